This design comes from an exercise in tuning for small area on the open sky130 flow, not from production work.
Only simulation tests tie the RTL to the original design; equivalence was not proved.
The runs stand in the order in which they began. Some may have run side by side, so a run need not build on the results above it, and the first need not be the original design.
The series may have gaps, and a smaller design here may also do less where the tests do not look.
Power figures rest on the tool's default switching activity, not on a simulated workload.

==> flow/design.v <==
package rosetta_pkg;
    localparam int LANES_DEF = 16;
    localparam int WORD_DEF  = 8;
    localparam int INST_W    = 28;
    localparam int PC_W      = 8;
    localparam int VPTR_W    = 4;
    localparam int FP_W      = 2;
    typedef enum logic [1:0] {
        OP_ADD  = 2'd0,
        OP_SUB  = 2'd1,
        OP_MUL  = 2'd2,
        OP_HALT = 2'd3
    } opcode_t;
    typedef struct packed {
        logic [VPTR_W-1:0] dst_ptr;
        logic [VPTR_W-1:0] src0_ptr;
        logic [VPTR_W-1:0] src1_ptr;
        opcode_t           op;
        logic [FP_W-1:0]   fp_shift;
        logic [11:0]       unused;
    } inst_t;
    typedef struct packed {
        logic              valid;
        logic              halt;
        opcode_t           op;
        logic [FP_W-1:0]   fp_shift;
        logic [VPTR_W-1:0] dst_ptr;
    } stage_ctx_t;
endpackage
`timescale 1ns/10ps
module rosetta_lane_alu #(
    parameter int WORD = rosetta_pkg::WORD_DEF
) (
    input  logic [WORD-1:0]               a,
    input  logic [WORD-1:0]               b,
    input  rosetta_pkg::opcode_t          op,
    input  logic [rosetta_pkg::FP_W-1:0]  fp_shift,
    output logic [WORD-1:0]               y
);
    localparam int WIDE = 2 * WORD;
    logic signed [WIDE-1:0] a_ext;
    logic signed [WIDE-1:0] b_ext;
    logic signed [WIDE-1:0] sum;
    logic signed [WIDE-1:0] diff;
    logic signed [WIDE-1:0] prod;
    logic signed [WIDE-1:0] prod_shr;
    logic signed [WIDE-1:0] pick;
    function automatic logic [WORD-1:0] saturate(input logic signed [WIDE-1:0] v);
        logic overflow;
        overflow = (v[WIDE-1:WORD-1] != {(WORD+1){v[WIDE-1]}});
        if (!overflow) begin
            saturate = v[WORD-1:0];
        end else begin
            saturate = v[WIDE-1] ? {1'b1, {(WORD-1){1'b0}}} : {1'b0, {(WORD-1){1'b1}}};
        end
    endfunction
    assign a_ext = {{WORD{a[WORD-1]}}, a};
    assign b_ext = {{WORD{b[WORD-1]}}, b};
    assign sum  = a_ext + b_ext;
    assign diff = a_ext - b_ext;
    assign prod = a_ext * b_ext;
    assign prod_shr = prod >>> fp_shift;
    always_comb begin
        case (op)
            rosetta_pkg::OP_ADD: pick = sum;
            rosetta_pkg::OP_SUB: pick = diff;
            rosetta_pkg::OP_MUL: pick = prod_shr;
            default:             pick = '0;
        endcase
    end
    assign y = saturate(pick);
endmodule
`timescale 1ns/10ps
module rosetta_vector_unit #(
    parameter int LANES = rosetta_pkg::LANES_DEF,
    parameter int WORD  = rosetta_pkg::WORD_DEF
) (
    input  logic                     clk,
    input  logic                     rst,
    input  rosetta_pkg::stage_ctx_t  ctx_msk,
    input  logic [LANES-1:0]         lane_sel_msk,
    input  logic [LANES*WORD-1:0]    am_src0_rdata,
    input  logic [LANES*WORD-1:0]    am_src1_rdata,
    output rosetta_pkg::stage_ctx_t  ctx_com,
    output logic [LANES-1:0]         lane_sel_com,
    output logic [LANES*WORD-1:0]    result,
    output logic [LANES-1:0]         nz_mask
);
    rosetta_pkg::stage_ctx_t ctx_rm;
    logic [LANES-1:0]        lane_sel_rm;
    logic [LANES*WORD-1:0]   opnd0_rm;
    logic [LANES*WORD-1:0]   opnd1_rm;
    logic [LANES*WORD-1:0]   lane_y;
    always_ff @(posedge clk) begin
        opnd0_rm <= am_src0_rdata;
        opnd1_rm <= am_src1_rdata;
    end
    always_ff @(posedge clk) begin
        if (rst) begin
            ctx_rm      <= '0;
            lane_sel_rm <= '0;
        end else begin
            ctx_rm      <= ctx_msk;
            lane_sel_rm <= lane_sel_msk;
        end
    end
    for (genvar i = 0; i < LANES; i++) begin : g_lane
        rosetta_lane_alu #(
            .WORD (WORD)
        ) u_lane_alu (
            .a        (opnd0_rm[i*WORD +: WORD]),
            .b        (opnd1_rm[i*WORD +: WORD]),
            .op       (ctx_rm.op),
            .fp_shift (ctx_rm.fp_shift),
            .y        (lane_y[i*WORD +: WORD])
        );
    end
    always_ff @(posedge clk) begin
        for (int i = 0; i < LANES; i++) begin
            result[i*WORD +: WORD] <= lane_sel_rm[i] ? lane_y[i*WORD +: WORD] : '0;
            nz_mask[i]             <= lane_sel_rm[i] & (|lane_y[i*WORD +: WORD]);
        end
    end
    always_ff @(posedge clk) begin
        if (rst) begin
            ctx_com      <= '0;
            lane_sel_com <= '0;
        end else begin
            ctx_com      <= ctx_rm;
            lane_sel_com <= lane_sel_rm;
        end
    end
endmodule
`timescale 1ns/10ps
module rosetta_fetch_decode (
    input  logic                             clk,
    input  logic                             rst,
    input  logic [rosetta_pkg::INST_W-1:0]   im_rdata,
    output logic                             im_ren,
    output logic [rosetta_pkg::PC_W-1:0]     im_ptr,
    output logic                             pam_src0_ren,
    output logic [rosetta_pkg::VPTR_W-1:0]   pam_src0_ptr,
    output logic                             pam_src1_ren,
    output logic [rosetta_pkg::VPTR_W-1:0]   pam_src1_ptr,
    output rosetta_pkg::stage_ctx_t          ctx_dec
);
    logic [rosetta_pkg::PC_W-1:0] pc;
    logic                         started;
    logic                         halted;
    logic                         dec_valid;
    logic                         dec_halt;
    logic                         dec_issue;
    rosetta_pkg::inst_t           dec_inst;
    assign im_ren = started & ~halted;
    assign im_ptr = pc;
    always_ff @(posedge clk) begin
        if (rst) begin
            pc      <= '0;
            started <= 1'b0;
        end else begin
            started <= 1'b1;
            if (im_ren) begin
                pc <= pc + 1'b1;
            end
        end
    end
    assign dec_inst  = rosetta_pkg::inst_t'(im_rdata);
    assign dec_halt  = dec_valid & (dec_inst.op == rosetta_pkg::OP_HALT);
    assign dec_issue = dec_valid & ~dec_halt;
    assign pam_src0_ren = dec_issue;
    assign pam_src0_ptr = dec_inst.src0_ptr;
    assign pam_src1_ren = dec_issue;
    assign pam_src1_ptr = dec_inst.src1_ptr;
    always_ff @(posedge clk) begin
        if (rst) begin
            dec_valid <= 1'b0;
            halted    <= 1'b0;
        end else begin
            dec_valid <= im_ren & ~dec_halt;
            if (dec_halt) begin
                halted <= 1'b1;
            end
        end
    end
    always_ff @(posedge clk) begin
        if (rst) begin
            ctx_dec <= '0;
        end else begin
            ctx_dec.valid    <= dec_valid;
            ctx_dec.halt     <= dec_halt;
            ctx_dec.op       <= dec_inst.op;
            ctx_dec.fp_shift <= dec_inst.fp_shift;
            ctx_dec.dst_ptr  <= dec_inst.dst_ptr;
        end
    end
endmodule
`timescale 1ns/10ps
module rosetta_mask_stage #(
    parameter int LANES = rosetta_pkg::LANES_DEF
) (
    input  logic                             clk,
    input  logic                             rst,
    input  rosetta_pkg::stage_ctx_t          ctx_dec,
    input  logic [rosetta_pkg::VPTR_W-1:0]   pam_src0_ptr,
    input  logic [rosetta_pkg::VPTR_W-1:0]   pam_src1_ptr,
    input  logic [LANES-1:0]                 pam_src0_rdata,
    input  logic [LANES-1:0]                 pam_src1_rdata,
    output logic                             am_src0_ren,
    output logic [rosetta_pkg::VPTR_W-1:0]   am_src0_ptr,
    output logic [LANES-1:0]                 am_src0_cs,
    output logic                             am_src1_ren,
    output logic [rosetta_pkg::VPTR_W-1:0]   am_src1_ptr,
    output logic [LANES-1:0]                 am_src1_cs,
    output rosetta_pkg::stage_ctx_t          ctx_msk,
    output logic [LANES-1:0]                 lane_sel_msk
);
    logic [rosetta_pkg::VPTR_W-1:0] src0_ptr_q;
    logic [rosetta_pkg::VPTR_W-1:0] src1_ptr_q;
    logic                           rd_en;
    logic [LANES-1:0]               lane_sel;
    always_ff @(posedge clk) begin
        src0_ptr_q <= pam_src0_ptr;
        src1_ptr_q <= pam_src1_ptr;
    end
    assign rd_en    = ctx_dec.valid & ~ctx_dec.halt;
    assign lane_sel = rd_en ? (pam_src0_rdata & pam_src1_rdata) : '0;
    assign am_src0_ren = rd_en;
    assign am_src0_ptr = src0_ptr_q;
    assign am_src0_cs  = lane_sel;
    assign am_src1_ren = rd_en;
    assign am_src1_ptr = src1_ptr_q;
    assign am_src1_cs  = lane_sel;
    always_ff @(posedge clk) begin
        if (rst) begin
            ctx_msk      <= '0;
            lane_sel_msk <= '0;
        end else begin
            ctx_msk      <= ctx_dec;
            lane_sel_msk <= lane_sel;
        end
    end
endmodule
`timescale 1ns/10ps
module rosetta_writeback #(
    parameter int LANES = rosetta_pkg::LANES_DEF,
    parameter int WORD  = rosetta_pkg::WORD_DEF
) (
    input  logic                             clk,
    input  logic                             rst,
    input  rosetta_pkg::stage_ctx_t          ctx_com,
    input  logic [LANES-1:0]                 lane_sel_com,
    input  logic [LANES*WORD-1:0]            result,
    input  logic [LANES-1:0]                 nz_mask,
    output logic                             am_dst_wen,
    output logic [rosetta_pkg::VPTR_W-1:0]   am_dst_ptr,
    output logic [LANES-1:0]                 am_dst_cs,
    output logic [LANES*WORD-1:0]            am_dst_wdata,
    output logic                             pam_dst_wen,
    output logic [rosetta_pkg::VPTR_W-1:0]   pam_dst_ptr,
    output logic [LANES-1:0]                 pam_dst_wdata,
    output logic                             done
);
    logic wr;
    assign wr = ctx_com.valid & ~ctx_com.halt;
    assign am_dst_wen    = wr;
    assign am_dst_ptr    = ctx_com.dst_ptr;
    assign am_dst_cs     = lane_sel_com;
    assign am_dst_wdata  = result;
    assign pam_dst_wen   = wr;
    assign pam_dst_ptr   = ctx_com.dst_ptr;
    assign pam_dst_wdata = nz_mask;
    always_ff @(posedge clk) begin
        if (rst) begin
            done <= 1'b0;
        end else if (ctx_com.valid && ctx_com.halt) begin
            done <= 1'b1;
        end
    end
endmodule
`timescale 1ns/10ps
module rosetta_core #(
    parameter int LANES = rosetta_pkg::LANES_DEF,
    parameter int WORD  = rosetta_pkg::WORD_DEF
) (
    input  logic                             clk,
    input  logic                             rst,
    output logic                             im_ren,
    output logic [rosetta_pkg::PC_W-1:0]     im_ptr,
    input  logic [rosetta_pkg::INST_W-1:0]   im_rdata,
    output logic                             pam_src0_ren,
    output logic [rosetta_pkg::VPTR_W-1:0]   pam_src0_ptr,
    input  logic [LANES-1:0]                 pam_src0_rdata,
    output logic                             pam_src1_ren,
    output logic [rosetta_pkg::VPTR_W-1:0]   pam_src1_ptr,
    input  logic [LANES-1:0]                 pam_src1_rdata,
    output logic                             am_src0_ren,
    output logic [rosetta_pkg::VPTR_W-1:0]   am_src0_ptr,
    output logic [LANES-1:0]                 am_src0_cs,
    input  logic [LANES*WORD-1:0]            am_src0_rdata,
    output logic                             am_src1_ren,
    output logic [rosetta_pkg::VPTR_W-1:0]   am_src1_ptr,
    output logic [LANES-1:0]                 am_src1_cs,
    input  logic [LANES*WORD-1:0]            am_src1_rdata,
    output logic                             pam_dst_wen,
    output logic [rosetta_pkg::VPTR_W-1:0]   pam_dst_ptr,
    output logic [LANES-1:0]                 pam_dst_wdata,
    output logic                             am_dst_wen,
    output logic [rosetta_pkg::VPTR_W-1:0]   am_dst_ptr,
    output logic [LANES-1:0]                 am_dst_cs,
    output logic [LANES*WORD-1:0]            am_dst_wdata,
    output logic                             done
);
    rosetta_pkg::stage_ctx_t ctx_dec;
    rosetta_pkg::stage_ctx_t ctx_msk;
    rosetta_pkg::stage_ctx_t ctx_com;
    logic [LANES-1:0]        lane_sel_msk;
    logic [LANES-1:0]        lane_sel_com;
    logic [LANES*WORD-1:0]   result;
    logic [LANES-1:0]        nz_mask;
    rosetta_fetch_decode u_fetch_decode (
        .clk          (clk),
        .rst          (rst),
        .im_rdata     (im_rdata),
        .im_ren       (im_ren),
        .im_ptr       (im_ptr),
        .pam_src0_ren (pam_src0_ren),
        .pam_src0_ptr (pam_src0_ptr),
        .pam_src1_ren (pam_src1_ren),
        .pam_src1_ptr (pam_src1_ptr),
        .ctx_dec      (ctx_dec)
    );
    rosetta_mask_stage #(
        .LANES (LANES)
    ) u_mask_stage (
        .clk            (clk),
        .rst            (rst),
        .ctx_dec        (ctx_dec),
        .pam_src0_ptr   (pam_src0_ptr),
        .pam_src1_ptr   (pam_src1_ptr),
        .pam_src0_rdata (pam_src0_rdata),
        .pam_src1_rdata (pam_src1_rdata),
        .am_src0_ren    (am_src0_ren),
        .am_src0_ptr    (am_src0_ptr),
        .am_src0_cs     (am_src0_cs),
        .am_src1_ren    (am_src1_ren),
        .am_src1_ptr    (am_src1_ptr),
        .am_src1_cs     (am_src1_cs),
        .ctx_msk        (ctx_msk),
        .lane_sel_msk   (lane_sel_msk)
    );
    rosetta_vector_unit #(
        .LANES (LANES),
        .WORD  (WORD)
    ) u_vector_unit (
        .clk           (clk),
        .rst           (rst),
        .ctx_msk       (ctx_msk),
        .lane_sel_msk  (lane_sel_msk),
        .am_src0_rdata (am_src0_rdata),
        .am_src1_rdata (am_src1_rdata),
        .ctx_com       (ctx_com),
        .lane_sel_com  (lane_sel_com),
        .result        (result),
        .nz_mask       (nz_mask)
    );
    rosetta_writeback #(
        .LANES (LANES),
        .WORD  (WORD)
    ) u_writeback (
        .clk           (clk),
        .rst           (rst),
        .ctx_com       (ctx_com),
        .lane_sel_com  (lane_sel_com),
        .result        (result),
        .nz_mask       (nz_mask),
        .am_dst_wen    (am_dst_wen),
        .am_dst_ptr    (am_dst_ptr),
        .am_dst_cs     (am_dst_cs),
        .am_dst_wdata  (am_dst_wdata),
        .pam_dst_wen   (pam_dst_wen),
        .pam_dst_ptr   (pam_dst_ptr),
        .pam_dst_wdata (pam_dst_wdata),
        .done          (done)
    );
endmodule
==> flow/run.sh <==
#!/bin/bash
# synth_recipe.tcl (not shown) runs the flow's synth.tcl, then flattens the netlist and writes it again
# the make line also repeats each setting of config.mk as NAME=value (left out here)
make -C /OpenROAD-flow-scripts/flow DESIGN_CONFIG=/design/flow/config.mk WORK_HOME=/design/flow/orfs CLKGATE_MAP_FILE= SYNTH_SCRIPT=/design/flow/synth_recipe.tcl finish
==> flow/config.mk <==
export PLATFORM = sky130hd
export DESIGN_NAME = rosetta_core
export DESIGN_NICKNAME = rosetta_core
export VERILOG_FILES = /design/flow/design.v
export SDC_FILE = /design/flow/constraint.sdc
export NUM_CORES = 4
export LEC_CHECK = 0
export CAP_MARGIN = 20
export CORE_MARGIN = 2
export CORE_UTILIZATION = 40
export SLEW_MARGIN = 20
==> flow/constraint.sdc <==
create_clock -name core_clock -period 8.0 [get_ports {clk}]
set_input_delay 1.6000 -clock core_clock [delete_from_list [all_inputs] [get_ports {clk}]]
set_output_delay 1.6000 -clock core_clock [all_outputs]
set_load 0.01 [all_outputs]
==> results of run 1 <==
-- worst max-delay path: cells and delay by family (launching register included) --
family | cells | cell delay, ns
fa+ha+maj | 6 | 2.60
compound gates | 7 | 2.51
simple gates | 2 | 0.68
flops | 1 | 0.56
buf+inv | 2 | 0.14
-- area by class of cell --
type | instances | share of cell area
multi-input cells | 5827 | 0.664
flip-flops and latches | 504 | 0.128
inverters | 1544 | 0.0734
repair buffers | 574 | 0.0718
well taps | 2310 | 0.0366
clock buffers | 77 | 0.0211
clock inverters | 35 | 0.00506
diodes | 20 | 0.000633
-- sequential cells by signal (all words and copies together) (netlist names) --
name	cells
u_fetch_decode.ctx_dec	10
u_fetch_decode.dec_valid	1
u_fetch_decode.halted	1
u_fetch_decode.pc	8
u_fetch_decode.started	1
u_mask_stage.ctx_msk	10
u_mask_stage.lane_sel_msk	16
u_mask_stage.src0_ptr_q	4
u_mask_stage.src1_ptr_q	4
u_vector_unit.ctx_com	6
u_vector_unit.ctx_rm	10
u_vector_unit.lane_sel_com	16
u_vector_unit.lane_sel_rm	16
u_vector_unit.nz_mask	16
u_vector_unit.opnd0_rm	128
u_vector_unit.opnd1_rm	128
u_vector_unit.result	128
u_writeback.done	1
-- cell families after synthesis --
family,after synthesis,share of synthesized area
simple gates,2162,0.149
buf+inv,1754,0.0973
fa+ha+maj,1649,0.397
compound gates,1572,0.149
flops,504,0.146
xor+xnor,311,0.0395
mux,133,0.0227
-- Yosys cell counts (35+ instances only) --
cell and number:
inv_1 1540, fa_1 912, ha_1 737, nand2_1 644, nor2_1 607, dfxtp_1 504, a21oi_1 423, and2_1 294
o21ai_0 288, xnor2_1 242, nor2b_1 130, a21o_1 113, clkbuf_1 111, nor3_1 102, mux2i_1 100, nand2b_1 92
a211oi_1 79, nand3_1 77, o21a_1 69, xor2_1 68, a31oi_1 57, o21ai_1 55, and3_1 54, buf_1 49
o211ai_1 46, o22ai_1 39, o31ai_1 38, buf_4 35
-- power by group --
part | switching, W | internal (W) | leakage (nW)
Combinational | 0.00964 | 0.00697 | 31.3
Clock | 0.00125 | 0.00165 | 1.00
Sequential | 0.000215 | 0.00260 | 4.17
-- through the flow --
stage	total power (W)	setup WS (ns)	hold WS [ns]	instance area, um^2
2_1_floorplan	0.0154	2.46	0.414	69300
3_3_place_gp	0.0189	1.72	0.418	76900
3_5_place_dp	0.0192	1.63	0.426	76900
4_1_cts	0.0223	1.58	0.439	79000
5_1_grt	0.0246	1.16	0.452	79000
6_report	0.0223	1.44	0.435	79000
-- worst max-delay path by stage --
stage | endpoint | depth (start not counted) | slack [ns]
floorplan | u_vector_unit.result[64] | 19 | 2.46
CTS | u_vector_unit.result[58] | 19 | 1.58
global route | u_vector_unit.result[93] | 20 | 1.16
global placement | u_vector_unit.result[93] | 20 | 1.72
finish | u_vector_unit.result[112] | 17 | 1.44
detailed placement | u_vector_unit.result[93] | 20 | 1.63
-- routing by layer --
metal | global-route usage | up-vias
met5 | 0 | -
met4 | 0.114 | 6
met3 | 0.0239 | 323
met2 | 0.398 | 1427
met1 | 0.314 | 28100
li1 | - | 27200
==> run_results.csv, run 1 <==
group,metric,value,unit
synth,synth.distinct_cells,105,
timing,finalSetupViolCount,0,
clocking,cts_buffer_depth,3,
grt,grt_first_pass_wirelength,332,mm
placement,place_congestion,0.953,
critical_path,crit_start,"u_vector_unit.opnd1_rm[116]",
routing,wl,213,mm
routing,drtPass1Iterations,6,
timing,period_needed,6.56,ns
floorplan,die_h,420,um
critical_path,cpPeakStageDelay,0.85,ns
synth,synth_top_area_share,0.264,
timing,report.final.slew_viol_count,0,
placement,portBuffers,537,
synth,synth-edff-count,0,
clocking,cts_tree,"built",
synth,synth.area.top_cells,"fa_1 (26%), dfxtp_1 (15%), ha_1 (13%), inv_1 (8.3%), nand2_1 (3.5%)",
clocking,cts_buffers,61,
critical_path,reg2reg_from,"u_vector_unit.opnd1_rm[116]",
floorplan,dieArea,176000,um^2
grt,grt_overflow,0,
grt,grt_pass1_vias,58700,
timing,tns,0,ns
critical_path,arrival,7.22,ns
hold_path,min_path_cells,1,
clocking,cts.sinks,504,
placement,dp.final_hpwl,172,mm
layout,utilization,0.460,
floorplan,io_pins,550,
timing,hold_violations,0,
synth,synth-seq-cells,504,
synth,ys_warn_count,5,
layout,fin_cells,10900,
routing,ant_nets,0,
clocking,insertion_delay,0.72,ns
routing,routed-wl-met3,9.30,mm
critical_path,worstSetupPathType,"register to register",
critical_path,end_kind,"register",
floorplan,initial_core_util,0.403,
status,status,"complete, no violations",
critical_path,required,8.65,ns
synth,synth_area_leader_cell,"fa_1",
layout,nFillCells,16800,
pwr,power_density,282,nW/um^2
timing,worst_clock_skew,0.0358,ns
routing,wl_per_cell,19.5,um
clocking,post-cts-setup-buffers,0,
critical_path,cp_cell_sequence,"ha_1 -> inv_1 -> fa_1 -> fa_1 -> fa_1 -> fa_1 -> inv_1 -> ha_1 -> or4_1 -> a2111oi_0 -> o21ai_1 -> nand2_1 -> o21ai_0 -> a2111o_1 -> o41ai_1 -> o211ai_1 -> o21ai_1",
critical_path,ff2ff_setup_slack,1.44,ns
layout,drive_above_1_share,0.0271,
clocking,root_buffer,"clkbuf_16",
flow_run,drv_cap,0,
timing,slew_headroom,0.295,
clocking,post_cts_resized,0,
critical_path,worst_path_max_delay_cell,"o41ai_1",
routing,routed-via-count,57000,
layout,areaGrowthSynthToFinish,14.1,%
placement,placedCellCount,10800,
critical_path,reg2regPathDepth,17,
synth,ys_async_sr_fraction,0,
hold_path,min_path_type,"register to register",
floorplan,std_cell_rows,152,
layout,multi_input_area,52500,um^2
synth,synthCells,8085,
grt,grt_antenna_before_repair,13,
grt,grt_max_degree,129,
hold_path,min-delay-start,"u_fetch_decode.ctx_dec[6]",
floorplan,core_area,172000,um^2
critical_path,cp_common_cell,"fa_1",
routing,route.detailed.drc,0,
synth,synth_flop_cell,"dfxtp_1",
floorplan,die_w,420,um
layout,seq_area,10100,um^2
critical_path,crit_path_max_fanout,8,
synth,syn_avg_cell_area,8.57,um^2
timing,clock.fmax,152,MHz
clocking,clk_pin_slew,0.06,ns
pwr,ir_drop,0.198,mV
critical_path,r2r_end,"u_vector_unit.result[112]",
timing,finalCritPeriodShare,0.821,
routing,top_layer,"met5",
clocking,hold_buffers,0,
synth,syn-cell-area,69300,um^2
timing,worst_pin_slew,1.04,ns
layout,mostFrequentLayoutCells,"inv_1 (1538), fa_1 (912), ha_1 (737)",
routing,dr_wl_met2,99.6,mm
critical_path,crit_path_start_kind,"register",
layout,layout_commonest_cell,"inv_1",
hold_path,min_to,"u_mask_stage.ctx_msk[6]",
routing,drt_iter0_drc,3646,
pwr,p_leak,36.5,nW
layout,final_nets,10500,
routing,wl_met1,92.8,mm
routing,viasPerCell,5.24,
clocking,htree_levels,2,
grt,grt.total_usage,0.240,
timing,rsz0062_at_grt,"false",
synth,seq_area_frac_synth,0.146,
==> run 2: changes to the inputs <==
==> flow/design.v (replaced) <==
package rosetta_pkg;
    localparam int LANES_DEF = 16;
    localparam int WORD_DEF  = 8;
    localparam int INST_W    = 28;
    localparam int PC_W      = 8;
    localparam int VPTR_W    = 4;
    localparam int FP_W      = 2;
    typedef enum logic [1:0] {
        OP_ADD  = 2'd0,
        OP_SUB  = 2'd1,
        OP_MUL  = 2'd2,
        OP_HALT = 2'd3
    } opcode_t;
    typedef struct packed {
        logic [VPTR_W-1:0] dst_ptr;
        logic [VPTR_W-1:0] src0_ptr;
        logic [VPTR_W-1:0] src1_ptr;
        opcode_t           op;
        logic [FP_W-1:0]   fp_shift;
        logic [11:0]       unused;
    } inst_t;
    typedef struct packed {
        logic              valid;
        logic              halt;
        opcode_t           op;
        logic [FP_W-1:0]   fp_shift;
        logic [VPTR_W-1:0] dst_ptr;
    } stage_ctx_t;
endpackage
`timescale 1ns/10ps
module rosetta_lane_alu (
    input  logic [7:0] a,
    input  logic [7:0] b,
    input  logic       mul,       
    input  logic       add,       
    input  logic       sub,       
    input  logic [3:0] sh,        
    input  logic       sel,
    output logic [7:0] y
);
    logic [7:0] m;
    assign m[0]   = b[0] | ~mul;
    assign m[7:1] = b[7:1] & {7{mul}};
    logic [7:0] cb;
    logic       cbn0;
    assign cb[6:1] = (b[6:1] & {6{add}}) | (~b[6:1] & {6{sub}});
    assign cb[7]   = (~b[7] & add) | (b[7] & sub);
    assign cbn0    = ~((b[0] & add) | (~b[0] & sub));
    logic [8:0] k_n;
    assign k_n[0]   = ~sub;
    assign k_n[6:1] = '1;
    assign k_n[7]   = mul;
    assign k_n[8]   = ~mul;
    logic [15:0] pn;
    logic ppn0_0;
    logic ppn0_1;
    logic ppn0_2;
    logic ppn0_3;
    logic ppn0_4;
    logic ppn0_5;
    logic ppn0_6;
    logic ppn0_7;
    logic ppn1_0;
    logic ppn1_1;
    logic ppn1_2;
    logic ppn1_3;
    logic ppn1_4;
    logic ppn1_5;
    logic ppn1_6;
    logic ppn1_7;
    logic ppn2_0;
    logic ppn2_1;
    logic ppn2_2;
    logic ppn2_3;
    logic ppn2_4;
    logic ppn2_5;
    logic ppn2_6;
    logic ppn2_7;
    logic ppn3_0;
    logic ppn3_1;
    logic ppn3_2;
    logic ppn3_3;
    logic ppn3_4;
    logic ppn3_5;
    logic ppn3_6;
    logic ppn3_7;
    logic ppn4_0;
    logic ppn4_1;
    logic ppn4_2;
    logic ppn4_3;
    logic ppn4_4;
    logic ppn4_5;
    logic ppn4_6;
    logic ppn4_7;
    logic ppn5_0;
    logic ppn5_1;
    logic ppn5_2;
    logic ppn5_3;
    logic ppn5_4;
    logic ppn5_5;
    logic ppn5_6;
    logic ppn5_7;
    logic ppn6_0;
    logic ppn6_1;
    logic ppn6_2;
    logic ppn6_3;
    logic ppn6_4;
    logic ppn6_5;
    logic ppn6_6;
    logic ppn6_7;
    logic ppn7_0;
    logic ppn7_1;
    logic ppn7_2;
    logic ppn7_3;
    logic ppn7_4;
    logic ppn7_5;
    logic ppn7_6;
    logic ppn7_7;
    logic sn1;
    logic cn2;
    logic sn3;
    logic cn4;
    logic sn5;
    logic cn6;
    logic sn7;
    logic cn8;
    logic sn9;
    logic cn10;
    logic sn11;
    logic cn12;
    logic sn13;
    logic cn14;
    logic sn15;
    logic cn16;
    logic sn17;
    logic cn18;
    logic sn19;
    logic cn20;
    logic sn21;
    logic cn22;
    logic sn23;
    logic cn24;
    logic sn25;
    logic cn26;
    logic sn27;
    logic cn28;
    logic sn29;
    logic cn30;
    logic sn31;
    logic cn32;
    logic sn33;
    logic cn34;
    logic sn35;
    logic cn36;
    logic sn37;
    logic cn38;
    logic sn39;
    logic cn40;
    logic sn41;
    logic cn42;
    logic sn43;
    logic cn44;
    logic sn45;
    logic cn46;
    logic sn47;
    logic cn48;
    logic sn49;
    logic cn50;
    logic sn51;
    logic cn52;
    logic sn53;
    logic cn54;
    logic sn55;
    logic cn56;
    logic sn57;
    logic cn58;
    logic sn59;
    logic cn60;
    logic sn61;
    logic cn62;
    logic sn63;
    logic cn64;
    logic sn65;
    logic cn66;
    logic sn67;
    logic cn68;
    logic sn69;
    logic cn70;
    logic sn71;
    logic cn72;
    logic sn73;
    logic cn74;
    logic sn75;
    logic cn76;
    logic sn77;
    logic cn78;
    logic sn79;
    logic cn80;
    logic sn81;
    logic cn82;
    logic sn83;
    logic cn84;
    logic sn85;
    logic cn86;
    logic sn87;
    logic cn88;
    logic sn89;
    logic cn90;
    logic sn91;
    logic cn92;
    logic sn93;
    logic cn94;
    logic sn95;
    logic cn96;
    logic [11:0] tx;
    logic [11:0] ty;
    logic [11:0] ts;
    logic tc;
    assign ppn0_0 = ~(a[0] & m[0]);
    assign ppn0_1 = ~((a[0] & m[1]) | cb[1]);
    assign ppn0_2 = ~(a[0] & m[2]);
    assign ppn0_3 = ~(a[0] & m[3]);
    assign ppn0_4 = ~(a[0] & m[4]);
    assign ppn0_5 = ~(a[0] & m[5]);
    assign ppn0_6 = ~(a[0] & m[6]);
    assign ppn0_7 = a[0] & m[7];
    assign ppn1_0 = ~(a[1] & m[0]);
    assign ppn1_1 = ~((a[1] & m[1]) | cb[2]);
    assign ppn1_2 = ~(a[1] & m[2]);
    assign ppn1_3 = ~(a[1] & m[3]);
    assign ppn1_4 = ~(a[1] & m[4]);
    assign ppn1_5 = ~(a[1] & m[5]);
    assign ppn1_6 = ~(a[1] & m[6]);
    assign ppn1_7 = a[1] & m[7];
    assign ppn2_0 = ~(a[2] & m[0]);
    assign ppn2_1 = ~((a[2] & m[1]) | cb[3]);
    assign ppn2_2 = ~(a[2] & m[2]);
    assign ppn2_3 = ~(a[2] & m[3]);
    assign ppn2_4 = ~(a[2] & m[4]);
    assign ppn2_5 = ~(a[2] & m[5]);
    assign ppn2_6 = ~(a[2] & m[6]);
    assign ppn2_7 = a[2] & m[7];
    assign ppn3_0 = ~(a[3] & m[0]);
    assign ppn3_1 = ~((a[3] & m[1]) | cb[4]);
    assign ppn3_2 = ~(a[3] & m[2]);
    assign ppn3_3 = ~(a[3] & m[3]);
    assign ppn3_4 = ~(a[3] & m[4]);
    assign ppn3_5 = ~(a[3] & m[5]);
    assign ppn3_6 = ~(a[3] & m[6]);
    assign ppn3_7 = a[3] & m[7];
    assign ppn4_0 = ~(a[4] & m[0]);
    assign ppn4_1 = ~((a[4] & m[1]) | cb[5]);
    assign ppn4_2 = ~(a[4] & m[2]);
    assign ppn4_3 = ~(a[4] & m[3]);
    assign ppn4_4 = ~(a[4] & m[4]);
    assign ppn4_5 = ~(a[4] & m[5]);
    assign ppn4_6 = ~(a[4] & m[6]);
    assign ppn4_7 = a[4] & m[7];
    assign ppn5_0 = ~(a[5] & m[0]);
    assign ppn5_1 = ~((a[5] & m[1]) | cb[6]);
    assign ppn5_2 = ~(a[5] & m[2]);
    assign ppn5_3 = ~(a[5] & m[3]);
    assign ppn5_4 = ~(a[5] & m[4]);
    assign ppn5_5 = ~(a[5] & m[5]);
    assign ppn5_6 = ~(a[5] & m[6]);
    assign ppn5_7 = a[5] & m[7];
    assign ppn6_0 = ~(a[6] & m[0]);
    assign ppn6_1 = ~((a[6] & m[1]) | cb[7]);
    assign ppn6_2 = ~(a[6] & m[2]);
    assign ppn6_3 = ~(a[6] & m[3]);
    assign ppn6_4 = ~(a[6] & m[4]);
    assign ppn6_5 = ~(a[6] & m[5]);
    assign ppn6_6 = ~(a[6] & m[6]);
    assign ppn6_7 = a[6] & m[7];
    assign ppn7_0 = a[7] & m[0];
    assign ppn7_1 = a[7] & m[1];
    assign ppn7_2 = a[7] & m[2];
    assign ppn7_3 = a[7] & m[3];
    assign ppn7_4 = a[7] & m[4];
    assign ppn7_5 = a[7] & m[5];
    assign ppn7_6 = a[7] & m[6];
    assign ppn7_7 = ~(a[7] & m[7]);
    rosetta_fa u_sn1 (.x(ppn0_6), .y(ppn1_5), .z(1'b1), .s(sn1), .c(cn2));
    rosetta_fa u_sn3 (.x(k_n[7]), .y(ppn0_7), .z(ppn1_6), .s(sn3), .c(cn4));
    rosetta_fa u_sn5 (.x(ppn2_5), .y(ppn3_4), .z(ppn4_3), .s(sn5), .c(cn6));
    rosetta_fa u_sn7 (.x(k_n[8]), .y(ppn1_7), .z(ppn2_6), .s(sn7), .c(cn8));
    rosetta_fa u_sn9 (.x(ppn3_5), .y(ppn4_4), .z(ppn5_3), .s(sn9), .c(cn10));
    rosetta_fa u_sn11 (.x(ppn2_7), .y(ppn3_6), .z(ppn4_5), .s(sn11), .c(cn12));
    rosetta_fa u_sn13 (.x(ppn0_4), .y(ppn1_3), .z(1'b1), .s(sn13), .c(cn14));
    rosetta_fa u_sn15 (.x(ppn0_5), .y(ppn1_4), .z(ppn2_3), .s(sn15), .c(cn16));
    rosetta_fa u_sn17 (.x(ppn3_2), .y(ppn5_0), .z(1'b1), .s(sn17), .c(cn18));
    rosetta_fa u_sn19 (.x(ppn2_4), .y(ppn3_3), .z(ppn4_2), .s(sn19), .c(cn20));
    rosetta_fa u_sn21 (.x(ppn6_0), .y(ppn5_1), .z(sn1), .s(sn21), .c(cn22));
    rosetta_fa u_sn23 (.x(ppn5_2), .y(ppn7_0), .z(ppn6_1), .s(sn23), .c(cn24));
    rosetta_fa u_sn25 (.x(cn2), .y(sn3), .z(sn5), .s(sn25), .c(cn26));
    rosetta_fa u_sn27 (.x(ppn6_2), .y(ppn7_1), .z(cn4), .s(sn27), .c(cn28));
    rosetta_fa u_sn29 (.x(cn6), .y(sn7), .z(sn9), .s(sn29), .c(cn30));
    rosetta_fa u_sn31 (.x(ppn5_4), .y(ppn6_3), .z(ppn7_2), .s(sn31), .c(cn32));
    rosetta_fa u_sn33 (.x(cn8), .y(cn10), .z(sn11), .s(sn33), .c(cn34));
    rosetta_fa u_sn35 (.x(ppn3_7), .y(ppn4_6), .z(ppn5_5), .s(sn35), .c(cn36));
    rosetta_fa u_sn37 (.x(ppn6_4), .y(ppn7_3), .z(cn12), .s(sn37), .c(cn38));
    rosetta_fa u_sn39 (.x(ppn4_7), .y(ppn5_6), .z(ppn6_5), .s(sn39), .c(cn40));
    rosetta_fa u_sn41 (.x(ppn0_3), .y(ppn1_2), .z(1'b1), .s(sn41), .c(cn42));
    rosetta_fa u_sn43 (.x(ppn2_2), .y(ppn4_0), .z(ppn3_1), .s(sn43), .c(cn44));
    rosetta_fa u_sn45 (.x(ppn4_1), .y(cn14), .z(sn15), .s(sn45), .c(cn46));
    rosetta_fa u_sn47 (.x(cn16), .y(cn18), .z(sn19), .s(sn47), .c(cn48));
    rosetta_fa u_sn49 (.x(cn20), .y(sn23), .z(cn22), .s(sn49), .c(cn50));
    rosetta_fa u_sn51 (.x(cn24), .y(sn27), .z(cn26), .s(sn51), .c(cn52));
    rosetta_fa u_sn53 (.x(sn31), .y(cn28), .z(cn30), .s(sn53), .c(cn54));
    rosetta_fa u_sn55 (.x(cn32), .y(sn35), .z(sn37), .s(sn55), .c(cn56));
    rosetta_fa u_sn57 (.x(ppn7_4), .y(cn36), .z(sn39), .s(sn57), .c(cn58));
    rosetta_fa u_sn59 (.x(ppn5_7), .y(ppn6_6), .z(ppn7_5), .s(sn59), .c(cn60));
    rosetta_fa u_sn61 (.x(k_n[0]), .y(ppn0_0), .z(1'b1), .s(sn61), .c(cn62));
    rosetta_fa u_sn63 (.x(ppn1_0), .y(ppn0_1), .z(1'b1), .s(sn63), .c(cn64));
    rosetta_fa u_sn65 (.x(ppn0_2), .y(ppn2_0), .z(ppn1_1), .s(sn65), .c(cn66));
    rosetta_fa u_sn67 (.x(ppn3_0), .y(ppn2_1), .z(sn41), .s(sn67), .c(cn68));
    rosetta_fa u_sn69 (.x(cn42), .y(sn13), .z(sn43), .s(sn69), .c(cn70));
    rosetta_fa u_sn71 (.x(sn17), .y(cn44), .z(sn45), .s(sn71), .c(cn72));
    rosetta_fa u_sn73 (.x(cn46), .y(sn21), .z(sn47), .s(sn73), .c(cn74));
    rosetta_fa u_sn75 (.x(cn48), .y(sn25), .z(sn49), .s(sn75), .c(cn76));
    rosetta_fa u_sn77 (.x(sn29), .y(cn50), .z(sn51), .s(sn77), .c(cn78));
    rosetta_fa u_sn79 (.x(sn33), .y(cn52), .z(sn53), .s(sn79), .c(cn80));
    rosetta_fa u_sn81 (.x(cn34), .y(cn54), .z(sn55), .s(sn81), .c(cn82));
    rosetta_fa u_sn83 (.x(cn38), .y(sn57), .z(cn56), .s(sn83), .c(cn84));
    rosetta_fa u_sn85 (.x(cn40), .y(sn59), .z(cn58), .s(sn85), .c(cn86));
    rosetta_fa u_sn87 (.x(ppn6_7), .y(ppn7_6), .z(cn60), .s(sn87), .c(cn88));
    rosetta_fa u_sn89 (.x(cbn0), .y(sn61), .z(1'b1), .s(sn89), .c(cn90));
    rosetta_fa u_sn91 (.x(cn62), .y(sn63), .z(cn90), .s(sn91), .c(cn92));
    rosetta_fa u_sn93 (.x(cn64), .y(sn65), .z(cn92), .s(sn93), .c(cn94));
    rosetta_fa u_sn95 (.x(cn66), .y(sn67), .z(cn94), .s(sn95), .c(cn96));
    assign tx = {1'b1, ~ppn7_7, ~sn87, ~sn85, ~sn83, ~cn80, ~cn78, ~cn76, ~cn74, ~cn72, ~cn70, ~cn68};
    assign ty = {1'b0, ~cn88, ~cn86, ~cn84, ~cn82, ~sn81, ~sn79, ~sn77, ~sn75, ~sn73, ~sn71, ~sn69};
    assign tc = ~cn96;
    rosetta_sklansky #(.N(12), .L(4)) u_top (.x(tx), .y(ty), .ci(tc), .s(ts));
    assign pn[0] = sn89;
    assign pn[1] = sn91;
    assign pn[2] = sn93;
    assign pn[3] = sn95;
    assign pn[4] = ~ts[0];
    assign pn[5] = ~ts[1];
    assign pn[6] = ~ts[2];
    assign pn[7] = ~ts[3];
    assign pn[8] = ~ts[4];
    assign pn[9] = ~ts[5];
    assign pn[10] = ~ts[6];
    assign pn[11] = ~ts[7];
    assign pn[12] = ~ts[8];
    assign pn[13] = ~ts[9];
    assign pn[14] = ~ts[10];
    assign pn[15] = ~ts[11];
    logic [15:0] p;
    assign p = ~pn;
    logic [7:0] q;
    logic [7:0] d;
    logic       ovf;
    assign q = ({8{sh[0]}} & p[7:0]) | ({8{sh[1]}} & p[8:1])
             | ({8{sh[2]}} & p[9:2]) | ({8{sh[3]}} & p[10:3]);
    assign d   = p[14:7] ^ {8{p[15]}};
    assign ovf = (|d[7:3]) | (d[2] & ~sh[3]) | (d[1] & (sh[0] | sh[1]))
               | (d[0] & sh[0]);
    always_comb begin
        if (!sel)     y = 8'h00;
        else if (ovf) y = p[15] ? 8'h80 : 8'h7f;
        else          y = q;
    end
endmodule
module rosetta_fa (
    input  logic x,
    input  logic y,
    input  logic z,
    output logic s,
    output logic c
);
    assign s = x ^ y ^ z;
    assign c = (x & y) | (x & z) | (y & z);
endmodule
module rosetta_ha (
    input  logic x,
    input  logic y,
    output logic s,
    output logic c
);
    assign s = x ^ y;
    assign c = x & y;
endmodule
module rosetta_maj (
    input  logic x,
    input  logic y,
    input  logic z,
    output logic c
);
    assign c = (x & y) | (x & z) | (y & z);
endmodule
module rosetta_sklansky #(
    parameter int N = 8,
    parameter int L = 4      
) (
    input  logic [N-1:0] x,
    input  logic [N-1:0] y,
    input  logic         ci,
    output logic [N-1:0] s
);
    logic [N:0] g [0:L];
    logic [N:0] p [0:L];
    assign g[0] = {x & y, ci};
    assign p[0] = {x ^ y, 1'b0};
    for (genvar l = 0; l < L; l++) begin : g_lvl
        for (genvar i = 0; i <= N; i++) begin : g_pos
            if (((i >> l) & 1) == 1) begin : g_op
                localparam int J = ((i >> l) << l) - 1;
                assign g[l+1][i] = g[l][i] | (p[l][i] & g[l][J]);
                assign p[l+1][i] = p[l][i] & p[l][J];
            end else begin : g_pass
                assign g[l+1][i] = g[l][i];
                assign p[l+1][i] = p[l][i];
            end
        end
    end
    assign s = p[0][N:1] ^ g[L][N-1:0];
endmodule
`timescale 1ns/10ps
module rosetta_core #(
    parameter int LANES = rosetta_pkg::LANES_DEF,
    parameter int WORD  = rosetta_pkg::WORD_DEF
) (
    input  logic                             clk,
    input  logic                             rst,
    output logic                             im_ren,
    output logic [rosetta_pkg::PC_W-1:0]     im_ptr,
    input  logic [rosetta_pkg::INST_W-1:0]   im_rdata,
    output logic                             pam_src0_ren,
    output logic [rosetta_pkg::VPTR_W-1:0]   pam_src0_ptr,
    input  logic [LANES-1:0]                 pam_src0_rdata,
    output logic                             pam_src1_ren,
    output logic [rosetta_pkg::VPTR_W-1:0]   pam_src1_ptr,
    input  logic [LANES-1:0]                 pam_src1_rdata,
    output logic                             am_src0_ren,
    output logic [rosetta_pkg::VPTR_W-1:0]   am_src0_ptr,
    output logic [LANES-1:0]                 am_src0_cs,
    input  logic [LANES*WORD-1:0]            am_src0_rdata,
    output logic                             am_src1_ren,
    output logic [rosetta_pkg::VPTR_W-1:0]   am_src1_ptr,
    output logic [LANES-1:0]                 am_src1_cs,
    input  logic [LANES*WORD-1:0]            am_src1_rdata,
    output logic                             pam_dst_wen,
    output logic [rosetta_pkg::VPTR_W-1:0]   pam_dst_ptr,
    output logic [LANES-1:0]                 pam_dst_wdata,
    output logic                             am_dst_wen,
    output logic [rosetta_pkg::VPTR_W-1:0]   am_dst_ptr,
    output logic [LANES-1:0]                 am_dst_cs,
    output logic [LANES*WORD-1:0]            am_dst_wdata,
    output logic                             done
);
    logic [7:0] pc;
    logic       started;
    logic       halted;
    assign im_ren = started & ~halted;
    assign im_ptr = pc;
    always_ff @(posedge clk) begin
        if (rst) begin
            pc      <= '0;
            started <= 1'b0;
        end else begin
            started <= 1'b1;
            if (im_ren) pc <= pc + 1'b1;
        end
    end
    logic dec_valid;
    logic dec_halt;
    logic dec_issue;
    assign dec_halt  = dec_valid & (im_rdata[15:14] == 2'd3);
    assign dec_issue = dec_valid & (im_rdata[15:14] != 2'd3);
    assign pam_src0_ren = dec_issue;
    assign pam_src0_ptr = im_rdata[23:20];
    assign pam_src1_ren = dec_issue;
    assign pam_src1_ptr = im_rdata[19:16];
    always_ff @(posedge clk) begin
        if (rst) begin
            dec_valid <= 1'b0;
            halted    <= 1'b0;
        end else begin
            dec_valid <= im_ren & ~dec_halt;
            if (dec_halt) halted <= 1'b1;
        end
    end
    logic       v_msk, v_rm, v_com;
    logic [3:0] src0_msk, src1_msk;
    logic [3:0] dst_msk, dst_rm, dst_com, dst_wm;
    logic [1:0] op_msk, op_rm;
    logic [1:0] sh_msk, sh_rm;
    logic       v_wm;
    always_ff @(posedge clk) begin
        src0_msk <= im_rdata[23:20];
        src1_msk <= im_rdata[19:16];
        dst_msk  <= im_rdata[27:24];
        op_msk   <= im_rdata[15:14];
        sh_msk   <= im_rdata[13:12];
    end
    logic [LANES-1:0] lane_sel;
    assign lane_sel = v_msk ? (pam_src0_rdata & pam_src1_rdata) : '0;
    assign am_src0_ren = v_msk;
    assign am_src0_ptr = src0_msk;
    assign am_src0_cs  = lane_sel;
    assign am_src1_ren = v_msk;
    assign am_src1_ptr = src1_msk;
    assign am_src1_cs  = lane_sel;
    logic [LANES-1:0]      sel_rm, sel_com, sel_wm;
    logic [LANES*WORD-1:0] lane_y;
    logic [LANES*WORD-1:0] res_com, res_wm;
    always_ff @(posedge clk) begin
        sel_rm <= lane_sel;
        dst_rm <= dst_msk;
        op_rm  <= op_msk;
        sh_rm  <= sh_msk;
    end
    logic       alu_mul, alu_add, alu_sub;
    logic [3:0] alu_sh;
    assign alu_mul = op_rm[1];
    assign alu_add = (op_rm == 2'd0);
    assign alu_sub = (op_rm == 2'd1);
    assign alu_sh  = alu_mul ? (4'b0001 << sh_rm) : 4'b0001;
    for (genvar i = 0; i < LANES; i++) begin : g_lane
        rosetta_lane_alu u_lane_alu (
            .a        (am_src0_rdata[i*WORD +: WORD]),
            .b        (am_src1_rdata[i*WORD +: WORD]),
            .mul      (alu_mul),
            .add      (alu_add),
            .sub      (alu_sub),
            .sh       (alu_sh),
            .sel      (sel_rm[i]),
            .y        (lane_y[i*WORD +: WORD])
        );
    end
    always_ff @(posedge clk) begin
        res_com <= lane_y;
        sel_com <= sel_rm;
        dst_com <= dst_rm;
        res_wm  <= res_com;
        sel_wm  <= sel_com;
        dst_wm  <= dst_com;
    end
    logic halt_rm, halt_com, halt_wm;
    always_ff @(posedge clk) begin
        if (rst) begin
            v_msk    <= 1'b0;
            v_rm     <= 1'b0;
            v_com    <= 1'b0;
            v_wm     <= 1'b0;
            halt_rm  <= 1'b0;
            halt_com <= 1'b0;
            halt_wm  <= 1'b0;
            done     <= 1'b0;
        end else begin
            v_msk    <= dec_issue;
            v_rm     <= v_msk;
            v_com    <= v_rm;
            v_wm     <= v_com;
            halt_rm  <= halted;
            halt_com <= halt_rm;
            halt_wm  <= halt_com;
            done     <= halt_wm;
        end
    end
    assign am_dst_wen  = v_wm;
    assign pam_dst_wen = v_wm;
    assign am_dst_ptr  = dst_wm;
    assign pam_dst_ptr = dst_wm;
    assign am_dst_cs   = v_wm ? sel_wm : '0;
    assign am_dst_wdata = res_wm;
    for (genvar i = 0; i < LANES; i++) begin : g_nz
        assign pam_dst_wdata[i] = |res_wm[i*WORD +: WORD];
    end
endmodule
--- a/flow/config.mk
+++ b/flow/config.mk
@@ -8,4 +8,6 @@
 export CAP_MARGIN = 20
 export CORE_MARGIN = 2
-export CORE_UTILIZATION = 40
+export CORE_UTILIZATION = 50
 export SLEW_MARGIN = 20
+export SYNTH_HIERARCHICAL = 1
+export SYNTH_MINIMUM_KEEP_SIZE = 0
==> run_results.csv, run 2 <==
group,metric,value,unit
clocking,htree_levels,2,
clocking,post-cts-setup-buffers,0,
timing,finalCritPeriodShare,0.880,
placement,placedInstanceArea,51300,um^2
flow_run,drv_cap,0,
placement,place_congestion,0.897,
placement,portBuffers,537,
clocking,cts_buffer_depth,3,
layout,final_nets,6626,
pwr,power_density,244,nW/um^2
pwr,total_power,0.0129,W
clocking,insertion_delay,0.61,ns
synth,synth-edff-count,0,
synth,synthAdderAreaFrac,0.414,
critical_path,required,8.52,ns
synth,synthCells,4925,
routing,wl_per_cell,18.5,um
timing,slew_headroom,0.313,
pwr,ir_drop,0.157,mV
pwr,p_leak,22.6,nW
layout,fin_cells,6559,
layout,design_area,53000,um^2
critical_path,reg2regPathDepth,18,
synth,synth_area_leader_cell,"fa_1",
grt,grtUsageMet1,0.359,
routing,wl,121,mm
synth,ys_warn_count,11,
clocking,cts_tree,"built",
timing,tns,0,ns
critical_path,worst_path_max_delay_cell,"fa_1",
synth,synth.area.top_cells,"fa_1 (37%), dfxtp_1 (16%), nand2_1 (6.4%), inv_1 (5.2%), ha_1 (4.5%)",
timing,clock.fmax,142,MHz
grt,grt_pass1_vias,36800,
critical_path,crit_path_start_kind,"input pin",
floorplan,initial_core_util,0.503,
layout,nFillCells,8120,
critical_path,cpPeakStageDelay,0.52,ns
timing,finalSetupViolCount,0,
timing,worst_clock_skew,0.0301,ns
placement,pre_cts_ws,0.386,ns
synth,yosysMostFrequentCell,"fa_1",
timing,report.final.slew_viol_count,0,
grt,grt_antenna_before_repair,38,
hold_path,min_path_type,"register to register",
timing,hold_violations,0,
grt,grt_first_pass_wirelength,199,mm
clocking,post_cts_resized,0,
placement,dp.final_hpwl,97.3,mm
critical_path,crit_family,"adder cells",
critical_path,crit_buf_inv,3,
grt,met3_usage,0.0422,
grt,grt_max_degree,96,
status,status,"complete, no violations",
placement,placedCellCount,6445,
layout,drive_above_1_share,0.0447,
synth,syn_avg_cell_area,9.17,um^2
routing,drt_iter0_drc,2099,
clocking,root_buffer,"clkbuf_16",
layout,top_regs,"res_com (128), res_wm (128)",
layout,mostFrequentLayoutCells,"fa_1 (832), nand2_1 (773), inv_1 (627)",
timing,rsz0062_at_grt,"false",
floorplan,io_pins,550,
synth,synth.distinct_cells,54,
critical_path,cp_cell_sequence,"clkdlybuf4s50_1 -> nand2b_1 -> nand2_1 -> fa_1 -> fa_1 -> fa_1 -> fa_1 -> fa_1 -> inv_1 -> inv_1 -> fa_1 -> nor2b_1 -> o2111ai_2 -> a21boi_0 -> o21ai_0 -> nand2b_1 -> fa_1 -> nand4_1 -> a2bb2o_1 -> a211o_2 -> o21ai_1",
grt,busiest_layer,"met2",
grt,grtUsageMet2,0.438,
timing,setup_slack,0.963,ns
synth,synth-simple-area-share,0.168,
synth,ys_top_cells_by_count,"fa_1 (832), nand2_1 (773), inv_1 (627)",
critical_path,cp_num_cells,21,
clocking,clk_pin_slew,0.06,ns
routing,route.detailed.drc,0,
layout,layout_commonest_cell,"fa_1",
synth,synth.area.mux_share,0.00734,
synth,synth_xor_area_frac,0.0314,
grt,grt_overflow,0,
layout,areaGrowthSynthToFinish,17.4,%
floorplan,die_w,304,um
clocking,hold_buffers,0,
clocking,cts.sinks,355,
hold_path,min_path_cells,0,
synth,synth_comb_area_leader,"adder cells",
critical_path,crit_path_max_fanout,8,
floorplan,core_area,89700,um^2
floorplan,std_cell_rows,110,
grt,grt.total_usage,0.267,
clocking,cts_buffers,44,
floorplan,dieArea,92700,um^2
critical_path,worstSetupPathType,"input pin to register",
synth,syn-cell-area,45100,um^2
critical_path,cp_common_cell,"fa_1",
synth,seq_area_frac_synth,0.157,
critical_path,arrival,7.56,ns
synth,synth-seq-cells,355,
routing,drtPass1Iterations,6,
timing,worst_pin_slew,1.03,ns
synth,synth_top_area_share,0.369,
synth,synth_compound_area_frac,0.132,
floorplan,die_h,304,um
synth,synth_flop_cell,"dfxtp_1",
routing,routed-via-count,36100,
synth,ys_async_sr_fraction,0,
timing,period_needed,7.04,ns
routing,ant_nets,0,
critical_path,end_kind,"register",
routing,viasPerCell,5.50,
## run 2: changes by cell type after synthesis, moves of 165 or more
| cell | delta |
|---|---|
| inv_1 | -913 |
| ha_1 | -576 |
| nor2_1 | -425 |
| a21oi_1 | -355 |
| o21ai_0 | -221 |
| a221oi_1 | +208 |
| and3_1 | +203 |
| xnor2_1 | -177 |
| and2_1 | -165 |
## run 2: per-module statistics from Yosys (local to each module, per instance), excerpt
| module | cell area (um^2) | cells |
|---|---|---|
| rosetta_core | 8150 | 525 |
| rosetta_fa | 20.0 | 1 |
| rosetta_lane_alu | 877 | 171 |
## run 2: layout make-up
type	instances	area [um^2]	share of cell area
multi-input combinational	3700	34600	0.652
sequential	355	7110	0.134
timing repair buffer	587	5840	0.110
inverter	627	2350	0.0444
tap	1176	1470	0.0278
clock buffer	55	1280	0.0241
clock inverter	27	297	0.00560
antenna	32	80.1	0.00151
## run 2: final timing paths
check,startpoint,end,slack [ns]
setup / recovery,am_src1_rdata[0],res_com[5],0.96
hold / removal,res_com[72],res_wm[72],0.31
setup reg to reg,op_rm[1],res_com[84],1.27
hold reg to reg,res_com[72],res_wm[72],0.31
## run 2: logic make-up (layout without fill, tap and decap cells)
logic type	after synthesis	after routing
AND/OR/NAND/NOR	1587	1587
adder cells (fa/ha/maj)	993	993
buffers and inverters	982	1296
AO/OA/AOI/OAI	781	781
flip-flops	355	355
XOR/XNOR	162	162
multiplexers	33	33
other	32	176
## run 2: power breakdown
| group | total, W | internal [W] | leakage [nW] | switching (W) |
|---|---|---|---|---|
| Combinational | 0.00896 | 0.00377 | 18.9 | 0.00519 |
| Clock | 0.00213 | 0.00125 | 0.753 | 0.000877 |
| Sequential | 0.00185 | 0.00181 | 2.88 | 0.0000331 |
## run 2: per-stage QoR
step                      hold WS (ns)   util
after detailed placement         0.312  0.572
after floorplan                  0.310      -
after global placement           0.310  0.572
after global routing             0.322  0.590
final                            0.313  0.590
after CTS                        0.312  0.590
## run 2: metal layers
metal	routed length [um]	vias to the layer above
met5	70	-
met4	4080	12
met3	7590	185
met2	58200	1108
met1	51300	18000
li1	-	16800
## run 2: worst register-to-register path, stage by stage, from the launching register on
cell	delay [ns]
dfxtp_4	0.78
buf_4	0.54
and2_1	0.42
nand2_1	0.13
fa_1	0.53
fa_1	0.43
fa_1	0.49
fa_1	0.52
inv_1	0.07
ha_1	0.32
a21o_1	0.20
a21oi_2	0.19
a21oi_2	0.10
o41ai_2	0.25
xnor2_1	0.43
xor2_1	0.16
a222oi_1	0.63
nand3_2	0.25
o21ai_1	0.20
==> run 3: changes to the inputs <==
--- a/flow/design.v
+++ b/flow/design.v
@@ -213,7 +213,15 @@
     logic sn95;
     logic cn96;
-    logic [11:0] tx;
-    logic [11:0] ty;
-    logic [11:0] ts;
+    logic sn97;
+    logic cn98;
+    logic sn99;
+    logic cn100;
+    logic sn101;
+    logic cn102;
+    logic [8:0] txn;
+    logic [8:0] tyn;
+    logic [8:0] tsn;
+    logic [8:0] tp;
+    logic [8:0] tcy;
     logic tc;
     assign ppn0_0 = ~(a[0] & m[0]);
@@ -329,39 +337,44 @@
     rosetta_fa u_sn93 (.x(cn64), .y(sn65), .z(cn92), .s(sn93), .c(cn94));
     rosetta_fa u_sn95 (.x(cn66), .y(sn67), .z(cn94), .s(sn95), .c(cn96));
-    assign tx = {1'b1, ~ppn7_7, ~sn87, ~sn85, ~sn83, ~cn80, ~cn78, ~cn76, ~cn74, ~cn72, ~cn70, ~cn68};
-    assign ty = {1'b0, ~cn88, ~cn86, ~cn84, ~cn82, ~sn81, ~sn79, ~sn77, ~sn75, ~sn73, ~sn71, ~sn69};
-    assign tc = ~cn96;
-    rosetta_sklansky #(.N(12), .L(4)) u_top (.x(tx), .y(ty), .ci(tc), .s(ts));
+    rosetta_fa u_sn97 (.x(cn68), .y(sn69), .z(cn96), .s(sn97), .c(cn98));
+    rosetta_fa u_sn99 (.x(cn70), .y(sn71), .z(cn98), .s(sn99), .c(cn100));
+    rosetta_fa u_sn101 (.x(cn72), .y(sn73), .z(cn100), .s(sn101), .c(cn102));
+    assign txn = {1'b0, ppn7_7, sn87, sn85, sn83, cn80, cn78, cn76, cn74};
+    assign tyn = {1'b1, cn88, cn86, cn84, cn82, sn81, sn79, sn77, sn75};
+    assign tc = ~cn102;
+    assign tp = txn ^ tyn;
+    rosetta_prefix #(.N(9), .L(4)) u_top (.xn(txn), .yn(tyn), .p(tp), .ci(tc), .c(tcy));
+    assign tsn = ~(tp ^ tcy);
     assign pn[0] = sn89;
     assign pn[1] = sn91;
     assign pn[2] = sn93;
     assign pn[3] = sn95;
-    assign pn[4] = ~ts[0];
-    assign pn[5] = ~ts[1];
-    assign pn[6] = ~ts[2];
-    assign pn[7] = ~ts[3];
-    assign pn[8] = ~ts[4];
-    assign pn[9] = ~ts[5];
-    assign pn[10] = ~ts[6];
-    assign pn[11] = ~ts[7];
-    assign pn[12] = ~ts[8];
-    assign pn[13] = ~ts[9];
-    assign pn[14] = ~ts[10];
-    assign pn[15] = ~ts[11];
+    assign pn[4] = sn97;
+    assign pn[5] = sn99;
+    assign pn[6] = sn101;
+    assign pn[7] = tsn[0];
+    assign pn[8] = tsn[1];
+    assign pn[9] = tsn[2];
+    assign pn[10] = tsn[3];
+    assign pn[11] = tsn[4];
+    assign pn[12] = tsn[5];
+    assign pn[13] = tsn[6];
+    assign pn[14] = tsn[7];
+    assign pn[15] = tsn[8];
     logic [15:0] p;
     assign p = ~pn;
-    logic [7:0] q;
-    logic [7:0] d;
-    logic       ovf;
-    assign q = ({8{sh[0]}} & p[7:0]) | ({8{sh[1]}} & p[8:1])
-             | ({8{sh[2]}} & p[9:2]) | ({8{sh[3]}} & p[10:3]);
-    assign d   = p[14:7] ^ {8{p[15]}};
-    assign ovf = (|d[7:3]) | (d[2] & ~sh[3]) | (d[1] & (sh[0] | sh[1]))
-               | (d[0] & sh[0]);
-    always_comb begin
-        if (!sel)     y = 8'h00;
-        else if (ovf) y = p[15] ? 8'h80 : 8'h7f;
-        else          y = q;
-    end
+    logic       all1, all0, ovf;
+    logic       pass, satv;
+    logic [6:0] q;
+    assign all1 = (&p[14:10]) & (p[9] | sh[3]) & (p[8] | sh[3] | sh[2])
+                & (p[7] | ~sh[0]);
+    assign all0 = ~(|p[14:10]) & (~p[9] | sh[3]) & (~p[8] | sh[3] | sh[2])
+                & (~p[7] | ~sh[0]);
+    assign ovf  = p[15] ? ~all1 : ~all0;
+    assign q    = ({7{sh[0]}} & p[6:0]) | ({7{sh[1]}} & p[7:1])
+                | ({7{sh[2]}} & p[8:2]) | ({7{sh[3]}} & p[9:3]);
+    assign pass = sel & ~ovf;
+    assign satv = sel & ovf & ~p[15];
+    assign y    = {sel & p[15], ({7{pass}} & q) | {7{satv}}};
 endmodule
 module rosetta_fa (
@@ -392,30 +405,31 @@
     assign c = (x & y) | (x & z) | (y & z);
 endmodule
-module rosetta_sklansky #(
-    parameter int N = 8,
-    parameter int L = 4      
-) (
-    input  logic [N-1:0] x,
-    input  logic [N-1:0] y,
-    input  logic         ci,
-    output logic [N-1:0] s
+module rosetta_prefix (
+    xn, yn, p, ci, c
 );
+    parameter int N = 8;
+    parameter int L = 4;      
+    input  logic [N-1:0] xn;
+    input  logic [N-1:0] yn;
+    input  logic [N-1:0] p;
+    input  logic         ci;
+    output logic [N-1:0] c;
     logic [N:0] g [0:L];
-    logic [N:0] p [0:L];
-    assign g[0] = {x & y, ci};
-    assign p[0] = {x ^ y, 1'b0};
+    logic [N:0] t [0:L];
+    assign g[0] = {~(xn | yn), ci};
+    assign t[0] = {p, 1'b0};
     for (genvar l = 0; l < L; l++) begin : g_lvl
         for (genvar i = 0; i <= N; i++) begin : g_pos
             if (((i >> l) & 1) == 1) begin : g_op
                 localparam int J = ((i >> l) << l) - 1;
-                assign g[l+1][i] = g[l][i] | (p[l][i] & g[l][J]);
-                assign p[l+1][i] = p[l][i] & p[l][J];
+                assign g[l+1][i] = g[l][i] | (t[l][i] & g[l][J]);
+                assign t[l+1][i] = t[l][i] & t[l][J];
             end else begin : g_pass
                 assign g[l+1][i] = g[l][i];
-                assign p[l+1][i] = p[l][i];
+                assign t[l+1][i] = t[l][i];
             end
         end
     end
-    assign s = p[0][N:1] ^ g[L][N-1:0];
+    assign c = g[L][N-1:0];
 endmodule
 `timescale 1ns/10ps
==> run_results.csv, run 3 <==
group,metric,value,unit
grt,grt_pass1_vias,34800,
layout,areaGrowthSynthToFinish,18.7,%
clocking,htree_levels,2,
clocking,cts_buffer_depth,3,
pwr,power_density,260,nW/um^2
critical_path,r2r_end,"res_com[62]",
critical_path,reg2regPathDepth,20,
critical_path,crit_path_max_fanout,7,
pwr,ir_drop,0.219,mV
layout,final_nets,5885,
timing,worst_clock_skew,0.0316,ns
routing,wl_per_cell,20.3,um
synth,syn-cell-area,43200,um^2
floorplan,die_w,298,um
placement,dp.final_hpwl,97.6,mm
timing,setup_slack,0.635,ns
layout,top_regs,"res_com (128), res_wm (128)",
layout,drive_above_1_share,0.0709,
clocking,cts_buffers,41,
hold_path,min-delay-start,"res_com[48]",
grt,grt_max_degree,87,
routing,top_layer,"met5",
floorplan,initial_core_util,0.505,
layout,utilization,0.600,
timing,rsz0062_at_grt,"false",
clocking,insertion_delay,0.59,ns
routing,dr_wl_met2,57.8,mm
routing,routed-wl-met3,8.72,mm
timing,report.final.slew_viol_count,0,
floorplan,io_pins,550,
timing,hold_violations,0,
grt,grt.total_usage,0.276,
routing,ant_nets,0,
placement,place_congestion,0.895,
grt,grt_antenna_before_repair,28,
routing,routed-via-count,33600,
floorplan,die_h,298,um
routing,viasPerCell,5.65,
critical_path,end_kind,"register",
clocking,post-cts-setup-buffers,0,
critical_path,crit_path_start_kind,"input pin",
timing,finalCritPeriodShare,0.921,
status,status,"complete, no violations",
timing,tns,0,ns
routing,drtPass1Iterations,5,
timing,slew_headroom,0.247,
floorplan,dieArea,88700,um^2
critical_path,required,8.42,ns
grt,grt_overflow,0,
critical_path,worstSetupPathType,"input pin to register",
routing,drt_iter0_drc,2144,
hold_path,min_path_type,"register to register",
synth,syn_avg_cell_area,10.0,um^2
pwr,p_leak,20.0,nW
critical_path,arrival,7.79,ns
timing,clock.fmax,136,MHz
timing,finalSetupViolCount,0,
timing,holdWs,0.319,ns
layout,layout_commonest_cell,"fa_1",
clocking,cts_tree,"built",
critical_path,reg2reg_from,"op_rm[1]",
clocking,root_buffer,"clkbuf_16",
clocking,post_cts_resized,0,
routing,route.detailed.drc,0,
synth,synthCells,4301,
clocking,clk_pin_slew,0.07,ns
floorplan,std_cell_rows,107,
grt,grt_first_pass_wirelength,194,mm
floorplan,core_area,85400,um^2
timing,worst_pin_slew,1.12,ns
timing,period_needed,7.36,ns
synth,ys_warn_count,10,
placement,pre_cts_ws,0.0423,ns
critical_path,ff2ff_setup_slack,0.99,ns
placement,portBuffers,537,
hold_path,min_path_cells,0,
clocking,cts.sinks,355,
routing,wl_met1,50.8,mm
layout,mostFrequentLayoutCells,"fa_1 (816), nand2_1 (741), clkdlybuf4s50_1 (537)",
hold_path,min_to,"res_wm[48]",
clocking,hold_buffers,0,
routing,wl,121,mm
flow_run,drv_cap,0,
run 3: cell type report:
type,instances,area [um^2]
multi-input combinational,3556,34500
fill,7515,34200
sequential,355,7110
timing repair buffer,633,6170
tap,1144,1430
clock buffer,47,1100
inverter,163,612
clock inverter,25,323
antenna,15,37.5
run 3: through the flow:
step	power (W)	area, um^2	instances
6_report	0.0133	51200	5938
5_1_grt	0.0144	51200	5934
4_1_cts	0.0134	51200	5923
3_5_place_dp	0.0113	49800	5851
3_3_place_gp	0.0112	49800	5851
2_1_floorplan	0.00943	43500	4397
run 3: power breakdown:
| group | internal, W | switching, W | leakage [nW] |
|---|---|---|---|
| registers | 0.00181 | 0.0000271 | 2.88 |
| logic | 0.00459 | 0.00491 | 16.4 |
| clock network | 0.00117 | 0.000812 | 0.686 |
| total | 0.00756 | 0.00575 | 20.0 |
run 3: worst max-delay path by stage:
stage                             from  cells past startpoint  slack, ns            to
CTS                   am_src1_rdata[8]                     21       0.65   res_com[12]
finish              am_src1_rdata[112]                     21       0.64  res_com[116]
floorplan                     op_rm[1]                     19       0.41  res_com[105]
global placement     am_src1_rdata[72]                     21       0.07   res_com[74]
detailed placement  am_src1_rdata[112]                     20       0.04  res_com[118]
global route         am_src1_rdata[32]                     20       0.32   res_com[34]
run 3: critical path, stage by stage:
cell and delay (ns):
clkdlybuf4s50_1 0.51, nand2b_1 0.14, nand2_1 0.08, fa_1 0.52, fa_1 0.46, fa_1 0.44, fa_1 0.44, fa_1 0.43
fa_1 0.42, fa_1 0.43, fa_1 0.39, inv_1 0.09, o2bb2ai_2 0.15, a311o_2 0.25, a211o_1 0.16, a21o_1 0.12
xnor3_1 0.22, o211ai_2 0.14, a2111oi_4 0.38, nand3b_2 0.26, o21ai_1 0.12
run 3: metal layers:
layer | vias up | GRT usage
met5 | - | 0
met4 | 24 | 0.0788
met3 | 187 | 0.0575
met2 | 1112 | 0.452
met1 | 16900 | 0.371
li1 | 15300 | -
==> run 4: changes to the inputs <==
--- a/flow/design.v
+++ b/flow/design.v
@@ -219,9 +219,17 @@
     logic sn101;
     logic cn102;
-    logic [8:0] txn;
-    logic [8:0] tyn;
-    logic [8:0] tsn;
-    logic [8:0] tp;
-    logic [8:0] tcy;
+    logic sn103;
+    logic cn104;
+    logic sn105;
+    logic cn106;
+    logic sn107;
+    logic cn108;
+    logic sn109;
+    logic cn110;
+    logic [4:0] txn;
+    logic [4:0] tyn;
+    logic [4:0] tsn;
+    logic [4:0] tp;
+    logic [4:0] tcy;
     logic tc;
     assign ppn0_0 = ~(a[0] & m[0]);
@@ -289,5 +297,5 @@
     assign ppn7_6 = a[7] & m[6];
     assign ppn7_7 = ~(a[7] & m[7]);
-    rosetta_fa u_sn1 (.x(ppn0_6), .y(ppn1_5), .z(1'b1), .s(sn1), .c(cn2));
+    rosetta_han u_sn1 (.xn(ppn0_6), .yn(ppn1_5), .sn(sn1), .cn(cn2));
     rosetta_fa u_sn3 (.x(k_n[7]), .y(ppn0_7), .z(ppn1_6), .s(sn3), .c(cn4));
     rosetta_fa u_sn5 (.x(ppn2_5), .y(ppn3_4), .z(ppn4_3), .s(sn5), .c(cn6));
@@ -295,7 +303,7 @@
     rosetta_fa u_sn9 (.x(ppn3_5), .y(ppn4_4), .z(ppn5_3), .s(sn9), .c(cn10));
     rosetta_fa u_sn11 (.x(ppn2_7), .y(ppn3_6), .z(ppn4_5), .s(sn11), .c(cn12));
-    rosetta_fa u_sn13 (.x(ppn0_4), .y(ppn1_3), .z(1'b1), .s(sn13), .c(cn14));
+    rosetta_han u_sn13 (.xn(ppn0_4), .yn(ppn1_3), .sn(sn13), .cn(cn14));
     rosetta_fa u_sn15 (.x(ppn0_5), .y(ppn1_4), .z(ppn2_3), .s(sn15), .c(cn16));
-    rosetta_fa u_sn17 (.x(ppn3_2), .y(ppn5_0), .z(1'b1), .s(sn17), .c(cn18));
+    rosetta_han u_sn17 (.xn(ppn3_2), .yn(ppn5_0), .sn(sn17), .cn(cn18));
     rosetta_fa u_sn19 (.x(ppn2_4), .y(ppn3_3), .z(ppn4_2), .s(sn19), .c(cn20));
     rosetta_fa u_sn21 (.x(ppn6_0), .y(ppn5_1), .z(sn1), .s(sn21), .c(cn22));
@@ -309,5 +317,5 @@
     rosetta_fa u_sn37 (.x(ppn6_4), .y(ppn7_3), .z(cn12), .s(sn37), .c(cn38));
     rosetta_fa u_sn39 (.x(ppn4_7), .y(ppn5_6), .z(ppn6_5), .s(sn39), .c(cn40));
-    rosetta_fa u_sn41 (.x(ppn0_3), .y(ppn1_2), .z(1'b1), .s(sn41), .c(cn42));
+    rosetta_han u_sn41 (.xn(ppn0_3), .yn(ppn1_2), .sn(sn41), .cn(cn42));
     rosetta_fa u_sn43 (.x(ppn2_2), .y(ppn4_0), .z(ppn3_1), .s(sn43), .c(cn44));
     rosetta_fa u_sn45 (.x(ppn4_1), .y(cn14), .z(sn15), .s(sn45), .c(cn46));
@@ -319,6 +327,6 @@
     rosetta_fa u_sn57 (.x(ppn7_4), .y(cn36), .z(sn39), .s(sn57), .c(cn58));
     rosetta_fa u_sn59 (.x(ppn5_7), .y(ppn6_6), .z(ppn7_5), .s(sn59), .c(cn60));
-    rosetta_fa u_sn61 (.x(k_n[0]), .y(ppn0_0), .z(1'b1), .s(sn61), .c(cn62));
-    rosetta_fa u_sn63 (.x(ppn1_0), .y(ppn0_1), .z(1'b1), .s(sn63), .c(cn64));
+    rosetta_han u_sn61 (.xn(k_n[0]), .yn(ppn0_0), .sn(sn61), .cn(cn62));
+    rosetta_han u_sn63 (.xn(ppn1_0), .yn(ppn0_1), .sn(sn63), .cn(cn64));
     rosetta_fa u_sn65 (.x(ppn0_2), .y(ppn2_0), .z(ppn1_1), .s(sn65), .c(cn66));
     rosetta_fa u_sn67 (.x(ppn3_0), .y(ppn2_1), .z(sn41), .s(sn67), .c(cn68));
@@ -333,5 +341,5 @@
     rosetta_fa u_sn85 (.x(cn40), .y(sn59), .z(cn58), .s(sn85), .c(cn86));
     rosetta_fa u_sn87 (.x(ppn6_7), .y(ppn7_6), .z(cn60), .s(sn87), .c(cn88));
-    rosetta_fa u_sn89 (.x(cbn0), .y(sn61), .z(1'b1), .s(sn89), .c(cn90));
+    rosetta_han u_sn89 (.xn(cbn0), .yn(sn61), .sn(sn89), .cn(cn90));
     rosetta_fa u_sn91 (.x(cn62), .y(sn63), .z(cn90), .s(sn91), .c(cn92));
     rosetta_fa u_sn93 (.x(cn64), .y(sn65), .z(cn92), .s(sn93), .c(cn94));
@@ -340,9 +348,13 @@
     rosetta_fa u_sn99 (.x(cn70), .y(sn71), .z(cn98), .s(sn99), .c(cn100));
     rosetta_fa u_sn101 (.x(cn72), .y(sn73), .z(cn100), .s(sn101), .c(cn102));
-    assign txn = {1'b0, ppn7_7, sn87, sn85, sn83, cn80, cn78, cn76, cn74};
-    assign tyn = {1'b1, cn88, cn86, cn84, cn82, sn81, sn79, sn77, sn75};
-    assign tc = ~cn102;
+    rosetta_fa u_sn103 (.x(cn74), .y(sn75), .z(cn102), .s(sn103), .c(cn104));
+    rosetta_fa u_sn105 (.x(cn76), .y(sn77), .z(cn104), .s(sn105), .c(cn106));
+    rosetta_fa u_sn107 (.x(cn78), .y(sn79), .z(cn106), .s(sn107), .c(cn108));
+    rosetta_fa u_sn109 (.x(cn80), .y(sn81), .z(cn108), .s(sn109), .c(cn110));
+    assign txn = {1'b0, ppn7_7, sn87, sn85, sn83};
+    assign tyn = {1'b1, cn88, cn86, cn84, cn82};
+    assign tc = ~cn110;
     assign tp = txn ^ tyn;
-    rosetta_prefix #(.N(9), .L(4)) u_top (.xn(txn), .yn(tyn), .p(tp), .ci(tc), .c(tcy));
+    rosetta_prefix #(.N(5), .L(3)) u_top (.xn(txn), .yn(tyn), .p(tp), .ci(tc), .c(tcy));
     assign tsn = ~(tp ^ tcy);
     assign pn[0] = sn89;
@@ -353,13 +365,13 @@
     assign pn[5] = sn99;
     assign pn[6] = sn101;
-    assign pn[7] = tsn[0];
-    assign pn[8] = tsn[1];
-    assign pn[9] = tsn[2];
-    assign pn[10] = tsn[3];
-    assign pn[11] = tsn[4];
-    assign pn[12] = tsn[5];
-    assign pn[13] = tsn[6];
-    assign pn[14] = tsn[7];
-    assign pn[15] = tsn[8];
+    assign pn[7] = sn103;
+    assign pn[8] = sn105;
+    assign pn[9] = sn107;
+    assign pn[10] = sn109;
+    assign pn[11] = tsn[0];
+    assign pn[12] = tsn[1];
+    assign pn[13] = tsn[2];
+    assign pn[14] = tsn[3];
+    assign pn[15] = tsn[4];
     logic [15:0] p;
     assign p = ~pn;
@@ -397,4 +409,27 @@
     assign c = x & y;
 endmodule
+module rosetta_han (
+    input  logic xn,
+    input  logic yn,
+    output logic sn,
+    output logic cn
+);
+    rosetta_xnor2 u_s (.x(xn), .y(yn), .z(sn));
+    rosetta_or2   u_c (.x(xn), .y(yn), .z(cn));
+endmodule
+module rosetta_xnor2 (
+    input  logic x,
+    input  logic y,
+    output logic z
+);
+    assign z = ~(x ^ y);
+endmodule
+module rosetta_or2 (
+    input  logic x,
+    input  logic y,
+    output logic z
+);
+    assign z = x | y;
+endmodule
 module rosetta_maj (
     input  logic x,
==> flow/flow/run.sh (new file) <==
#!/bin/bash
# Own layout flow: the standard layout (standard.sh, all ORFS steps from
# synthesis to finish) with these knobs changed:
#  - every input and output port still gets its own buffer, but the
#    smallest one (buf_1) instead of the delay buffer buffer_ports picks
#  - the clock tree is built from clkbuf_4 and clkbuf_8, without dummy loads
# make's full output goes to standard_finish.log here; ORFS keeps each
# step's log under orfs/logs.
set -euo pipefail
bash standard.sh \
  "BUFFER_PORTS_ARGS=-buffer_cell sky130_fd_sc_hd__buf_1" \
  REMOVE_ABC_BUFFERS=1 \
  "CTS_ARGS=-sink_clustering_enable -repair_clock_nets -dont_use_dummy_load -buf_list {sky130_fd_sc_hd__clkbuf_4 sky130_fd_sc_hd__clkbuf_8}" \
  finish > standard_finish.log 2>&1
==> flow/standard.sh (new file) <==
#!/bin/bash
# synth_recipe.tcl (not shown) runs the flow's synth.tcl, then flattens the netlist and writes it again
# the make line also repeats each setting of config.mk as NAME=value (left out here)
make -C /OpenROAD-flow-scripts/flow DESIGN_CONFIG=/design/flow/config.mk WORK_HOME=/design/flow/orfs CLKGATE_MAP_FILE= SYNTH_SCRIPT=/design/flow/synth_recipe.tcl "${@:-finish}"
--- a/flow/config.mk
+++ b/flow/config.mk
@@ -9,4 +9,5 @@
 export CORE_MARGIN = 2
 export CORE_UTILIZATION = 50
+export GPL_TIMING_DRIVEN = 0
 export SLEW_MARGIN = 20
 export SYNTH_HIERARCHICAL = 1
removed: flow/run.sh
==> run_results.csv, run 4 <==
group,metric,value,unit
floorplan,dieArea,82200,um^2
critical_path,worstSetupPathType,"input pin to register",
hold_path,min_path_type,"register to register",
floorplan,initial_core_util,0.506,
clocking,htree_levels,2,
hold_path,min-delay-start,"res_com[68]",
layout,layout_commonest_cell,"nand2_1",
hold_path,min_to,"res_wm[68]",
pwr,p_leak,16.2,nW
critical_path,crit_path_max_fanout,7,
grt,grt_pass1_vias,31900,
placement,placedInstanceArea,42500,um^2
critical_path,crit_path_start_kind,"input pin",
critical_path,r2r_end,"res_com[19]",
clocking,cts_buffer_depth,3,
timing,worst_pin_slew,0.811,ns
timing,finalSetupViolCount,0,
hold_path,min_path_cells,0,
synth,syn-cell-area,40000,um^2
pwr,power_density,214,nW/um^2
layout,drive_above_1_share,0.0892,
grt,grt_antenna_before_repair,25,
critical_path,crit_buf_inv,2,
critical_path,cpPeakStageDelay,0.43,ns
timing,report.final.slew_viol_count,0,
pwr,ir_drop,0.166,mV
routing,drt_iter0_drc,2212,
placement,portBuffers,537,
routing,wl,116,mm
floorplan,core_area,79000,um^2
pwr,total_power,0.00962,W
floorplan,io_pins,550,
grt,grt_max_degree,88,
layout,top_regs,"res_com (128), res_wm (128)",
synth,syn_avg_cell_area,9.65,um^2
routing,ant_nets,0,
synth,synthCells,4141,
grt,grt_first_pass_wirelength,177,mm
floorplan,die_w,287,um
clocking,cts.sinks,355,
placement,dp.final_hpwl,89.4,mm
flow_run,drv_cap,0,
timing,finalCritPeriodShare,0.975,
synth,ys_warn_count,10,
timing,slew_headroom,0.455,
critical_path,end_kind,"register",
routing,route.detailed.drc,0,
critical_path,ff2ff_setup_slack,0.23,ns
grt,grt_overflow,0,
critical_path,reg2reg_from,"op_rm[1]",
routing,viasPerCell,5.78,
layout,design_area,45000,um^2
timing,worst_clock_skew,0.103,ns
routing,routed-via-count,32300,
status,status,"complete, no violations",
timing,period_needed,7.80,ns
clocking,clk_pin_slew,0.06,ns
timing,clock.fmax,128,MHz
critical_path,crit_family,"adder cells",
clocking,insertion_delay,0.69,ns
layout,mostFrequentLayoutCells,"nand2_1 (725), fa_1 (723), buf_1 (517)",
timing,hold_violations,0,
layout,areaGrowthSynthToFinish,12.5,%
critical_path,crit_start,"am_src1_rdata[24]",
critical_path,reg2regPathDepth,26,
critical_path,arrival,8.33,ns
floorplan,std_cell_rows,103,
clocking,cts_tree,"built",
layout,final_nets,5606,
placement,place_congestion,0.894,
critical_path,cp_common_cell,"fa_1",
clocking,root_buffer,"clkbuf_8",
critical_path,required,8.53,ns
critical_path,worst_path_max_delay_cell,"fa_1",
clocking,cts_buffers,61,
routing,drtPass1Iterations,5,
routing,wl_per_cell,20.7,um
grt,grt.total_usage,0.274,
critical_path,cp_cell_sequence,"buf_1 -> nand2b_4 -> nand2_1 -> xnor2_1 -> or2_1 -> fa_1 -> fa_2 -> fa_1 -> fa_1 -> fa_1 -> fa_1 -> fa_1 -> fa_1 -> fa_1 -> fa_1 -> inv_1 -> o2bb2ai_2 -> a21oi_2 -> a2bb2oi_4 -> nand2_1 -> a221o_1 -> or4_4 -> mux2_4 -> o21ai_1",
floorplan,die_h,287,um
## run 4: changes by cell type in the layout (fill, tap and decap cells not counted), sizes merged, moves of 48 or more
cell           before  now
or2                 1  113
o21ai             211  259
buf                96  614
xnor2              33  113
conb              112    0
nor2              246  150
xnor3             112    0
clkdlybuf4s50     537    0
xor2              145   97
a221oi            160   96
fa                816  768
o22ai             128  240
## run 4: layer usage
metal,part of all wire,wire length [um],track usage
met2,0.47,54900,0.442
met5,0.00055,63,0
met3,0.076,8760,0.0490
met4,0.030,3490,0.0809
met1,0.42,48400,0.378
## run 4: per-stage QoR
step | TNS (ns) | cells | hold WS, ns | setup slack (ns) | util
3_5_place_dp | -92.99 | 5425 | 0.312 | -0.968 | 0.537
5_1_grt | -1.06 | 5584 | 0.248 | -0.0802 | 0.569
3_3_place_gp | -3543.33 | 5405 | 0.310 | -27.99 | 0.530
4_1_cts | 0 | 5500 | 0.243 | 0.00570 | 0.553
2_1_floorplan | -1203.98 | 3818 | 0.310 | -9.54 | -
6_report | 0 | 5586 | 0.243 | 0.198 | 0.569
## run 4: worst reg2reg max path, cell delays in order (launching register included)
cell and delay [ns]:
dfxtp_4 0.39, buf_16 0.16, nor2b_4 0.20, buf_12 0.18
buf_16 0.20, clkinvlp_4 0.24, xnor2_1 0.19, or2_1 0.26
fa_2 0.37, fa_1 0.43, fa_2 0.38, fa_1 0.42
fa_1 0.42, fa_1 0.44, fa_2 0.38, fa_1 0.42
fa_1 0.42, fa_1 0.41, inv_2 0.09, o2bb2ai_2 0.14
a21oi_2 0.12, a2bb2oi_4 0.20, nand2_1 0.07, a221o_1 0.25
or4_4 0.45, mux2_4 0.33, o21ai_1 0.19
## run 4: report_power, final
| group | total, W | leakage (nW) | internal [W] | switching [W] |
|---|---|---|---|---|
| combinational | 0.00646 | 12.9 | 0.00300 | 0.00346 |
| clock | 0.00133 | 0.439 | 0.000662 | 0.000666 |
| sequential | 0.00183 | 2.88 | 0.00181 | 0.0000248 |
| total | 0.00962 | 16.2 | 0.00547 | 0.00415 |
## run 4: cell type report
type,instances,area [um^2]
Sequential cell,355,7110
Antenna cell,19,47.5
Multi-Input combinational cell,3300,31600
Inverter,163,638
Clock buffer,61,840
Fill cell,7118,34000
Tap cell,1050,1310
Timing Repair Buffer,638,3400
## run 4: timing repair
item                                    in CTS  in global routing
endpoints found under the setup margin     112                112
pin swaps                                    5                 21
cloned                                       3                  8
hold buffers                                 0                  0
setup buffers                               11                 59
resized for setup                           42                139
## run 4: worst max-delay path by stage
stage             endpoint  cells past startpoint
2_1_floorplan   res_com[0]                     21
3_3_place_gp   res_com[65]                     21
3_5_place_dp   res_com[85]                     24
4_1_cts        res_com[70]                     24
5_1_grt        res_com[27]                     26
6_report       res_com[28]                     24
==> run 5: changes to the inputs <==
--- a/flow/design.v
+++ b/flow/design.v
@@ -225,11 +225,9 @@
     logic sn107;
     logic cn108;
-    logic sn109;
-    logic cn110;
-    logic [4:0] txn;
-    logic [4:0] tyn;
-    logic [4:0] tsn;
-    logic [4:0] tp;
-    logic [4:0] tcy;
+    logic [5:0] txn;
+    logic [5:0] tyn;
+    logic [5:0] tsn;
+    logic [5:0] tp;
+    logic [5:0] tcy;
     logic tc;
     assign ppn0_0 = ~(a[0] & m[0]);
@@ -351,10 +349,9 @@
     rosetta_fa u_sn105 (.x(cn76), .y(sn77), .z(cn104), .s(sn105), .c(cn106));
     rosetta_fa u_sn107 (.x(cn78), .y(sn79), .z(cn106), .s(sn107), .c(cn108));
-    rosetta_fa u_sn109 (.x(cn80), .y(sn81), .z(cn108), .s(sn109), .c(cn110));
-    assign txn = {1'b0, ppn7_7, sn87, sn85, sn83};
-    assign tyn = {1'b1, cn88, cn86, cn84, cn82};
-    assign tc = ~cn110;
+    assign txn = {1'b0, ppn7_7, sn87, sn85, sn83, cn80};
+    assign tyn = {1'b1, cn88, cn86, cn84, cn82, sn81};
+    assign tc = ~cn108;
     assign tp = txn ^ tyn;
-    rosetta_prefix #(.N(5), .L(3)) u_top (.xn(txn), .yn(tyn), .p(tp), .ci(tc), .c(tcy));
+    rosetta_prefix #(.N(6), .L(3)) u_top (.xn(txn), .yn(tyn), .p(tp), .ci(tc), .c(tcy));
     assign tsn = ~(tp ^ tcy);
     assign pn[0] = sn89;
@@ -368,10 +365,10 @@
     assign pn[8] = sn105;
     assign pn[9] = sn107;
-    assign pn[10] = sn109;
-    assign pn[11] = tsn[0];
-    assign pn[12] = tsn[1];
-    assign pn[13] = tsn[2];
-    assign pn[14] = tsn[3];
-    assign pn[15] = tsn[4];
+    assign pn[10] = tsn[0];
+    assign pn[11] = tsn[1];
+    assign pn[12] = tsn[2];
+    assign pn[13] = tsn[3];
+    assign pn[14] = tsn[4];
+    assign pn[15] = tsn[5];
     logic [15:0] p;
     assign p = ~pn;
==> flow/flow/run.sh (replaced) <==
#!/bin/bash
# Own layout flow: the standard layout (standard.sh, all ORFS steps from
# synthesis to finish) with these knobs changed:
#  - every input and output port still gets its own buffer, but the
#    smallest one (buf_1) instead of the delay buffer buffer_ports picks
#  - the clock tree is built from clkbuf_4 and clkbuf_8, without dummy
#    loads, from clusters of up to 15 flip-flops within 100 um
# make's full output goes to standard_finish.log here; ORFS keeps each
# step's log under orfs/logs.
set -euo pipefail
bash standard.sh \
  "BUFFER_PORTS_ARGS=-buffer_cell sky130_fd_sc_hd__buf_1" \
  REMOVE_ABC_BUFFERS=1 \
  "CTS_ARGS=-sink_clustering_enable -repair_clock_nets -dont_use_dummy_load -sink_clustering_size 15 -sink_clustering_max_diameter 100 -buf_list {sky130_fd_sc_hd__clkbuf_4 sky130_fd_sc_hd__clkbuf_8}" \
  finish > standard_finish.log 2>&1
==> run_results.csv, run 5 <==
group,metric,value,unit
pwr,ir_drop,0.174,mV
routing,drt_iter0_drc,2162,
routing,drtPass1Iterations,6,
synth,ys_warn_count,10,
grt,grt_first_pass_wirelength,176,mm
layout,mostFrequentLayoutCells,"nand2_1 (773), fa_1 (752), buf_1 (536)",
critical_path,end_kind,"register",
layout,top_regs,"res_com (128), res_wm (128)",
timing,setup_slack,0.254,ns
flow_run,drv_cap,0,
placement,portBuffers,537,
clocking,htree_levels,2,
routing,wl,110,mm
routing,routed-via-count,31700,
placement,pre_cts_ws,-0.397,ns
critical_path,crit_start,"am_src1_rdata[88]",
hold_path,min_path_type,"register to register",
floorplan,std_cell_rows,105,
placement,place_congestion,0.883,
layout,final_nets,5538,
grt,grt_pass1_vias,32100,
timing,finalCritPeriodShare,0.968,
floorplan,initial_core_util,0.506,
critical_path,arrival,8.25,ns
floorplan,dieArea,85600,um^2
pwr,power_density,213,nW/um^2
floorplan,die_w,293,um
critical_path,required,8.50,ns
grt,grt_antenna_before_repair,45,
clocking,cts_tree,"built",
timing,finalSetupViolCount,0,
routing,route.detailed.drc,0,
synth,synthCells,4189,
clocking,cts_buffer_depth,3,
placement,placedInstanceArea,44100,um^2
grt,grt_overflow,0,
clocking,cts.sinks,355,
grt,grt_max_degree,84,
clocking,cts_buffers,35,
timing,clock.fmax,129,MHz
timing,rsz0062_at_grt,"true",
timing,period_needed,7.75,ns
placement,dp.final_hpwl,89.2,mm
timing,slew_headroom,0.444,
timing,tns,0,ns
clocking,clk_pin_slew,0.10,ns
routing,ant_nets,0,
critical_path,crit_path_start_kind,"input pin",
critical_path,worstSetupPathType,"input pin to register",
clocking,root_buffer,"clkbuf_8",
floorplan,die_h,293,um
timing,worst_clock_skew,0.0672,ns
layout,drive_above_1_share,0.0788,
synth,syn-cell-area,41600,um^2
routing,wl_per_cell,19.9,um
pwr,p_leak,16.7,nW
layout,nFillCells,7453,
pwr,total_power,0.00955,W
routing,viasPerCell,5.69,
timing,holdWs,0.272,ns
critical_path,crit_path_max_fanout,8,
status,status,"complete, no violations",
timing,hold_violations,0,
clocking,insertion_delay,0.62,ns
timing,worst_pin_slew,0.834,ns
hold_path,min-delay-start,"res_com[26]",
grt,grt.total_usage,0.258,
synth,syn_avg_cell_area,9.94,um^2
floorplan,core_area,82200,um^2
layout,design_area,44900,um^2
layout,layout_commonest_cell,"nand2_1",
timing,report.final.slew_viol_count,0,
critical_path,reg2reg_from,"op_rm[1]",
floorplan,io_pins,550,
layout,areaGrowthSynthToFinish,7.74,%
## run 5: cell types whose count changed in the layout (fill, tap and decap cells not counted), moves of 45 or more
cell | previous run | this run
and3_1 | 224 | 112
and3_2 | 0 | 112
mux2i_1 | 16 | 128
o21ai_1 | 112 | 0
buf_4 | 68 | 3
nand2_1 | 725 | 773
xnor3_1 | 0 | 48
fa_2 | 45 | 0
## run 5: cell type report
type / instances / area (um^2) / area share
tap: 1070 / 1340 / 0.0298
antenna: 27 / 67.6 / 0.00151
sequential: 355 / 7110 / 0.159
timing repair buffer: 564 / 2620 / 0.0583
clock buffer: 35 / 482 / 0.0107
multi-input combinational: 3364 / 32700 / 0.729
inverter: 147 / 552 / 0.0123
## run 5: routing by layer
layer  vias up  GRT usage  part of all wire
li1      14600          -                 -
met1     15900      0.351              0.43
met2       991      0.421              0.48
met3       167     0.0517             0.067
met4        34     0.0742             0.026
met5         -          0            0.0021
## run 5: final timing paths
kind | end | slack [ns] | cells past startpoint
setup / recovery | res_com[94] | 0.25 | 22
hold / removal | res_wm[26] | 0.27 | 0
setup reg to reg | res_com[13] | 0.32 | 26
hold reg to reg | res_wm[26] | 0.27 | 0
## run 5: timing repair
item	4_1_cts	5_1_grt
setup endpoints to repair	8	80
hold buffers	0	0
pin swaps	0	1
gates resized for setup	0	11
gates cloned	0	1
setup buffers	1	5
## run 5: power breakdown
group / internal, W / switching, W / total, W
Clock: 0.000390 / 0.000602 / 0.000992
Combinational: 0.00305 / 0.00367 / 0.00672
Sequential: 0.00180 / 0.0000241 / 0.00183
## run 5: critical path, cell delays in order
cell and delay [ns]:
buf_1 0.14, nand2b_1 0.30, nand2_1 0.12, xnor2_1 0.17
or2_1 0.26, fa_1 0.42, fa_1 0.42, fa_1 0.43
fa_1 0.42, fa_1 0.43, fa_1 0.43, fa_1 0.44
fa_1 0.43, fa_1 0.40, inv_1 0.10, o2bb2ai_2 0.16
a311oi_2 0.18, o221ai_2 0.41, o221ai_1 0.24, nor4_2 0.34
a31oi_4 0.13, mux2i_1 0.26
## run 5: per-stage QoR
step,cells,util
2_1_floorplan,3866,-
3_3_place_gp,5473,0.530
3_5_place_dp,5493,0.537
4_1_cts,5529,0.543
5_1_grt,5554,0.545
6_report,5562,0.545
==> run 6: changes to the inputs <==
--- a/flow/design.v
+++ b/flow/design.v
@@ -223,11 +223,9 @@
     logic sn105;
     logic cn106;
-    logic sn107;
-    logic cn108;
-    logic [5:0] txn;
-    logic [5:0] tyn;
-    logic [5:0] tsn;
-    logic [5:0] tp;
-    logic [5:0] tcy;
+    logic [6:0] txn;
+    logic [6:0] tyn;
+    logic [6:0] tsn;
+    logic [6:0] tp;
+    logic [6:0] tcy;
     logic tc;
     assign ppn0_0 = ~(a[0] & m[0]);
@@ -348,10 +346,9 @@
     rosetta_fa u_sn103 (.x(cn74), .y(sn75), .z(cn102), .s(sn103), .c(cn104));
     rosetta_fa u_sn105 (.x(cn76), .y(sn77), .z(cn104), .s(sn105), .c(cn106));
-    rosetta_fa u_sn107 (.x(cn78), .y(sn79), .z(cn106), .s(sn107), .c(cn108));
-    assign txn = {1'b0, ppn7_7, sn87, sn85, sn83, cn80};
-    assign tyn = {1'b1, cn88, cn86, cn84, cn82, sn81};
-    assign tc = ~cn108;
+    assign txn = {1'b0, ppn7_7, sn87, sn85, sn83, cn80, cn78};
+    assign tyn = {1'b1, cn88, cn86, cn84, cn82, sn81, sn79};
+    assign tc = ~cn106;
     assign tp = txn ^ tyn;
-    rosetta_prefix #(.N(6), .L(3)) u_top (.xn(txn), .yn(tyn), .p(tp), .ci(tc), .c(tcy));
+    rosetta_prefix #(.N(7), .L(3)) u_top (.xn(txn), .yn(tyn), .p(tp), .ci(tc), .c(tcy));
     assign tsn = ~(tp ^ tcy);
     assign pn[0] = sn89;
@@ -364,11 +361,11 @@
     assign pn[7] = sn103;
     assign pn[8] = sn105;
-    assign pn[9] = sn107;
-    assign pn[10] = tsn[0];
-    assign pn[11] = tsn[1];
-    assign pn[12] = tsn[2];
-    assign pn[13] = tsn[3];
-    assign pn[14] = tsn[4];
-    assign pn[15] = tsn[5];
+    assign pn[9] = tsn[0];
+    assign pn[10] = tsn[1];
+    assign pn[11] = tsn[2];
+    assign pn[12] = tsn[3];
+    assign pn[13] = tsn[4];
+    assign pn[14] = tsn[5];
+    assign pn[15] = tsn[6];
     logic [15:0] p;
     assign p = ~pn;
--- a/flow/flow/run.sh
+++ b/flow/flow/run.sh
@@ -2,4 +2,7 @@
 # Own layout flow: the standard layout (standard.sh, all ORFS steps from
 # synthesis to finish) with these knobs changed:
+#  - synthesis is the standard flow's script (my_synth.tcl is synth_recipe.tcl plus one
+#    change) with ABC mapping by abc_nf.script, area recovery on top of
+#    ORFS's delay mapper, instead of ORFS's speed script
 #  - every input and output port still gets its own buffer, but the
 #    smallest one (buf_1) instead of the delay buffer buffer_ports picks
@@ -9,5 +12,8 @@
 # step's log under orfs/logs.
 set -euo pipefail
+here=$(pwd)
+export ABC_SCRIPT_FILE="$here/flow/abc_nf.script"
 bash standard.sh \
+  "SYNTH_SCRIPT=$here/flow/my_synth.tcl" \
   "BUFFER_PORTS_ARGS=-buffer_cell sky130_fd_sc_hd__buf_1" \
   REMOVE_ABC_BUFFERS=1 \
==> flow/flow/abc_nf.script (new file) <==
&get -n
&st
&dch
&nf -R 1000
&put
topo
==> flow/flow/my_synth.tcl (new file) <==
# The standard flow's synthesis script (synth_recipe.tcl), with one change: ABC maps the
# logic with the script in the environment variable ABC_SCRIPT_FILE (area
# mapping with area recovery) instead of ORFS's speed script.  Registers
# are untouched: they are mapped before ABC runs, and ABC does not see them.
proc synth {args} { yosys synth -nofsm -noshare {*}$args }
proc abc {args} {
  set i [lsearch -exact $args -script]
  if { $i >= 0 && [info exists ::env(ABC_SCRIPT_FILE)] } {
    lset args [expr {$i + 1}] $::env(ABC_SCRIPT_FILE)
    puts "abc: mapping with $::env(ABC_SCRIPT_FILE)"
  }
  yosys abc {*}$args
}
source $::env(SCRIPTS_DIR)/synth.tcl
# left out here: clear keep_hierarchy, flatten, clean up, hide names made inside functions, write 1_2_yosys.v
--- a/flow/config.mk
+++ b/flow/config.mk
@@ -8,5 +8,5 @@
 export CAP_MARGIN = 20
 export CORE_MARGIN = 2
-export CORE_UTILIZATION = 50
+export CORE_UTILIZATION = 60
 export GPL_TIMING_DRIVEN = 0
 export SLEW_MARGIN = 20
==> run_results.csv, run 6 <==
group,metric,value,unit
floorplan,initial_core_util,0.607,
status,status,"complete, no violations",
layout,layout_commonest_cell,"nand2_1",
timing,slew_headroom,0.486,
routing,route.detailed.drc,0,
layout,fin_cells,5349,
layout,final_nets,5538,
critical_path,reg2reg_from,"op_rm[1]",
synth,syn-cell-area,38200,um^2
critical_path,worst_path_max_delay_cell,"fa_1",
routing,wl,104,mm
timing,rsz0062_at_grt,"false",
clocking,clk_pin_slew,0.11,ns
placement,placedCellCount,5286,
grt,grt.total_usage,0.320,
layout,nFillCells,5353,
clocking,insertion_delay,0.64,ns
floorplan,die_w,256,um
placement,dp.final_hpwl,84.3,mm
floorplan,std_cell_rows,92,
timing,finalSetupViolCount,0,
routing,routed-via-count,31800,
routing,drt_iter0_drc,2192,
timing,worst_clock_skew,0.0623,ns
pwr,ir_drop,0.176,mV
timing,clock.fmax,130,MHz
clocking,cts_tree,"built",
floorplan,die_h,256,um
layout,top_regs,"res_com (128), res_wm (128)",
routing,drtPass1Iterations,9,
critical_path,crit_buf_inv,2,
hold_path,min_path_cells,0,
timing,holdWs,0.295,ns
clocking,cts_buffers,34,
hold_path,min_to,"dst_rm[2]",
critical_path,end_kind,"register",
placement,portBuffers,537,
timing,hold_violations,0,
synth,ys_warn_count,10,
synth,syn_avg_cell_area,9.73,um^2
timing,period_needed,7.68,ns
grt,grt_overflow,0,
pwr,p_leak,14.5,nW
timing,worst_pin_slew,0.764,ns
clocking,hold_buffers,0,
hold_path,min-delay-start,"dst_msk[2]",
pwr,total_power,0.00889,W
timing,setup_slack,0.317,ns
critical_path,crit_family,"adder cells",
critical_path,ff2ff_setup_slack,0.54,ns
layout,areaGrowthSynthToFinish,10.6,%
grt,grt_first_pass_wirelength,168,mm
floorplan,dieArea,65700,um^2
clocking,htree_levels,2,
clocking,root_buffer,"clkbuf_8",
floorplan,core_area,63000,um^2
grt,grt_max_degree,91,
clocking,cts.sinks,355,
flow_run,drv_cap,0,
pwr,power_density,211,nW/um^2
routing,ant_nets,0,
timing,finalCritPeriodShare,0.960,
floorplan,io_pins,550,
critical_path,crit_path_max_fanout,8,
routing,viasPerCell,5.95,
critical_path,arrival,8.23,ns
layout,drive_above_1_share,0.0179,
placement,place_congestion,0.921,
synth,synthCells,3924,
critical_path,crit_path_start_kind,"input pin",
hold_path,min_path_type,"register to register",
critical_path,cpPeakStageDelay,0.46,ns
layout,mostFrequentLayoutCells,"nand2_1 (758), fa_1 (736), buf_1 (537)",
timing,tns,0,ns
critical_path,worstSetupPathType,"input pin to register",
grt,grt_pass1_vias,32000,
critical_path,cp_common_cell,"fa_1",
routing,wl_per_cell,19.5,um
grt,grt_antenna_before_repair,30,
critical_path,required,8.55,ns
critical_path,r2r_end,"res_com[10]",
placement,pre_cts_ws,-0.321,ns
timing,report.final.slew_viol_count,0,
clocking,cts_buffer_depth,3,
layout,multi_input_area,30100,um^2
critical_path,reg2regPathDepth,28,
layout,seq_area,7110,um^2
[run 6: worst max-delay path by stage]
stage / startpoint / endpoint / slack (ns) / depth (start not counted)
6_report: am_src1_rdata[48] / res_com[50] / 0.32 / 25
3_3_place_gp: op_rm[1] / res_com[109] / -26.29 / 22
2_1_floorplan: op_rm[1] / res_com[0] / -8.59 / 22
3_5_place_dp: am_src1_rdata[48] / res_com[50] / -0.32 / 25
5_1_grt: am_src1_rdata[121] / res_com[120] / 0.001 / 24
4_1_cts: op_rm[1] / res_com[93] / 0.02 / 27
[run 6: per-stage QoR]
stage / utilization / cell area, um^2
after floorplan: - / 37800
after global placement: 0.650 / 40900
after detailed placement: 0.661 / 41600
after CTS: 0.669 / 42100
after global routing: 0.671 / 42200
final: 0.671 / 42200
[run 6: layout make-up]
class	count	area share
multi-input cells	3328	0.712
repair buffers	570	0.0648
diodes	22	0.00130
well taps	846	0.0251
flip-flops and latches	355	0.168
clock buffers	34	0.0111
inverters	194	0.0172
[run 6: what timing repair did]
action,CTS,global route
pin swaps,0,3
gates resized for setup,0,4
endpoints found under the setup margin,29,89
setup buffers,2,5
[run 6: layer usage]
layer	vias up	part of all wire	GRT usage
met1	15800	0.40	0.421
met5	-	0.0014	0
met3	189	0.080	0.0656
met4	22	0.032	0.111
li1	14600	-	-
met2	1231	0.49	0.530
[run 6: report_power, final]
group	switching [W]	leakage (nW)	internal (W)	total, W
Sequential	0.0000209	2.88	0.00180	0.00183
Clock	0.000603	0.245	0.000380	0.000983
Combinational	0.00351	11.4	0.00257	0.00608
==> run 7: changes to the inputs <==
--- a/flow/design.v
+++ b/flow/design.v
@@ -45,11 +45,8 @@
     logic       cbn0;
     assign cb[6:1] = (b[6:1] & {6{add}}) | (~b[6:1] & {6{sub}});
-    assign cb[7]   = (~b[7] & add) | (b[7] & sub);
+    assign cb[7]   = (b[7] & add) | (~b[7] & sub);
     assign cbn0    = ~((b[0] & add) | (~b[0] & sub));
-    logic [8:0] k_n;
-    assign k_n[0]   = ~sub;
-    assign k_n[6:1] = '1;
-    assign k_n[7]   = mul;
-    assign k_n[8]   = ~mul;
+    logic [0:0] k_n;
+    assign k_n[0] = ~sub;
     logic [15:0] pn;
     logic ppn0_0;
@@ -236,5 +233,5 @@
     assign ppn0_5 = ~(a[0] & m[5]);
     assign ppn0_6 = ~(a[0] & m[6]);
-    assign ppn0_7 = a[0] & m[7];
+    assign ppn0_7 = (a[0] & m[7]) | cb[7];
     assign ppn1_0 = ~(a[1] & m[0]);
     assign ppn1_1 = ~((a[1] & m[1]) | cb[2]);
@@ -278,5 +275,5 @@
     assign ppn5_7 = a[5] & m[7];
     assign ppn6_0 = ~(a[6] & m[0]);
-    assign ppn6_1 = ~((a[6] & m[1]) | cb[7]);
+    assign ppn6_1 = ~(a[6] & m[1]);
     assign ppn6_2 = ~(a[6] & m[2]);
     assign ppn6_3 = ~(a[6] & m[3]);
@@ -294,7 +291,7 @@
     assign ppn7_7 = ~(a[7] & m[7]);
     rosetta_han u_sn1 (.xn(ppn0_6), .yn(ppn1_5), .sn(sn1), .cn(cn2));
-    rosetta_fa u_sn3 (.x(k_n[7]), .y(ppn0_7), .z(ppn1_6), .s(sn3), .c(cn4));
-    rosetta_fa u_sn5 (.x(ppn2_5), .y(ppn3_4), .z(ppn4_3), .s(sn5), .c(cn6));
-    rosetta_fa u_sn7 (.x(k_n[8]), .y(ppn1_7), .z(ppn2_6), .s(sn7), .c(cn8));
+    rosetta_fa u_sn3 (.x(ppn1_6), .y(ppn2_5), .z(ppn3_4), .s(sn3), .c(cn4));
+    rosetta_han u_sn5 (.xn(ppn4_3), .yn(ppn5_2), .sn(sn5), .cn(cn6));
+    rosetta_ha u_sn7 (.x(ppn1_7), .y(ppn2_6), .s(sn7), .c(cn8));
     rosetta_fa u_sn9 (.x(ppn3_5), .y(ppn4_4), .z(ppn5_3), .s(sn9), .c(cn10));
     rosetta_fa u_sn11 (.x(ppn2_7), .y(ppn3_6), .z(ppn4_5), .s(sn11), .c(cn12));
@@ -304,5 +301,5 @@
     rosetta_fa u_sn19 (.x(ppn2_4), .y(ppn3_3), .z(ppn4_2), .s(sn19), .c(cn20));
     rosetta_fa u_sn21 (.x(ppn6_0), .y(ppn5_1), .z(sn1), .s(sn21), .c(cn22));
-    rosetta_fa u_sn23 (.x(ppn5_2), .y(ppn7_0), .z(ppn6_1), .s(sn23), .c(cn24));
+    rosetta_fa u_sn23 (.x(ppn6_1), .y(ppn7_0), .z(ppn0_7), .s(sn23), .c(cn24));
     rosetta_fa u_sn25 (.x(cn2), .y(sn3), .z(sn5), .s(sn25), .c(cn26));
     rosetta_fa u_sn27 (.x(ppn6_2), .y(ppn7_1), .z(cn4), .s(sn27), .c(cn28));
--- a/flow/config.mk
+++ b/flow/config.mk
@@ -8,5 +8,5 @@
 export CAP_MARGIN = 20
 export CORE_MARGIN = 2
-export CORE_UTILIZATION = 60
+export CORE_UTILIZATION = 70
 export GPL_TIMING_DRIVEN = 0
 export SLEW_MARGIN = 20
==> run_results.csv, run 7 <==
group,metric,value,unit
status,status,"complete, no violations",
critical_path,arrival,8.14,ns
grt,grt.total_usage,0.376,
layout,mostFrequentLayoutCells,"nand2_1 (806), fa_1 (704), buf_1 (537)",
timing,period_needed,7.62,ns
placement,placedCellCount,5177,
floorplan,die_h,236,um
clocking,insertion_delay,0.70,ns
critical_path,required,8.52,ns
grt,grt_pass1_vias,32300,
routing,wl_per_cell,20.0,um
routing,wl,105,mm
timing,clock.fmax,131,MHz
synth,ys_warn_count,10,
timing,finalCritPeriodShare,0.953,
synth,syn-cell-area,37800,um^2
clocking,clk_pin_slew,0.10,ns
critical_path,cp_common_cell,"fa_1",
critical_path,worstSetupPathType,"input pin to register",
pwr,power_frac_seq,0.220,
pwr,clock_power_share,0.108,
timing,finalSetupViolCount,0,
pwr,p_leak,14.2,nW
timing,report.final.slew_viol_count,0,
clocking,root_buffer,"clkbuf_8",
timing,worst_clock_skew,0.116,ns
grt,grt_first_pass_wirelength,167,mm
critical_path,worst_path_max_delay_cell,"fa_1",
pwr,intPower,0.00446,W
clocking,htree_levels,1,
pwr,power_frac_comb,0.672,
timing,hold_violations,0,
layout,drive_above_1_share,0.0157,
layout,design_area,41500,um^2
placement,place_congestion,0.956,
timing,slew_headroom,0.329,
placement,placedInstanceArea,40800,um^2
grt,grt_max_degree,82,
routing,viasPerCell,6.26,
floorplan,initial_core_util,0.705,
pwr,power_density,200,nW/um^2
floorplan,die_w,236,um
clocking,hold_buffers,0,
routing,drt_iter0_drc,3013,
routing,ant_nets,0,
flow_run,drv_cap,0,
layout,layout_commonest_cell,"nand2_1",
critical_path,crit_path_max_fanout,8,
layout,final_nets,5558,
layout,areaGrowthSynthToFinish,9.72,%
layout,top_regs,"res_com (128), res_wm (128)",
pwr,p_sw,0.00385,W
grt,grt_antenna_before_repair,40,
layout,fin_cells,5252,
grt,grt_overflow,0,
floorplan,core_area,53600,um^2
routing,drtPass1Iterations,6,
pwr,ir_drop,0.192,mV
placement,portBuffers,537,
timing,tns,0,ns
clocking,cts_tree,"built",
clocking,cts_buffer_depth,3,
critical_path,end_kind,"register",
routing,routed-via-count,32900,
floorplan,std_cell_rows,85,
clocking,cts_buffers,29,
timing,worst_pin_slew,0.998,ns
floorplan,dieArea,55900,um^2
routing,route.detailed.drc,0,
critical_path,ff2ff_setup_slack,0.48,ns
critical_path,cpPeakStageDelay,0.44,ns
critical_path,crit_path_start_kind,"input pin",
clocking,cts.sinks,355,
floorplan,io_pins,550,
layout,utilization,0.774,
pwr,swShare,0.463,
synth,synthCells,3972,
synth,syn_avg_cell_area,9.51,um^2
placement,dp.final_hpwl,83.4,mm
hold_path,min_path_type,"register to register",
## run 7: path summary, 6_finish.rpt
kind | from | endpoint | cells past startpoint
max | am_src1_rdata[8] | res_com[9] | 25
min | res_com[59] | res_wm[59] | 0
max reg2reg | op_rm[1] | res_com[89] | 24
min reg2reg | res_com[59] | res_wm[59] | 0
## run 7: critical path, delay by kind of cell
family	cells	cell delay, ns
xor gates and xnor gates	1	0.19
AOI/OAI and AO/OA	6	1.20
and+or+nand+nor	8	1.43
buffers and inverters	2	0.26
adders and majority gates	8	3.43
## run 7: final cells by class
class / count / area, um^2
Clock buffer: 29 / 399
Multi-Input combinational cell: 3408 / 29800
Tap cell: 696 / 871
Inverter: 162 / 608
Fill cell: 3862 / 12100
Antenna cell: 39 / 97.6
Sequential cell: 355 / 7110
Timing Repair Buffer: 563 / 2570
## run 7: power by group through the flow
stage / Clock [W] / Combinational [W] / Sequential (W)
after floorplan: 0 / 0.00429 / 0.00188
after global placement: 0 / 0.00529 / 0.00188
after detailed placement: 0 / 0.00547 / 0.00187
after CTS: 0.000913 / 0.00549 / 0.00183
after global routing: 0.000974 / 0.00625 / 0.00183
final: 0.000898 / 0.00558 / 0.00182
## run 7: timing repair
item	in CTS	in global routing
cloned	0	0
endpoints found under the setup margin	18	103
resized for setup	0	10
setup buffers	1	6
pin swaps	0	3
## run 7: metal layers
metal  global-route usage  vias up  share of wire
li1                     -    14700              -
met3               0.0679      322          0.089
met5                    0        -       0.000095
met1                0.496    16000           0.38
met4                0.192        2          0.052
met2                0.602     1774           0.47
## run 7: per-stage QoR
step                      total power, W  hold WS (ns)  setup slack (ns)
after floorplan                  0.00617         0.310             -7.20
after detailed placement         0.00734         0.312            -0.317
after CTS                        0.00823         0.239            0.0595
final                            0.00830         0.241             0.377
after global routing             0.00905         0.252          -0.00144
after global placement           0.00718         0.310            -21.63
==> run 8: changes to the inputs <==
--- a/flow/design.v
+++ b/flow/design.v
@@ -291,56 +291,56 @@
     assign ppn7_7 = ~(a[7] & m[7]);
     rosetta_han u_sn1 (.xn(ppn0_6), .yn(ppn1_5), .sn(sn1), .cn(cn2));
-    rosetta_fa u_sn3 (.x(ppn1_6), .y(ppn2_5), .z(ppn3_4), .s(sn3), .c(cn4));
+    rosetta_fa u_sn3 (.x(ppn3_4), .y(ppn1_6), .z(ppn2_5), .s(sn3), .c(cn4));
     rosetta_han u_sn5 (.xn(ppn4_3), .yn(ppn5_2), .sn(sn5), .cn(cn6));
     rosetta_ha u_sn7 (.x(ppn1_7), .y(ppn2_6), .s(sn7), .c(cn8));
-    rosetta_fa u_sn9 (.x(ppn3_5), .y(ppn4_4), .z(ppn5_3), .s(sn9), .c(cn10));
-    rosetta_fa u_sn11 (.x(ppn2_7), .y(ppn3_6), .z(ppn4_5), .s(sn11), .c(cn12));
+    rosetta_fa u_sn9 (.x(ppn5_3), .y(ppn3_5), .z(ppn4_4), .s(sn9), .c(cn10));
+    rosetta_fa u_sn11 (.x(ppn4_5), .y(ppn2_7), .z(ppn3_6), .s(sn11), .c(cn12));
     rosetta_han u_sn13 (.xn(ppn0_4), .yn(ppn1_3), .sn(sn13), .cn(cn14));
-    rosetta_fa u_sn15 (.x(ppn0_5), .y(ppn1_4), .z(ppn2_3), .s(sn15), .c(cn16));
+    rosetta_fa u_sn15 (.x(ppn2_3), .y(ppn0_5), .z(ppn1_4), .s(sn15), .c(cn16));
     rosetta_han u_sn17 (.xn(ppn3_2), .yn(ppn5_0), .sn(sn17), .cn(cn18));
-    rosetta_fa u_sn19 (.x(ppn2_4), .y(ppn3_3), .z(ppn4_2), .s(sn19), .c(cn20));
-    rosetta_fa u_sn21 (.x(ppn6_0), .y(ppn5_1), .z(sn1), .s(sn21), .c(cn22));
-    rosetta_fa u_sn23 (.x(ppn6_1), .y(ppn7_0), .z(ppn0_7), .s(sn23), .c(cn24));
-    rosetta_fa u_sn25 (.x(cn2), .y(sn3), .z(sn5), .s(sn25), .c(cn26));
-    rosetta_fa u_sn27 (.x(ppn6_2), .y(ppn7_1), .z(cn4), .s(sn27), .c(cn28));
-    rosetta_fa u_sn29 (.x(cn6), .y(sn7), .z(sn9), .s(sn29), .c(cn30));
-    rosetta_fa u_sn31 (.x(ppn5_4), .y(ppn6_3), .z(ppn7_2), .s(sn31), .c(cn32));
-    rosetta_fa u_sn33 (.x(cn8), .y(cn10), .z(sn11), .s(sn33), .c(cn34));
-    rosetta_fa u_sn35 (.x(ppn3_7), .y(ppn4_6), .z(ppn5_5), .s(sn35), .c(cn36));
-    rosetta_fa u_sn37 (.x(ppn6_4), .y(ppn7_3), .z(cn12), .s(sn37), .c(cn38));
-    rosetta_fa u_sn39 (.x(ppn4_7), .y(ppn5_6), .z(ppn6_5), .s(sn39), .c(cn40));
+    rosetta_fa u_sn19 (.x(ppn4_2), .y(ppn2_4), .z(ppn3_3), .s(sn19), .c(cn20));
+    rosetta_fa u_sn21 (.x(sn1), .y(ppn6_0), .z(ppn5_1), .s(sn21), .c(cn22));
+    rosetta_fa u_sn23 (.x(ppn0_7), .y(ppn6_1), .z(ppn7_0), .s(sn23), .c(cn24));
+    rosetta_fa u_sn25 (.x(sn5), .y(cn2), .z(sn3), .s(sn25), .c(cn26));
+    rosetta_fa u_sn27 (.x(cn4), .y(ppn6_2), .z(ppn7_1), .s(sn27), .c(cn28));
+    rosetta_fa u_sn29 (.x(sn9), .y(cn6), .z(sn7), .s(sn29), .c(cn30));
+    rosetta_fa u_sn31 (.x(ppn7_2), .y(ppn5_4), .z(ppn6_3), .s(sn31), .c(cn32));
+    rosetta_fa u_sn33 (.x(sn11), .y(cn8), .z(cn10), .s(sn33), .c(cn34));
+    rosetta_fa u_sn35 (.x(ppn5_5), .y(ppn3_7), .z(ppn4_6), .s(sn35), .c(cn36));
+    rosetta_fa u_sn37 (.x(cn12), .y(ppn6_4), .z(ppn7_3), .s(sn37), .c(cn38));
+    rosetta_fa u_sn39 (.x(ppn6_5), .y(ppn4_7), .z(ppn5_6), .s(sn39), .c(cn40));
     rosetta_han u_sn41 (.xn(ppn0_3), .yn(ppn1_2), .sn(sn41), .cn(cn42));
-    rosetta_fa u_sn43 (.x(ppn2_2), .y(ppn4_0), .z(ppn3_1), .s(sn43), .c(cn44));
-    rosetta_fa u_sn45 (.x(ppn4_1), .y(cn14), .z(sn15), .s(sn45), .c(cn46));
-    rosetta_fa u_sn47 (.x(cn16), .y(cn18), .z(sn19), .s(sn47), .c(cn48));
-    rosetta_fa u_sn49 (.x(cn20), .y(sn23), .z(cn22), .s(sn49), .c(cn50));
-    rosetta_fa u_sn51 (.x(cn24), .y(sn27), .z(cn26), .s(sn51), .c(cn52));
-    rosetta_fa u_sn53 (.x(sn31), .y(cn28), .z(cn30), .s(sn53), .c(cn54));
-    rosetta_fa u_sn55 (.x(cn32), .y(sn35), .z(sn37), .s(sn55), .c(cn56));
-    rosetta_fa u_sn57 (.x(ppn7_4), .y(cn36), .z(sn39), .s(sn57), .c(cn58));
-    rosetta_fa u_sn59 (.x(ppn5_7), .y(ppn6_6), .z(ppn7_5), .s(sn59), .c(cn60));
+    rosetta_fa u_sn43 (.x(ppn3_1), .y(ppn2_2), .z(ppn4_0), .s(sn43), .c(cn44));
+    rosetta_fa u_sn45 (.x(sn15), .y(ppn4_1), .z(cn14), .s(sn45), .c(cn46));
+    rosetta_fa u_sn47 (.x(sn19), .y(cn16), .z(cn18), .s(sn47), .c(cn48));
+    rosetta_fa u_sn49 (.x(cn22), .y(cn20), .z(sn23), .s(sn49), .c(cn50));
+    rosetta_fa u_sn51 (.x(cn26), .y(cn24), .z(sn27), .s(sn51), .c(cn52));
+    rosetta_fa u_sn53 (.x(cn30), .y(sn31), .z(cn28), .s(sn53), .c(cn54));
+    rosetta_fa u_sn55 (.x(sn37), .y(cn32), .z(sn35), .s(sn55), .c(cn56));
+    rosetta_fa u_sn57 (.x(sn39), .y(ppn7_4), .z(cn36), .s(sn57), .c(cn58));
+    rosetta_fa u_sn59 (.x(ppn7_5), .y(ppn5_7), .z(ppn6_6), .s(sn59), .c(cn60));
     rosetta_han u_sn61 (.xn(k_n[0]), .yn(ppn0_0), .sn(sn61), .cn(cn62));
     rosetta_han u_sn63 (.xn(ppn1_0), .yn(ppn0_1), .sn(sn63), .cn(cn64));
-    rosetta_fa u_sn65 (.x(ppn0_2), .y(ppn2_0), .z(ppn1_1), .s(sn65), .c(cn66));
-    rosetta_fa u_sn67 (.x(ppn3_0), .y(ppn2_1), .z(sn41), .s(sn67), .c(cn68));
-    rosetta_fa u_sn69 (.x(cn42), .y(sn13), .z(sn43), .s(sn69), .c(cn70));
-    rosetta_fa u_sn71 (.x(sn17), .y(cn44), .z(sn45), .s(sn71), .c(cn72));
-    rosetta_fa u_sn73 (.x(cn46), .y(sn21), .z(sn47), .s(sn73), .c(cn74));
-    rosetta_fa u_sn75 (.x(cn48), .y(sn25), .z(sn49), .s(sn75), .c(cn76));
-    rosetta_fa u_sn77 (.x(sn29), .y(cn50), .z(sn51), .s(sn77), .c(cn78));
-    rosetta_fa u_sn79 (.x(sn33), .y(cn52), .z(sn53), .s(sn79), .c(cn80));
-    rosetta_fa u_sn81 (.x(cn34), .y(cn54), .z(sn55), .s(sn81), .c(cn82));
-    rosetta_fa u_sn83 (.x(cn38), .y(sn57), .z(cn56), .s(sn83), .c(cn84));
-    rosetta_fa u_sn85 (.x(cn40), .y(sn59), .z(cn58), .s(sn85), .c(cn86));
-    rosetta_fa u_sn87 (.x(ppn6_7), .y(ppn7_6), .z(cn60), .s(sn87), .c(cn88));
+    rosetta_fa u_sn65 (.x(ppn1_1), .y(ppn0_2), .z(ppn2_0), .s(sn65), .c(cn66));
+    rosetta_fa u_sn67 (.x(sn41), .y(ppn3_0), .z(ppn2_1), .s(sn67), .c(cn68));
+    rosetta_fa u_sn69 (.x(sn43), .y(cn42), .z(sn13), .s(sn69), .c(cn70));
+    rosetta_fa u_sn71 (.x(sn45), .y(sn17), .z(cn44), .s(sn71), .c(cn72));
+    rosetta_fa u_sn73 (.x(sn47), .y(cn46), .z(sn21), .s(sn73), .c(cn74));
+    rosetta_fa u_sn75 (.x(sn49), .y(cn48), .z(sn25), .s(sn75), .c(cn76));
+    rosetta_fa u_sn77 (.x(sn51), .y(sn29), .z(cn50), .s(sn77), .c(cn78));
+    rosetta_fa u_sn79 (.x(sn53), .y(sn33), .z(cn52), .s(sn79), .c(cn80));
+    rosetta_fa u_sn81 (.x(sn55), .y(cn34), .z(cn54), .s(sn81), .c(cn82));
+    rosetta_fa u_sn83 (.x(cn56), .y(cn38), .z(sn57), .s(sn83), .c(cn84));
+    rosetta_fa u_sn85 (.x(cn58), .y(cn40), .z(sn59), .s(sn85), .c(cn86));
+    rosetta_fa u_sn87 (.x(cn60), .y(ppn6_7), .z(ppn7_6), .s(sn87), .c(cn88));
     rosetta_han u_sn89 (.xn(cbn0), .yn(sn61), .sn(sn89), .cn(cn90));
-    rosetta_fa u_sn91 (.x(cn62), .y(sn63), .z(cn90), .s(sn91), .c(cn92));
-    rosetta_fa u_sn93 (.x(cn64), .y(sn65), .z(cn92), .s(sn93), .c(cn94));
-    rosetta_fa u_sn95 (.x(cn66), .y(sn67), .z(cn94), .s(sn95), .c(cn96));
-    rosetta_fa u_sn97 (.x(cn68), .y(sn69), .z(cn96), .s(sn97), .c(cn98));
-    rosetta_fa u_sn99 (.x(cn70), .y(sn71), .z(cn98), .s(sn99), .c(cn100));
-    rosetta_fa u_sn101 (.x(cn72), .y(sn73), .z(cn100), .s(sn101), .c(cn102));
-    rosetta_fa u_sn103 (.x(cn74), .y(sn75), .z(cn102), .s(sn103), .c(cn104));
-    rosetta_fa u_sn105 (.x(cn76), .y(sn77), .z(cn104), .s(sn105), .c(cn106));
+    rosetta_fa u_sn91 (.x(cn90), .y(cn62), .z(sn63), .s(sn91), .c(cn92));
+    rosetta_fa u_sn93 (.x(cn92), .y(cn64), .z(sn65), .s(sn93), .c(cn94));
+    rosetta_fa u_sn95 (.x(cn94), .y(cn66), .z(sn67), .s(sn95), .c(cn96));
+    rosetta_fa u_sn97 (.x(cn96), .y(cn68), .z(sn69), .s(sn97), .c(cn98));
+    rosetta_fa u_sn99 (.x(cn98), .y(cn70), .z(sn71), .s(sn99), .c(cn100));
+    rosetta_fa u_sn101 (.x(cn100), .y(cn72), .z(sn73), .s(sn101), .c(cn102));
+    rosetta_fa u_sn103 (.x(cn102), .y(cn74), .z(sn75), .s(sn103), .c(cn104));
+    rosetta_fa u_sn105 (.x(cn104), .y(cn76), .z(sn77), .s(sn105), .c(cn106));
     assign txn = {1'b0, ppn7_7, sn87, sn85, sn83, cn80, cn78};
     assign tyn = {1'b1, cn88, cn86, cn84, cn82, sn81, sn79};
==> run_results.csv, run 8 <==
group,metric,value,unit
critical_path,crit_path_start_kind,"register",
clocking,clk_pin_slew,0.10,ns
critical_path,worstSetupPathType,"register to register",
synth,syn-cell-area,37800,um^2
synth,ys_warn_count,10,
hold_path,min_path_type,"register to register",
floorplan,dieArea,55900,um^2
routing,drtPass1Iterations,7,
placement,dp.final_hpwl,83.0,mm
critical_path,crit_path_max_fanout,93,
timing,worst_clock_skew,0.0798,ns
grt,grt_pass1_vias,32700,
routing,ant_nets,0,
grt,grt.total_usage,0.368,
timing,period_needed,7.59,ns
clocking,cts_buffers,27,
grt,grt_max_degree,94,
grt,grt_first_pass_wirelength,165,mm
timing,clock.fmax,132,MHz
clocking,root_buffer,"clkbuf_8",
floorplan,die_h,236,um
critical_path,arrival,8.10,ns
layout,drive_above_1_share,0.0133,
timing,hold_violations,0,
clocking,cts_buffer_depth,3,
clocking,insertion_delay,0.70,ns
layout,top_regs,"res_com (128), res_wm (128)",
grt,grt_antenna_before_repair,41,
timing,finalSetupViolCount,0,
timing,worst_pin_slew,0.817,ns
grt,grt_overflow,0,
placement,pre_cts_ws,0.0854,ns
flow_run,drv_cap,0,
floorplan,core_area,53600,um^2
timing,report.final.slew_viol_count,0,
timing,holdWs,0.282,ns
layout,mostFrequentLayoutCells,"nand2_1 (806), fa_1 (704), buf_1 (537)",
layout,areaGrowthSynthToFinish,9.54,%
floorplan,die_w,236,um
critical_path,end_kind,"register",
layout,final_nets,5554,
timing,slew_headroom,0.454,
floorplan,initial_core_util,0.705,
clocking,hold_buffers,0,
pwr,ir_drop,0.157,mV
critical_path,required,8.51,ns
routing,routed-via-count,32700,
timing,rsz0062_at_grt,"false",
clocking,cts.sinks,355,
placement,portBuffers,537,
floorplan,std_cell_rows,85,
layout,nFillCells,3909,
pwr,p_leak,14.2,nW
floorplan,io_pins,550,
routing,viasPerCell,6.23,
synth,syn_avg_cell_area,9.51,um^2
layout,layout_commonest_cell,"nand2_1",
timing,finalCritPeriodShare,0.949,
routing,drt_iter0_drc,2843,
routing,wl,103,mm
timing,setup_slack,0.412,ns
synth,synthCells,3972,
clocking,htree_levels,1,
pwr,power_density,199,nW/um^2
status,status,"complete, no violations",
placement,place_congestion,0.958,
routing,wl_per_cell,19.7,um
routing,route.detailed.drc,0,
clocking,cts_tree,"built",
==> run 8: area by class of cell <==
cell class                 instances  area (um^2)  area share
antenna                           38         95.1     0.00230
sequential                       355         7110       0.172
inverter                         162          608      0.0147
timing repair buffer             561         2570      0.0620
clock buffer                      27          372     0.00898
multi-input combinational       3408        29800       0.719
tap                              696          871      0.0210
==> run 8: power by group <==
part	switching [W]	internal, W	total [W]
Clock	0.000580	0.000300	0.000880
Sequential	0.0000222	0.00180	0.00183
Combinational	0.00324	0.00230	0.00554
==> run 8: stage by stage <==
step                      power, W  instances  area (um^2)  setup TNS (ns)  utilization
after floorplan            0.00611       3925        37400         -871.77            -
after global placement     0.00712       5158        40300        -2668.56        0.752
after detailed placement   0.00731       5177        40900               0        0.762
after CTS                  0.00818       5204        41200               0        0.769
after global routing       0.00898       5238        41400               0        0.772
final                      0.00825       5247        41400               0        0.772
==> run 8: final timing paths <==
check                endpoint  cells past startpoint         from  slack [ns]
hold reg to reg    res_wm[23]                      0  res_com[23]        0.28
setup / recovery  res_com[24]                     26     op_rm[1]        0.41
setup reg to reg  res_com[24]                     26     op_rm[1]        0.41
hold / removal     res_wm[23]                      0  res_com[23]        0.28
==> run 8: timing repair <==
item	in CTS	in global routing
setup buffers	0	5
gates resized for setup	0	0
setup endpoints to repair	0	33
==> run 8: worst max-delay path, cell delays in order (launching register included) <==
cell and delay [ns]:
dfxtp_4 0.51, buf_12 0.27, buf_16 0.31, buf_12 0.28, nand2b_1 0.26, nand2_1 0.16
xnor2_1 0.14, or2_0 0.26, fa_1 0.38, fa_1 0.39, fa_1 0.39, fa_1 0.40
fa_1 0.40, fa_1 0.40, fa_1 0.40, fa_1 0.38, clkinv_1 0.08, nand2_1 0.04
o21ai_0 0.18, nand3_1 0.15, o211ai_1 0.22, a31o_1 0.21, xor2_1 0.30, nor3_1 0.10
a31oi_1 0.27, nand2b_1 0.26, o21ai_0 0.14
==> run 8: metal layers <==
layer  track usage  share of wire  vias to the layer above
li1              -              -                    14700
met1         0.475           0.38                    16000
met2         0.594           0.48                     1627
met3        0.0788          0.089                      339
met4         0.184          0.051                       24
met5             0         0.0015                        -

-- what the ideal ports hide --
In the flow no input, the clock included, has a driving cell. The finished layouts below were timed again as built, in two steps. Step 1: set_driving_cell puts a clkbuf_16 on clk and a buf_2 on each other input, an assumption about the parent block. Step 2 times the ports against the registers' clock, not the clock port: input delays grow and output delays shrink by t, the midpoint of the rising clock arrivals with the driver on. Slacks: ideal ports / drivers / drivers and shift; pairs: ideal ports / drivers.
run | shift t [ns] | slack for setup (ns) | cell pins on the clock port's net
run 1 | 0.796 | 1.435 / 1.435 / 1.435 | 1
run 2 | 0.651 | 0.963 / 1.004 / 0.353 | 1
run 3 | 0.635 | 0.635 / 0.672 / 0.038 | 1
run 4 | 0.692 | 0.198 / 0.211 / -0.481 | 1
run 5 | 0.649 | 0.254 / 0.292 / -0.357 | 1
run 6 | 0.655 | 0.317 / 0.350 / -0.306 | 1
run 7 | 0.703 | 0.377 / 0.419 / -0.284 | 1
run 8 | 0.722 | 0.412 / 0.412 / -0.101 | 1
With both steps, setup timing fails in 5 of these runs, where it was met with ideal ports. The setup slack of run 4, which loses most, moves by +0.013 ns with the drivers and by -0.679 ns with both steps.
